What follows belongs to an exercise in optimizing a design on an open flow for small area; a production flow would make more cautious choices. Only simulation tests tie the RTL to the original design; equivalence was not proved. Runs are listed by start time; runs that overlapped did not see each other's results, and the first one shown may already differ from the original design. The series may have gaps, and a smaller design here may also do less where the tests do not look. Power is estimated from default activity; no workload was simulated.

===== design/flow/run.sh =====
#!/bin/bash
# synth_recipe.tcl (not shown) runs the flow's synth.tcl, then flattens the netlist and writes it again
# the make line also repeats each setting of config.mk as NAME=value (left out here)
make -C /OpenROAD-flow-scripts/flow DESIGN_CONFIG=/design/flow/config.mk WORK_HOME=/design/flow/orfs CLKGATE_MAP_FILE= SYNTH_SCRIPT=/design/flow/synth_recipe.tcl finish

===== design/flow/config.mk =====
export PLATFORM = sky130hd
export DESIGN_NAME = wb_regfile
export DESIGN_NICKNAME = wb_regfile
export VERILOG_FILES = /design/flow/design.v
export SDC_FILE = /design/flow/constraint.sdc
export NUM_CORES = 4
export LEC_CHECK = 0
export CAP_MARGIN = 20
export CORE_MARGIN = 2
export CORE_UTILIZATION = 40
export SLEW_MARGIN = 20

===== design/flow/constraint.sdc =====
create_clock -name core_clock -period 6.0 [get_ports {clk}]
set_input_delay 1.2000 -clock core_clock [delete_from_list [all_inputs] [get_ports {clk}]]
set_output_delay 1.2000 -clock core_clock [all_outputs]
set_load 0.01 [all_outputs]

===== design/flow/design.v =====
`default_nettype none
module wb_regfile #(
  parameter int DATA_W = 32,
  parameter int ADDR_W = 5,
  parameter int DEPTH  = 32
) (
  input  logic              clk,
  input  logic              rst,
  input  logic [1:0]        wbIn,
  input  logic [DATA_W-1:0] readDataIn,
  input  logic [DATA_W-1:0] resultIn,
  input  logic [ADDR_W-1:0] registerRdIn,
  input  logic [ADDR_W-1:0] readReg1,
  input  logic [ADDR_W-1:0] readReg2,
  output logic [DATA_W-1:0] readData1,
  output logic [DATA_W-1:0] readData2,
  output logic [DATA_W-1:0] wbData,
  output logic              wbEnable,
  output logic [31:0]       writeCount
);
  localparam logic [ADDR_W-1:0] ZERO_IDX = '0;
  logic [DATA_W-1:0] regs [DEPTH];
  logic [31:0]       write_count;
  logic [DATA_W-1:0] wb_data;
  logic              wb_enable;
  always_comb begin
    wb_data   = wbIn[0] ? readDataIn : resultIn;
    wb_enable = wbIn[1] && (registerRdIn != ZERO_IDX) && rst;
  end
  always_ff @(posedge clk) begin
    if (!rst) begin
      for (int i = 0; i < DEPTH; i++) begin
        regs[i] <= '0;
      end
      write_count <= '0;
    end else if (wb_enable) begin
      regs[registerRdIn] <= wb_data;
      write_count        <= write_count + 32'd1;
    end
  end
  always_comb begin
    if (readReg1 == ZERO_IDX) begin
      readData1 = '0;
    end else if (wb_enable && (readReg1 == registerRdIn)) begin
      readData1 = wb_data;
    end else begin
      readData1 = regs[readReg1];
    end
    if (readReg2 == ZERO_IDX) begin
      readData2 = '0;
    end else if (wb_enable && (readReg2 == registerRdIn)) begin
      readData2 = wb_data;
    end else begin
      readData2 = regs[readReg2];
    end
  end
  assign wbData     = wb_data;
  assign wbEnable   = wb_enable;
  assign writeCount = write_count;
endmodule
`default_nettype wire

==> out/metrics.csv, run 1 <==
stage,metric,value,unit
power_and_ir_drop,leakage,22.4,nW
power_and_ir_drop,Switching Fraction,26.0,%
placement,input/output buffers,211,
worst_setup_path,Worst setup SP type,primary input,
worst_setup_path,Worst Path Max Fanout,58,
route,post-detailed-route count of antenna-violating nets,0,
placement,routability cong.,0.882,
route,vias per cell,6.36,
timing,RSZ-0062 raised after global routing,no,
timing,Max Slew Vio Count,0,
power_and_ir_drop,share of power burned in registers,47.8,%
grt,vias in the first global route,39061,
final_layout,area grow syn2layout,16.9,%
cts,clock sinks,1056,
route,WL/cell,32.9,µm
synth,Gate Count Post-Synth,4137,
synth,Post-synth EDFFs,1024,
floorplan,# rows,136,
synth,most frequent cell after synthesis,nor2_1,
run,max-cap violations,0,
synth,synth top area cells,"edfxtp_1 56%, mux4_2 16%, nor2_1 7.7%",
worst_setup_path,required time of the worst setup path,4.80,ns
grt,initial antenna violation count,1,
worst_setup_path,FF-to-FF Start,write_count[17],
grt,gr ovfl total,0,
route,Detailed Route Iter0 Violations,6099,
grt,GRT Overall Usage,28.7,%
power_and_ir_drop,Peak VDD IR,225,µV
final_layout,fraction of layout cells with a size suffix above 1,24.7,%
hold_path,Hold WC Path Type,reg2reg,
cts,number of setup buffers added after CTS,0,
worst_setup_path,Critical Path End Type,output pin,
placement,hpwl dp,126,mm
final_layout,nets@finish,4413,
timing,final hold vios,0,
timing,relative slew slack,19.9,%
timing,Worst Tran Pin Value,1.17,ns
synth,"Async S/R FF share, synth",0,%
timing,setup TNS,0,ns
grt,largest net degree at the start of global routing,59,
worst_setup_path,worst r2r dst,write_count[28],
cts,clock root cell,clkbuf_16,
grt,first-pass GRT wire length,288,mm
synth,"Seq/Total Area, Yosys",57.0,%
power_and_ir_drop,logic gate share of total power,14.6,%
worst_setup_path,CP Data Arrival Time,4.56,ns
worst_setup_path,kind of critical path,in2out,
synth,average size of a mapped cell,13.3,µm²
synth,post-synth top area share,55.8,%
power_and_ir_drop,clock share of power,37.7,%
timing,final setup vio count,0,
power_and_ir_drop,Power Dens Cells,282,nW/µm²
cts,CTS tree,built,
cts,Worst-Skew Late Latency,0.72,ns
floorplan,die area,141000,µm²
worst_setup_path,crit path to,readData1[5],
route,Remaining DRCs,0,
timing,final setup skew,0.00946,ns
timing,Final Critical Period,5.76,ns
floorplan,CORE AREA,137000,µm²
synth,number of library cell types mapped by synthesis,59,
placement,Setup WS pre-CTS,0.215,ns
synth,synthesized area,55100,µm²
placement,Placed Cells,6006,
cts,CTS H-Tree Depth,3,
worst_setup_path,flop2flop setup slack,3.69,ns
timing,final worst setup slack,0.237,ns
route,DRT Wirelength,204,mm
worst_setup_path,CP startpoint,wbIn[1],
timing,final worst path period share,96.0,%
floorplan,chip height,375,µm
power_and_ir_drop,NetSw,4.72,mW
floorplan,Initial Util,40.2,%
power_and_ir_drop,Internal,13.5,mW
final_layout,fin cells,6218,
timing,maximum clock frequency,174,MHz
synth,leading area contributor after synthesis,edfxtp_1,
cts,CTS Buf Count,115,
worst_setup_path,cell depth of the worst flop-to-flop path,5,
synth,"flops & latches, synth",1056,
floorplan,Horiz. Die Dim,375,µm
final_layout,post-layout util,47.0,%
synth,top_reg_cell synth,edfxtp_1,
floorplan,total I/O pin count,212,
synth,synthesis warning total,1,
synth,commonest cells in the netlist,"1135 x nor2_1, 1024 x edfxtp_1, 400 x mux4_2",
route,DR vias,39526,
route,drt pass-1 iters,6,
cts,clk buf depth,3,
run_status,status,"complete, no violations",
cts,"Reg clk slew, reported paths",0.06,ns
==> power by group through the flow <==
| stage | Clock [mW] | Sequential, mW | Combinational (mW) |
|---|---|---|---|
| after floorplan | 0 | 8.75 | 1.49 |
| after global placement | 0 | 8.79 | 2.61 |
| after detailed placement | 0 | 8.82 | 2.61 |
| after CTS | 6.87 | 8.67 | 2.62 |
| after global routing | 7.17 | 8.72 | 2.75 |
| final | 6.85 | 8.68 | 2.65 |
==> critical path, cell delays in order <==
cell	delay [ns]
clkdlybuf4s50_1	0.49
nand2_1	0.40
a2111oi_4	0.62
buf_12	0.36
nor4_1	0.17
a211oi_1	0.55
clkdlybuf4s50_1	0.67
==> registers in the layout, indices dropped and copies added (netlist names) <==
signal       cells
write_count     32
regs          1024
==> logic make-up after synthesis <==
family                     Yosys count  synth area share, %
adders and majority gates            1               0.0227
and+or+nand+nor                   1464                 11.1
buffers and inverters              466                 3.59
muxes                              808                 24.1
xor gates and xnor gates            28                0.445
DFF                               1056                 57.0
AOI/OAI and AO/OA                  313                 3.72
other                                1              0.00681
==> how the worst min path moves through the flow <==
stage	start	cells past startpoint	slack, ns	end
finish	write_count[24]	2	0.51	write_count[24]
global route	write_count[10]	2	0.54	write_count[10]
CTS	write_count[30]	2	0.51	write_count[30]
detailed placement	write_count[31]	1	0.49	write_count[31]
global placement	write_count[24]	1	0.47	write_count[24]
floorplan	write_count[24]	1	0.50	write_count[24]
==> cell usage in the layout, fill, tap and decap left out, types with 12 or more instances in the layout <==
cell type / Yosys / routed
inv_1: 40 / 39
a21oi_1: 44 / 44
nor2b_1: 60 / 60
nand3_1: 12 / 12
xnor2_1: 17 / 17
conb_1: 1 / 32
nor2_1: 1135 / 1134
clkinv_1: 0 / 32
a2111oi_0: 32 / 28
o22ai_1: 111 / 111
mux2_2: 161 / 161
mux4_2: 400 / 400
a211oi_1: 67 / 67
clkbuf_16: 0 / 116
mux2i_4: 0 / 32
nand2_1: 81 / 15
nor4_1: 70 / 70
buf_12: 0 / 43
clkinv_2: 0 / 12
nand2_2: 0 / 66
dfxtp_1: 32 / 32
o21ai_0: 41 / 41
nor3_1: 43 / 43
edfxtp_1: 1024 / 1024
clkbuf_1: 285 / 33
clkdlybuf4s50_1: 0 / 203
buf_4: 25 / 217
mux2i_1: 247 / 215
==> routing by layer <==
layer / part of all wire [%] / global-route usage [%] / up-vias / routed length [µm]
met1: 37 / 38.4 / 20143 / 76500
met3: 13 / 8.17 / 523 / 26100
met2: 44 / 43.4 / 2842 / 90800
met5: 0.12 / 0 / - / 254
li1: - / - / 16016 / -
met4: 5.3 / 13.2 / 2 / 10700
==> final cells by class <==
| class | count | area (µm²) |
|---|---|---|
| antenna | 2 | 5.00 |
| clock inverter | 57 | 440 |
| inverter | 40 | 151 |
| sequential | 1056 | 31400 |
| tap | 1794 | 2240 |
| fill | 12058 | 72800 |
| clock buffer | 153 | 3080 |
| multi-input combinational | 2646 | 22500 |
| timing repair buffer | 470 | 4610 |
==> metrics by stage <==
step / instance area (µm²) / power (mW) / hold WS (ns)
3_5_place_dp: 60900 / 11.4 / 0.492
3_3_place_gp: 60800 / 11.4 / 0.472
5_1_grt: 64400 / 18.6 / 0.539
2_1_floorplan: 55200 / 10.2 / 0.496
4_1_cts: 64400 / 18.2 / 0.506
6_report: 64400 / 18.2 / 0.508
==> what timing repair did <==
action                     CTS  global route
resized for setup            0             1
hold buffers                 0             0
setup endpoints to repair    0             1
==> run 2, diff against run 1 <==
==> design/flow/design.v (replaced) <==
`default_nettype none
module wb_regfile #(
  parameter int DATA_W = 32,
  parameter int ADDR_W = 5,
  parameter int DEPTH  = 32
) (
  input  logic              clk,
  input  logic              rst,
  input  logic [1:0]        wbIn,
  input  logic [DATA_W-1:0] readDataIn,
  input  logic [DATA_W-1:0] resultIn,
  input  logic [ADDR_W-1:0] registerRdIn,
  input  logic [ADDR_W-1:0] readReg1,
  input  logic [ADDR_W-1:0] readReg2,
  output logic [DATA_W-1:0] readData1,
  output logic [DATA_W-1:0] readData2,
  output logic [DATA_W-1:0] wbData,
  output logic              wbEnable,
  output logic [31:0]       writeCount
);
  logic [DATA_W-1:0] regs_q [1:DEPTH-1];
  logic              phase;
  logic [31:0]       write_count;
  logic [DATA_W-1:0] wb_data;
  logic              wb_enable;
  logic [DATA_W-1:0] col;
  logic [DEPTH-1:1]  row_sel;
  logic [DEPTH-1:1]  row_sel_n;
  always_comb begin
    wb_data   = wbIn[0] ? readDataIn : resultIn;
    wb_enable = wbIn[1] && (registerRdIn != '0) && rst;
  end
  always_comb begin
    col = rst ? (wb_data ^ {DATA_W{phase}}) : '1;
    for (int i = 1; i < DEPTH; i++) begin
      row_sel[i]   = (wb_enable && (registerRdIn == i[ADDR_W-1:0])) || !rst;
      row_sel_n[i] = !row_sel[i];
    end
  end
  always_ff @(posedge clk) begin
    phase <= rst ? !phase : 1'b0;
  end
  for (genvar i = 1; i < DEPTH; i++) begin : g_row
    wb_regfile_row #(.DATA_W(DATA_W)) u_row (
      .clk   (clk),
      .sel   (row_sel[i]),
      .sel_n (row_sel_n[i]),
      .col   (col),
      .q     (regs_q[i])
    );
  end
  always_ff @(posedge clk) begin
    write_count <= rst ? (write_count + {31'd0, wb_enable}) : 32'd0;
  end
  logic [DEPTH-1:0][DATA_W-1:0] rd_in;
  logic [DEPTH-1:0]             rd_sel1, rd_sel2;
  logic                         rd_inv1, rd_inv2;
  always_comb begin
    rd_in[0] = col;
    for (int i = 1; i < DEPTH; i++) rd_in[i] = regs_q[i];
  end
  function automatic logic [DEPTH-1:0] read_sel(input logic [ADDR_W-1:0] ra);
    logic byp;
    byp = wb_enable && (ra == registerRdIn);
    read_sel[0] = byp;
    for (int i = 1; i < DEPTH; i++) read_sel[i] = !byp && (ra == i[ADDR_W-1:0]);
  endfunction
  always_comb begin
    rd_sel1 = read_sel(readReg1);
    rd_sel2 = read_sel(readReg2);
    rd_inv1 = phase && (readReg1 != '0);
    rd_inv2 = phase && (readReg2 != '0);
  end
  wb_regfile_rdmux #(.DATA_W(DATA_W), .N(DEPTH)) u_rd1 (
    .sel(rd_sel1), .d(rd_in), .inv(rd_inv1), .y(readData1)
  );
  wb_regfile_rdmux #(.DATA_W(DATA_W), .N(DEPTH)) u_rd2 (
    .sel(rd_sel2), .d(rd_in), .inv(rd_inv2), .y(readData2)
  );
  assign wbData     = wb_data;
  assign wbEnable   = wb_enable;
  assign writeCount = write_count;
endmodule
module wb_regfile_row #(
  parameter int DATA_W = 32
) (
  input  logic              clk,
  input  logic              sel,
  input  logic              sel_n,
  input  logic [DATA_W-1:0] col,
  output logic [DATA_W-1:0] q
);
  always_ff @(posedge clk) begin
    q <= ~((q | {DATA_W{sel}}) & ({DATA_W{sel_n}} | col));
  end
endmodule
module wb_regfile_rdmux #(
  parameter int DATA_W = 32,
  parameter int N      = 32
) (
  input  logic [N-1:0]             sel,
  input  logic [N-1:0][DATA_W-1:0] d,
  input  logic                     inv,
  output logic [DATA_W-1:0]        y
);
  always_comb begin
    y = '0;
    for (int i = 0; i < N; i++) y = y | (d[i] & {DATA_W{sel[i]}});
    y = y ^ {DATA_W{inv}};
  end
endmodule
`default_nettype wire
--- a/design/flow/config.mk
+++ b/design/flow/config.mk
@@ -9,3 +9,4 @@
 export CORE_MARGIN = 2
 export CORE_UTILIZATION = 40
 export SLEW_MARGIN = 20
+export SYNTH_HIERARCHICAL = 1
==> run 2 against run 1 <==
Compared with the run above:
- the layout now fails its checks (negative setup slack)
- via count increased by 15%
- power increased by 3.2%
- sequential share of layout area decreased by 11 points
- sequential cell count decreased by 31
- fmax decreased by 4.0%
- global-route usage increased by 7.9 points
- combinational power increased by 19%
- register-to-register slack got worse by 0.13 ns
- wire length increased by 1.5%
- critical path depth increased by 5
- non-clock buffer count increased by 326
==> out/metrics.csv, run 2 <==
stage,metric,value,unit
final_layout,most frequent cells in the layout,"1024 x dfxtp_1, 1017 x a22oi_1, 992 x o22ai_1",
synth,Post-synth EDFFs,0,
synth,synthesized area,42600,µm²
synth,most frequent cell after synthesis,dfxtp_1,
synth,"Async S/R FF share, synth",0,%
final_layout,"commonest non-fill, non-tap cell in the layout",dfxtp_1,
power_and_ir_drop,logic gate share of total power,16.8,%
grt,vias in the first global route,42676,
route,WL/cell,33.3,µm
grt,GRT Overall Usage,36.6,%
final_layout,fin cells,6235,
route,vias per cell,7.26,
timing,Max Slew Vio Count,0,
floorplan,chip height,330,µm
power_and_ir_drop,Peak VDD IR,263,µV
worst_setup_path,Critical Path End Type,output pin,
grt,gr ovfl total,0,
synth,"flops & latches, synth",1025,
timing,Worst Tran Pin Value,1.19,ns
final_layout,max reg flops,992,
hold_path,Hold WC Path Type,reg2reg,
timing,relative slew slack,20.5,%
power_and_ir_drop,Switching Fraction,29.6,%
timing,Hold Slack,0.471,ns
power_and_ir_drop,clock share of power,38.1,%
placement,routability cong.,1.02,
synth,top_reg_cell synth,dfxtp_1,
placement,hpwl dp,133,mm
placement,Placed Cells,5937,
power_and_ir_drop,NetSw,5.54,mW
floorplan,die area,109000,µm²
route,post-detailed-route count of antenna-violating nets,0,
route,drt pass-1 iters,28,
grt,initial antenna violation count,1,
floorplan,Horiz. Die Dim,330,µm
power_and_ir_drop,Internal,13.2,mW
worst_setup_path,CP Data Arrival Time,4.80,ns
worst_setup_path,Worst Path Max Fanout,9,
timing,final worst setup slack,-0.00243,ns
grt,first-pass GRT wire length,295,mm
final_layout,nets@finish,4840,
floorplan,# rows,119,
worst_setup_path,kind of critical path,in2out,
run_status,status,finished with violations,
final_layout,biggest regs,"g_row.u_row.q: 992 flops, write_count: 32 flops, phase: 1 flops",
run,max-cap violations,0,
synth,post-synth top area share,48.2,%
synth,average size of a mapped cell,9.96,µm²
cts,"Reg clk slew, reported paths",0.06,ns
timing,final hold vios,0,
timing,final setup skew,0.0173,ns
cts,CTS H-Tree Depth,3,
power_and_ir_drop,PnR Total Power,18.8,mW
synth,leading area contributor after synthesis,dfxtp_1,
worst_setup_path,required time of the worst setup path,4.80,ns
cts,CTS tree,built,
timing,Final Critical Period,6.00,ns
route,Detailed Route Iter0 Violations,7704,
timing,maximum clock frequency,167,MHz
synth,commonest cells in the netlist,"1025 x dfxtp_1, 1024 x a22oi_1, 992 x o22ai_1",
grt,largest net degree at the start of global routing,64,
cts,clock root cell,clkbuf_16,
cts,clock sinks,1025,
synth,number of library cell types mapped by synthesis,37,
placement,input/output buffers,211,
floorplan,total I/O pin count,212,
floorplan,CORE AREA,105000,µm²
power_and_ir_drop,Power Dens Cells,344,nW/µm²
final_layout,fraction of layout cells with a size suffix above 1,21.0,%
power_and_ir_drop,share of power burned in registers,45.0,%
route,Remaining DRCs,0,
final_layout,antenna diode instance count,0,
synth,synth top area cells,"dfxtp_1 48%, a22oi_1 18%, o22ai_1 15%",
route,DRT Wirelength,207,mm
cts,CTS Buf Count,107,
run_status,Blocking Checks,negative setup slack,
synth,Gate Count Post-Synth,4273,
cts,Worst-Skew Late Latency,0.71,ns
power_and_ir_drop,leakage,19.5,nW
floorplan,Initial Util,40.4,%
timing,final worst path period share,100,%
route,DR vias,45272,
worst_setup_path,Worst setup SP type,primary input,
cts,hold-fix buffers at CTS,0,
timing,final setup vio count,1,
synth,"Seq/Total Area, Yosys",48.2,%
final_layout,area grow syn2layout,28.0,%
cts,clk buf depth,3,
synth,synthesis warning total,10,
final_layout,Top reg by flops,g_row.u_row.q,
timing,RSZ-0062 raised after global routing,yes,
==> run 2: final timing paths <==
check | cells past startpoint | slack (ns) | start | to
setup / recovery | 12 | -0.002 | readReg2[0] | readData2[11]
hold reg to reg | 1 | 0.47 | g_row[20].u_row.q[5] | g_row[20].u_row.q[5]
hold / removal | 1 | 0.47 | g_row[20].u_row.q[5] | g_row[20].u_row.q[5]
setup reg to reg | 6 | 3.56 | write_count[0] | write_count[22]
==> run 2: logic make-up after synthesis <==
logic type,Yosys count,synth area share (%)
DFF,1025,48.2
xor gates and xnor gates,116,2.39
and+or+nand+nor,538,8.26
adders and majority gates,2,0.0588
buffers and inverters,470,6.54
AOI/OAI and AO/OA,2088,33.6
muxes,34,0.894
==> run 2: layout make-up <==
cell class	instances	area, µm²
inverters	39	146
clock inverters	41	581
fillers	9466	50900
flip-flops and latches	1025	20500
multi-input cells	2786	20700
clock buffers	157	3190
well taps	1391	1740
repair buffers	796	7590
==> run 2: layer usage <==
metal  GRT usage (%)  part of all wire [%]  vias up
li1                -                     -    18591
met1            45.6                    37    21893
met2            52.3                    41     3933
met3            17.3                    17      849
met4            18.8                   5.6        6
met5               0                  0.15        -
==> run 2: timing repair <==
item / 4_1_cts / 5_1_grt
gates resized for setup: 138 / 75
pin swaps: 112 / 60
gates cloned: 8 / 0
endpoints found under the setup margin: 64 / 42
setup buffers: 87 / 5
==> run 2: stage by stage <==
stage	setup TNS (ns)	utilization (%)	setup WS (ns)	instance area, µm²
3_5_place_dp	-25.81	46.7	-0.699	49200
2_1_floorplan	0	-	1.00	42600
3_3_place_gp	-26.38	46.7	-0.696	49200
5_1_grt	-0.142	51.7	-0.0546	54500
4_1_cts	-0.00697	51.6	-0.00697	54400
6_report	-0.00243	51.7	-0.00243	54500
==> run 2: power by group through the flow <==
| stage | clock network (mW) | registers (mW) | logic [mW] |
|---|---|---|---|
| floorplan | 0 | 8.37 | 1.58 |
| global placement | 0 | 8.50 | 2.94 |
| detailed placement | 0 | 8.53 | 2.99 |
| CTS | 7.15 | 8.39 | 3.02 |
| global route | 7.43 | 8.53 | 3.25 |
| finish | 7.15 | 8.45 | 3.15 |
==> run 2: worst max-delay path, stage by stage <==
cell	delay, ns
clkdlybuf4s50_1	0.59
buf_4	0.21
or3b_2	0.65
buf_4	0.22
nor3_2	0.35
buf_4	0.38
buf_12	0.17
a22oi_1	0.09
nand4_1	0.17
nor4_2	0.08
xnor2_1	0.33
dlygate4sd2_1	0.35
==> run 3, diff against run 2 <==
--- a/design/flow/design.v
+++ b/design/flow/design.v
@@ -24,6 +24,7 @@
   logic [DATA_W-1:0] wb_data;
   logic              wb_enable;
   logic [DATA_W-1:0] col;
+  logic [DEPTH-1:1]  wr_dec;
   logic [DEPTH-1:1]  row_sel;
   logic [DEPTH-1:1]  row_sel_n;
   always_comb begin
@@ -33,7 +34,8 @@
   always_comb begin
     col = rst ? (wb_data ^ {DATA_W{phase}}) : '1;
     for (int i = 1; i < DEPTH; i++) begin
-      row_sel[i]   = (wb_enable && (registerRdIn == i[ADDR_W-1:0])) || !rst;
+      wr_dec[i]    = wbIn[1] && rst && (registerRdIn == i[ADDR_W-1:0]);
+      row_sel[i]   = wr_dec[i] || !rst;
       row_sel_n[i] = !row_sel[i];
     end
   end
@@ -52,30 +54,28 @@
   always_ff @(posedge clk) begin
     write_count <= rst ? (write_count + {31'd0, wb_enable}) : 32'd0;
   end
-  logic [DEPTH-1:0][DATA_W-1:0] rd_in;
-  logic [DEPTH-1:0]             rd_sel1, rd_sel2;
-  logic                         rd_inv1, rd_inv2;
+  localparam int NIN = DEPTH + 1;
+  logic [NIN-1:0][DATA_W-1:0] rd_in;
+  logic [NIN-1:0]             rd_sel1, rd_sel2;
   always_comb begin
-    rd_in[0] = col;
+    rd_in[0] = {DATA_W{phase}};
     for (int i = 1; i < DEPTH; i++) rd_in[i] = regs_q[i];
+    rd_in[DEPTH] = col;
   end
-  function automatic logic [DEPTH-1:0] read_sel(input logic [ADDR_W-1:0] ra);
-    logic byp;
-    byp = wb_enable && (ra == registerRdIn);
-    read_sel[0] = byp;
-    for (int i = 1; i < DEPTH; i++) read_sel[i] = !byp && (ra == i[ADDR_W-1:0]);
+  function automatic logic [NIN-1:0] read_sel(input logic [ADDR_W-1:0] ra);
+    read_sel[0] = (ra == '0);
+    for (int i = 1; i < DEPTH; i++) read_sel[i] = (ra == i[ADDR_W-1:0]) && !wr_dec[i];
+    read_sel[DEPTH] = wb_enable && (ra == registerRdIn);
   endfunction
   always_comb begin
     rd_sel1 = read_sel(readReg1);
     rd_sel2 = read_sel(readReg2);
-    rd_inv1 = phase && (readReg1 != '0);
-    rd_inv2 = phase && (readReg2 != '0);
   end
-  wb_regfile_rdmux #(.DATA_W(DATA_W), .N(DEPTH)) u_rd1 (
-    .sel(rd_sel1), .d(rd_in), .inv(rd_inv1), .y(readData1)
+  wb_regfile_rdmux #(.DATA_W(DATA_W), .N(NIN)) u_rd1 (
+    .sel(rd_sel1), .d(rd_in), .inv(phase), .y(readData1)
   );
-  wb_regfile_rdmux #(.DATA_W(DATA_W), .N(DEPTH)) u_rd2 (
-    .sel(rd_sel2), .d(rd_in), .inv(rd_inv2), .y(readData2)
+  wb_regfile_rdmux #(.DATA_W(DATA_W), .N(NIN)) u_rd2 (
+    .sel(rd_sel2), .d(rd_in), .inv(phase), .y(readData2)
   );
   assign wbData     = wb_data;
   assign wbEnable   = wb_enable;
@@ -96,17 +96,53 @@
 endmodule
 module wb_regfile_rdmux #(
   parameter int DATA_W = 32,
-  parameter int N      = 32
+  parameter int N      = 33
 ) (
   input  logic [N-1:0]             sel,
   input  logic [N-1:0][DATA_W-1:0] d,
   input  logic                     inv,
   output logic [DATA_W-1:0]        y
 );
-  always_comb begin
-    y = '0;
-    for (int i = 0; i < N; i++) y = y | (d[i] & {DATA_W{sel[i]}});
-    y = y ^ {DATA_W{inv}};
+  for (genvar b = 0; b < DATA_W; b++) begin : g_bit
+    logic [N-1:0] col_bits;
+    for (genvar i = 0; i < N; i++) begin : g_in
+      assign col_bits[i] = d[i][b];
+    end
+    wb_regfile_rdbit #(.N(N)) u_bit (
+      .sel(sel), .d(col_bits), .inv(inv), .y(y[b])
+    );
   end
 endmodule
+module wb_regfile_rdbit #(
+  parameter int N = 33
+) (
+  input  logic [N-1:0] sel,
+  input  logic [N-1:0] d,
+  input  logic         inv,
+  output logic         y
+);
+  localparam int NT = (N + 2) / 3;
+  logic [NT-1:0] t_n;
+  for (genvar k = 0; k < NT; k++) begin : g_term
+    if (3 * k + 2 < N) begin : g_3
+      wb_regfile_aoi222 u_aoi (
+        .a0(sel[3*k]),   .b0(d[3*k]),
+        .a1(sel[3*k+1]), .b1(d[3*k+1]),
+        .a2(sel[3*k+2]), .b2(d[3*k+2]),
+        .y_n(t_n[k])
+      );
+    end else if (3 * k + 1 < N) begin : g_2
+      assign t_n[k] = ~((sel[3*k] & d[3*k]) | (sel[3*k+1] & d[3*k+1]));
+    end else begin : g_1
+      assign t_n[k] = ~(sel[3*k] & d[3*k]);
+    end
+  end
+  assign y = ~(&t_n) ^ inv;
+endmodule
+module wb_regfile_aoi222 (
+  input  logic a0, b0, a1, b1, a2, b2,
+  output logic y_n
+);
+  assign y_n = ~((a0 & b0) | (a1 & b1) | (a2 & b2));
+endmodule
 `default_nettype wire
==> design/flow/flow/run.sh (new file) <==
#!/bin/bash
# Own layout flow: the standard flow (standard.sh), with two changes:
#  - port buffers are the small sky130_fd_sc_hd__buf_1 instead of the cell
#    buffer_ports picks by default (every port still gets its own buffer);
#  - clock tree synthesis does not add dummy loads.
# Synthesis is the standard synthesis, unchanged. Each step's full output is
# written to its own log file in this folder.
set -euo pipefail
cd "$(dirname "$0")/.."

export BUFFER_PORTS_ARGS="-buffer_cell sky130_fd_sc_hd__buf_1"
export CTS_ARGS="-sink_clustering_enable -repair_clock_nets -dont_use_dummy_load -buf_list {sky130_fd_sc_hd__clkbuf_4 sky130_fd_sc_hd__clkbuf_8}"

bash standard.sh synth > synth.log 2>&1
bash standard.sh floorplan > floorplan.log 2>&1
bash standard.sh place > place.log 2>&1
bash standard.sh cts > cts.log 2>&1
bash standard.sh route > route.log 2>&1
bash standard.sh finish > finish.log 2>&1
==> design/flow/standard.sh (new file) <==
#!/bin/bash
# synth_recipe.tcl (not shown) runs the flow's synth.tcl, then flattens the netlist and writes it again
# the make line also repeats each setting of config.mk as NAME=value (left out here)
make -C /OpenROAD-flow-scripts/flow DESIGN_CONFIG=/design/flow/config.mk WORK_HOME=/design/flow/orfs CLKGATE_MAP_FILE= SYNTH_SCRIPT=/design/flow/synth_recipe.tcl "${@:-finish}"
removed: design/flow/run.sh
==> run 3 against run 2 <==
Compared with the run above:
- area after synthesis is 4.9% lower
- wire length is 12% lower
- hold slack worse by 0.0038 ns
- clock power is 29% lower
- power is 14% lower
- setup slack worse by 0.057 ns
- still fails the layout checks on negative setup slack
- utilization is 5.5 points lower
- via count is 7.3% lower
- non-clock buffer count is 346 lower
- die area is 4.8% lower
==> out/metrics.csv, run 3 <==
stage,metric,value,unit
grt,vias in the first global route,38833,
timing,final setup skew,0.0494,ns
synth,xor and xnor fraction of the mapped netlist area,2.53,%
final_layout,"commonest non-fill, non-tap cell in the layout",dfxtp_1,
timing,setup TNS,-0.0589,ns
route,vias per cell,7.74,
final_layout,nets@finish,4203,
power_and_ir_drop,Power Dens Cells,347,nW/µm²
worst_setup_path,Worst Path Max Fanout,17,
route,DRT Wirelength,183,mm
synth,mux cell area share after synthesis,1.01,%
cts,CTS H-Tree Depth,4,
floorplan,chip height,322,µm
placement,Placed Instance Area,43900,µm²
synth,largest family of logic cells by synthesized area,compound AO/OA/AOI/OAI gates,
cts,clock root cell,clkbuf_8,
worst_setup_path,CP Data Arrival Time,4.86,ns
route,Detailed Route Iter0 Violations,10303,
timing,Final Critical Period,6.06,ns
synth,compound-gate portion of the synthesized area,33.5,%
placement,input/output buffers,211,
route,drt pass-1 iters,15,
synth,Gate Count Post-Synth,3725,
synth,top_reg_cell synth,dfxtp_1,
grt,initial antenna violation count,4,
final_layout,Top reg by flops,g_row.u_row.q,
final_layout,post-route cell area,46300,µm²
worst_setup_path,Critical Path End Type,output pin,
synth,Post-synth EDFFs,0,
worst_setup_path,kind of critical path,in2out,
power_and_ir_drop,Switching Fraction,30.9,%
run_status,Blocking Checks,negative setup slack,
power_and_ir_drop,leakage,15.8,nW
placement,hpwl dp,116,mm
synth,synth top area cells,"dfxtp_1 51%, a222oi_1 17%, o22ai_1 15%",
power_and_ir_drop,PnR Total Power,16.1,mW
timing,Max Slew Vio Count,0,
floorplan,Horiz. Die Dim,322,µm
timing,Hold Slack,0.467,ns
synth,synthesized area,40500,µm²
power_and_ir_drop,Internal,11.1,mW
floorplan,# rows,116,
final_layout,biggest regs,"g_row.u_row.q: 992 flops, write_count: 32 flops, phase: 1 flops",
final_layout,Filler cells,9405,
run_status,status,finished with violations,
synth,post-synth top area share,50.7,%
power_and_ir_drop,Peak VDD IR,222,µV
timing,final hold vios,0,
final_layout,most frequent cells in the layout,"1024 x dfxtp_1, 992 x o22ai_1, 704 x a222oi_1",
floorplan,total I/O pin count,212,
worst_setup_path,crit-path cells,buf_1 -> nor2_1 -> nand2_1 -> nor2_1 -> nor3_4 -> buf_4 -> a222oi_1 -> nand4_1 -> nor3_2 -> xnor2_1 -> buf_4 -> buf_1,
floorplan,Initial Util,40.4,%
worst_setup_path,CP max stage delay,0.85,ns
final_layout,post-layout util,46.2,%
final_layout,max reg flops,992,
timing,RSZ-0062 raised after global routing,no,
synth,"Seq/Total Area, Yosys",50.7,%
synth,commonest cells in the netlist,"1025 x dfxtp_1, 992 x o22ai_1, 704 x a222oi_1",
route,Remaining DRCs,0,
synth,average size of a mapped cell,10.9,µm²
synth,synthesis warning total,9,
floorplan,die area,104000,µm²
cts,CTS tree,built,
timing,relative slew slack,27.0,%
placement,routability cong.,0.963,
synth,"flops & latches, synth",1025,
route,WL/cell,33.7,µm
grt,gr ovfl total,0,
power_and_ir_drop,logic gate share of total power,16.1,%
power_and_ir_drop,clock share of power,31.4,%
power_and_ir_drop,share of power burned in registers,52.4,%
synth,number of library cell types mapped by synthesis,41,
worst_setup_path,critical path's slowest cell,nor3_4,
worst_setup_path,Worst setup SP type,primary input,
timing,final worst path period share,101,%
final_layout,area grow syn2layout,14.4,%
cts,clk buf depth,3,
grt,GRT Overall Usage,33.5,%
synth,Adder-Cell Fraction of Synth Area,0.0618,%
final_layout,register area,20500,µm²
timing,Worst Tran Pin Value,1.09,ns
final_layout,fraction of layout cells with a size suffix above 1,15.0,%
route,DR vias,41959,
timing,final worst setup slack,-0.0589,ns
synth,post-synthesis simple-gate area fraction,7.71,%
cts,"Reg clk slew, reported paths",0.05,ns
worst_setup_path,"CP delay by family, top",simple AND/OR/NAND/NOR gates,
cts,CTS Buf Count,168,
route,post-detailed-route count of antenna-violating nets,0,
worst_setup_path,required time of the worst setup path,4.80,ns
floorplan,CORE AREA,100000,µm²
timing,maximum clock frequency,165,MHz
hold_path,Hold WC Path Type,reg2reg,
cts,clock sinks,1025,
timing,final setup vio count,1,
grt,first-pass GRT wire length,263,mm
worst_setup_path,Buf/Inv on CP,4,
run,max-cap violations,0,
cts,Worst-Skew Late Latency,0.88,ns
synth,leading area contributor after synthesis,dfxtp_1,
synth,most frequent cell after synthesis,dfxtp_1,
synth,"Async S/R FF share, synth",0,%
power_and_ir_drop,NetSw,4.97,mW
grt,largest net degree at the start of global routing,87,
final_layout,multi-input logic area,19000,µm²
==> run 3: cell count changes after synthesis, sizes merged, moves of 6 or more <==
| cell | change |
|---|---|
| o31ai | -6 |
| nand4 | -130 |
| buf | -104 |
| a22oi | -1024 |
| a222oi | +704 |
| nor3 | +86 |
| nand3 | +68 |
| nand2 | +8 |
| clkbuf | -100 |
| nor2 | +16 |
| nor4 | -67 |
==> run 3: worst paths after layout <==
| check | start | slack, ns | depth (start not counted) | to |
|---|---|---|---|---|
| max reg2reg | write_count[0] | 3.43 | 5 | write_count[22] |
| min | g_row[7].u_row.q[13] | 0.47 | 1 | g_row[7].u_row.q[13] |
| min reg2reg | g_row[7].u_row.q[13] | 0.47 | 1 | g_row[7].u_row.q[13] |
| max | registerRdIn[2] | -0.06 | 12 | readData2[12] |
==> run 3: cell families after synthesis <==
| kind of cell | count (synthesis) |
|---|---|
| compound gates | 1756 |
| flops | 1025 |
| simple gates | 525 |
| buf+inv | 263 |
| xor+xnor | 117 |
| mux | 37 |
| fa+ha+maj | 2 |
==> run 3: timing repair <==
| item | CTS | global route |
|---|---|---|
| endpoints found under the setup margin | 0 | 5 |
| gates resized for setup | 0 | 2 |
| hold buffers | 0 | 0 |
| setup buffers | 0 | 3 |
==> run 3: cell type report <==
type | instances | area share (%)
Antenna cell | 5 | 0.0270
Clock buffer | 168 | 4.99
Sequential cell | 1025 | 44.3
Timing Repair Buffer | 450 | 5.88
Inverter | 36 | 0.292
Tap cell | 1298 | 3.51
Multi-Input combinational cell | 2437 | 41.0
==> run 3: per-module statistics from Yosys, one instance, submodules excluded, excerpt <==
module,cell area (µm²),flops+latches,cells inside,times used
wb_regfile,3530,33,531,1
wb_regfile_aoi222,10.0,0,1,704
==> run 3: metrics by stage <==
stage,instances,setup slack [ns]
final,5419,-0.0589
after global routing,5419,0.0156
after CTS,5411,0.0118
after detailed placement,5243,0.0341
after global placement,5242,-0.0499
after floorplan,3725,0.0128
==> run 3: power by group through the flow <==
stage	logic [mW]	registers [mW]	clock network, mW
after floorplan	1.56	8.34	0
after global placement	2.45	8.49	0
after detailed placement	2.50	8.51	0
after CTS	2.50	8.38	5.05
after global routing	2.70	8.51	5.35
final	2.60	8.43	5.05
==> run 3: routing by layer <==
metal	track usage [%]	part of all wire, %
met1	44.2	38
met2	49.9	43
met3	11.2	15
met4	14.5	4.3
met5	0	0.030
==> run 4, diff against run 3 <==
--- a/design/flow/design.v
+++ b/design/flow/design.v
@@ -31,10 +31,18 @@
     wb_data   = wbIn[0] ? readDataIn : resultIn;
     wb_enable = wbIn[1] && (registerRdIn != '0) && rst;
   end
+  logic [3:0] wr_lo;
+  logic [7:0] wr_hi;
+  wb_regfile_predec #(.W(2)) u_wr_lo (
+    .a(registerRdIn[1:0]), .en(wbIn[1] && rst), .y(wr_lo)
+  );
+  wb_regfile_predec #(.W(3)) u_wr_hi (
+    .a(registerRdIn[4:2]), .en(1'b1), .y(wr_hi)
+  );
   always_comb begin
     col = rst ? (wb_data ^ {DATA_W{phase}}) : '1;
     for (int i = 1; i < DEPTH; i++) begin
-      wr_dec[i]    = wbIn[1] && rst && (registerRdIn == i[ADDR_W-1:0]);
+      wr_dec[i]    = wr_lo[i % 4] && wr_hi[i / 4];
       row_sel[i]   = wr_dec[i] || !rst;
       row_sel_n[i] = !row_sel[i];
     end
@@ -62,15 +70,14 @@
     for (int i = 1; i < DEPTH; i++) rd_in[i] = regs_q[i];
     rd_in[DEPTH] = col;
   end
-  function automatic logic [NIN-1:0] read_sel(input logic [ADDR_W-1:0] ra);
-    read_sel[0] = (ra == '0);
-    for (int i = 1; i < DEPTH; i++) read_sel[i] = (ra == i[ADDR_W-1:0]) && !wr_dec[i];
-    read_sel[DEPTH] = wb_enable && (ra == registerRdIn);
-  endfunction
-  always_comb begin
-    rd_sel1 = read_sel(readReg1);
-    rd_sel2 = read_sel(readReg2);
-  end
+  wb_regfile_rdsel u_sel1 (
+    .ra(readReg1), .wr_lo(wr_lo), .wr_hi(wr_hi),
+    .byp(wb_enable && (readReg1 == registerRdIn)), .sel(rd_sel1)
+  );
+  wb_regfile_rdsel u_sel2 (
+    .ra(readReg2), .wr_lo(wr_lo), .wr_hi(wr_hi),
+    .byp(wb_enable && (readReg2 == registerRdIn)), .sel(rd_sel2)
+  );
   wb_regfile_rdmux #(.DATA_W(DATA_W), .N(NIN)) u_rd1 (
     .sel(rd_sel1), .d(rd_in), .inv(phase), .y(readData1)
   );
@@ -80,6 +87,44 @@
   assign wbData     = wb_data;
   assign wbEnable   = wb_enable;
   assign writeCount = write_count;
+endmodule
+module wb_regfile_predec #(
+  parameter int W = 2
+) (
+  input  logic [W-1:0]      a,
+  input  logic              en,
+  output logic [(1<<W)-1:0] y
+);
+  always_comb begin
+    for (int j = 0; j < (1 << W); j++) y[j] = en && (a == j[W-1:0]);
+  end
+endmodule
+module wb_regfile_rdsel (
+  input  logic [4:0]  ra,
+  input  logic [3:0]  wr_lo,
+  input  logic [7:0]  wr_hi,
+  input  logic        byp,
+  output logic [32:0] sel
+);
+  logic [3:0] ra_lo;
+  logic [7:0] ra_hi;
+  wb_regfile_predec #(.W(2)) u_lo (.a(ra[1:0]), .en(1'b1), .y(ra_lo));
+  wb_regfile_predec #(.W(3)) u_hi (.a(ra[4:2]), .en(1'b1), .y(ra_hi));
+  assign sel[0] = ra_lo[0] && ra_hi[0];
+  for (genvar i = 1; i < 32; i++) begin : g_sel
+    wb_regfile_selgate u_g (
+      .a_lo(ra_lo[i % 4]), .a_hi(ra_hi[i / 4]),
+      .w_lo(wr_lo[i % 4]), .w_hi(wr_hi[i / 4]),
+      .y(sel[i])
+    );
+  end
+  assign sel[32] = byp;
+endmodule
+module wb_regfile_selgate (
+  input  logic a_lo, a_hi, w_lo, w_hi,
+  output logic y
+);
+  assign y = a_lo && a_hi && !(w_lo && w_hi);
 endmodule
 module wb_regfile_row #(
   parameter int DATA_W = 32
@@ -137,7 +182,19 @@
       assign t_n[k] = ~(sel[3*k] & d[3*k]);
     end
   end
-  assign y = ~(&t_n) ^ inv;
+  logic [2:0] p;
+  assign p[0] = ~(&t_n[3:0]);
+  assign p[1] = ~(&t_n[7:4]);
+  assign p[2] = ~(&t_n[NT-1:8]);
+  logic any;
+  wb_regfile_or3 u_or (.a(p[0]), .b(p[1]), .c(p[2]), .y(any));
+  assign y = any ^ inv;
+endmodule
+module wb_regfile_or3 (
+  input  logic a, b, c,
+  output logic y
+);
+  assign y = a | b | c;
 endmodule
 module wb_regfile_aoi222 (
   input  logic a0, b0, a1, b1, a2, b2,
--- a/design/flow/flow/run.sh
+++ b/design/flow/flow/run.sh
@@ -9,7 +9,7 @@
 cd "$(dirname "$0")/.."
 
 export BUFFER_PORTS_ARGS="-buffer_cell sky130_fd_sc_hd__buf_1"
-export CTS_ARGS="-sink_clustering_enable -repair_clock_nets -dont_use_dummy_load -buf_list {sky130_fd_sc_hd__clkbuf_4 sky130_fd_sc_hd__clkbuf_8}"
+export CTS_ARGS="-sink_clustering_enable -repair_clock_nets -dont_use_dummy_load -sink_clustering_size 10 -sink_clustering_max_diameter 50 -buf_list {sky130_fd_sc_hd__clkbuf_4}"
 
 bash standard.sh synth > synth.log 2>&1
 bash standard.sh floorplan > floorplan.log 2>&1
--- a/design/flow/config.mk
+++ b/design/flow/config.mk
@@ -6,6 +6,8 @@
 export NUM_CORES = 4
 export LEC_CHECK = 0
 export CAP_MARGIN = 20
+export CELL_PAD_IN_SITES_DETAIL_PLACEMENT = 1
+export CELL_PAD_IN_SITES_GLOBAL_PLACEMENT = 1
 export CORE_MARGIN = 2
 export CORE_UTILIZATION = 40
 export SLEW_MARGIN = 20
==> run 4 against run 3 <==
Compared with the run above:
- the run now finishes clean
- wire length is 19% higher
- global-route usage is 6.4 points higher
- combinational power is about 20% lower
- sequential cell count stayed put
- cell area is 2.0% lower
- power is 13% lower
- fmax is 2.6% higher
- largest power group unchanged
==> out/metrics.csv, run 4 <==
stage,metric,value,unit
timing,final setup skew,0.0636,ns
run,max-cap violations,0,
final_layout,post-route cell area,45400,µm²
worst_setup_path,Critical Path End Type,output pin,
timing,final setup vio count,0,
floorplan,chip height,323,µm
final_layout,area grow syn2layout,11.4,%
cts,clock root cell,clkbuf_4,
cts,CTS H-Tree Depth,4,
synth,average size of a mapped cell,10.8,µm²
final_layout,Top reg by flops,g_row.u_row.q,
floorplan,Horiz. Die Dim,323,µm
cts,Worst-Skew Late Latency,1.15,ns
worst_setup_path,Worst setup SP type,primary input,
route,WL/cell,39.1,µm
power_and_ir_drop,Power Dens Cells,307,nW/µm²
timing,RSZ-0062 raised after global routing,no,
floorplan,# rows,117,
synth,leading area contributor after synthesis,dfxtp_1,
cts,number of setup buffers added after CTS,0,
final_layout,biggest regs,"g_row.u_row.q: 992 flops, write_count: 32 flops, phase: 1 flops",
worst_setup_path,Worst Path Max Fanout,32,
route,DRT Wirelength,217,mm
final_layout,most frequent cells in the layout,"1024 x dfxtp_1, 992 x o22ai_1, 704 x a222oi_1",
final_layout,"commonest non-fill, non-tap cell in the layout",dfxtp_1,
worst_setup_path,CP Data Arrival Time,4.71,ns
route,DR vias,43769,
synth,synthesis warning total,11,
grt,largest net degree at the start of global routing,130,
synth,"Seq/Total Area, Yosys",50.4,%
power_and_ir_drop,Peak VDD IR,172,µV
timing,final hold vios,0,
final_layout,fraction of layout cells with a size suffix above 1,12.2,%
grt,gr ovfl total,0,
timing,final worst path period share,98.4,%
grt,vias in the first global route,43024,
synth,synthesized area,40700,µm²
synth,Post-synth EDFFs,0,
timing,Worst Tran Pin Value,1.27,ns
synth,Gate Count Post-Synth,3759,
worst_setup_path,CP startpoint,rst,
final_layout,Filler cells,11158,
floorplan,die area,104000,µm²
floorplan,Initial Util,40.2,%
grt,GRT Overall Usage,39.9,%
timing,Final Critical Period,5.91,ns
grt,initial antenna violation count,5,
synth,synth top area cells,"dfxtp_1 50%, a222oi_1 17%, o22ai_1 15%",
run_status,status,"complete, no violations",
route,Remaining DRCs,0,
grt,first-pass GRT wire length,305,mm
worst_setup_path,FF-to-FF Start,write_count[0],
cts,"Reg clk slew, reported paths",0.05,ns
worst_setup_path,required time of the worst setup path,4.80,ns
cts,CTS tree,built,
cts,clock sinks,1025,
route,Detailed Route Iter0 Violations,10428,
final_layout,max reg flops,992,
worst_setup_path,flop2flop setup slack,3.34,ns
synth,top_reg_cell synth,dfxtp_1,
placement,routability cong.,0.968,
placement,input/output buffers,211,
route,drt pass-1 iters,10,
route,post-detailed-route count of antenna-violating nets,0,
power_and_ir_drop,leakage,16.2,nW
synth,most frequent cell after synthesis,dfxtp_1,
synth,post-synth top area share,50.4,%
synth,number of library cell types mapped by synthesis,41,
cts,clk buf depth,3,
synth,"flops & latches, synth",1025,
hold_path,HP Start,g_row[24].u_row.q[7],
synth,commonest cells in the netlist,"1025 x dfxtp_1, 992 x o22ai_1, 704 x a222oi_1",
hold_path,Hold WC Path Type,reg2reg,
timing,maximum clock frequency,169,MHz
power_and_ir_drop,PnR Total Power,13.9,mW
timing,Max Slew Vio Count,0,
cts,CTS Buf Count,135,
timing,relative slew slack,15.4,%
placement,hpwl dp,133,mm
worst_setup_path,kind of critical path,in2out,
synth,"Async S/R FF share, synth",0,%
placement,Placed Instance Area,44200,µm²
floorplan,total I/O pin count,212,
final_layout,nets@finish,4243,
floorplan,CORE AREA,101000,µm²
route,vias per cell,7.90,
==> run 4: layer usage <==
metal,global-route usage [%],part of all wire [%],vias to the layer above
met3,10.1,13,740
met5,0.231,0,-
met4,27.5,7.4,0
li1,-,-,17491
met2,57.6,42,3594
met1,52.1,38,21944
==> run 4: cell type report <==
cell class              count  area, µm²  share of cell area (%)
repair buffers            447       2890                    6.38
well taps                1368       1710                    3.77
multi-input cells        2511      19100                    42.0
flip-flops and latches   1025      20500                    45.2
diodes                     14       35.0                  0.0772
clock buffers             135       1010                    2.23
inverters                  38        143                   0.314
==> run 4: final timing paths <==
| kind | endpoint | cells past startpoint |
|---|---|---|
| hold / removal | g_row[24].u_row.q[7] | 1 |
| setup / recovery | readData1[15] | 13 |
| hold reg to reg | g_row[24].u_row.q[7] | 1 |
| setup reg to reg | write_count[30] | 6 |
==> run 4: metrics by stage <==
step	setup TNS (ns)	instances	setup WS (ns)	utilization, %	hold WS (ns)
after floorplan	0	3788	0.559	-	0.442
after global placement	-0.137	5382	-0.137	43.5	0.450
after detailed placement	-0.102	5384	-0.102	43.6	0.462
after CTS	0	5519	0.0929	44.6	0.473
after global routing	0	5532	0.107	44.7	0.489
final	0	5538	0.0932	44.7	0.474
==> run 4: logic make-up after synthesis <==
| family | synth area share [%] |
|---|---|
| other | 0.0276 |
| buffers and inverters | 4.37 |
| adder cells (fa/ha/maj) | 0.0614 |
| XOR/XNOR | 2.51 |
| flip-flops | 50.4 |
| AND/OR/NAND/NOR | 7.40 |
| multiplexers | 1.01 |
| AO/OA/AOI/OAI | 34.3 |
==> run 4: per-module statistics from Yosys (local to each module, per instance), excerpt <==
module,cells inside,flip-flops and latches
wb_regfile_or3,1,0
wb_regfile_selgate,2,0
wb_regfile_aoi222,1,0
wb_regfile_rdsel,3,0
wb_regfile,399,33
==> run 4: critical path: stages <==
cell	delay (ns)
buf_2	0.17
and2_1	0.21
and3b_2	0.39
buf_12	0.18
buf_4	0.17
a21oi_4	0.06
buf_4	0.32
a222oi_1	0.46
nand4_1	0.34
or3_1	0.51
xor2_2	0.31
buf_4	0.18
buf_1	0.16
==> run 4: power breakdown <==
group          switching [mW]  total, mW  internal (mW)
Combinational            1.35       2.07          0.719
Sequential              0.738       8.43           7.69
Clock                    2.39       3.42           1.04
Total                    4.48       13.9           9.44
==> run 4: timing repair <==
| action | 4_1_cts | 5_1_grt |
|---|---|---|
| hold buffers | 0 | 0 |
| gates resized for setup | 1 | 4 |
| endpoints found under the setup margin | 2 | 1 |
| cloned | 0 | 0 |
==> run 5, diff against run 4 <==
--- a/design/flow/config.mk
+++ b/design/flow/config.mk
@@ -6,8 +6,6 @@
 export NUM_CORES = 4
 export LEC_CHECK = 0
 export CAP_MARGIN = 20
-export CELL_PAD_IN_SITES_DETAIL_PLACEMENT = 1
-export CELL_PAD_IN_SITES_GLOBAL_PLACEMENT = 1
 export CORE_MARGIN = 2
 export CORE_UTILIZATION = 40
 export SLEW_MARGIN = 20
==> run 5 against run 4 <==
Compared with the run above:
- critical path depth decreased by 5
- highest routed layer is now met5
- the layout now fails its checks (negative setup slack)
- area after synthesis unchanged
- via count decreased by 0.37%
- largest power group unchanged
- largest cell class unchanged
- synthesized cell count unchanged
- utilization decreased by 0.14 points
==> out/metrics.csv, run 5 <==
stage,metric,value,unit
run_status,status,finished with violations,
run_status,Blocking Checks,negative setup slack,
cts,"Reg clk slew, reported paths",0.07,ns
floorplan,Initial Util,40.2,%
run,max-cap violations,0,
cts,post-CTS sizing,0,
grt,met1 usage,47.9,%
cts,hold-fix buffers at CTS,0,
power_and_ir_drop,Peak VDD IR,180,µV
final_layout,nets@finish,4213,
timing,setup TNS,-0.0104,ns
synth,synth top area cells,"dfxtp_1 50%, a222oi_1 17%, o22ai_1 15%",
route,post-detailed-route count of antenna-violating nets,0,
grt,vias in the first global route,40090,
route,WL/cell,37.0,µm
final_layout,biggest regs,"g_row.u_row.q: 992 flops, write_count: 32 flops, phase: 1 flops",
grt,gr busiest metal,met2,
grt,GRT met2 Usage,51.3,%
worst_setup_path,Critical Path End Type,output pin,
worst_setup_path,required time of the worst setup path,4.80,ns
placement,input/output buffers,211,
route,DR vias,43605,
route,Remaining DRCs,0,
floorplan,Horiz. Die Dim,323,µm
route,Detailed Route Iter0 Violations,12811,
timing,final setup skew,0.0886,ns
placement,hpwl dp,127,mm
final_layout,post-route cell area,45200,µm²
timing,final worst setup slack,-0.0104,ns
cts,clock root cell,clkbuf_4,
synth,commonest cells in the netlist,"1025 x dfxtp_1, 992 x o22ai_1, 704 x a222oi_1",
cts,number of setup buffers added after CTS,0,
worst_setup_path,kind of critical path,in2out,
cts,clock sinks,1025,
worst_setup_path,Worst setup SP type,primary input,
grt,initial antenna violation count,12,
floorplan,CORE AREA,101000,µm²
synth,synthesized area,40700,µm²
final_layout,max reg flops,992,
cts,Worst-Skew Late Latency,1.09,ns
synth,"Seq/Total Area, Yosys",50.4,%
synth,number of library cell types mapped by synthesis,41,
synth,synthesis warning total,11,
floorplan,chip height,323,µm
synth,leading area contributor after synthesis,dfxtp_1,
power_and_ir_drop,Power Dens Cells,301,nW/µm²
route,DRT Wirelength,204,mm
timing,relative slew slack,11.5,%
final_layout,Top reg by flops,g_row.u_row.q,
synth,Gate Count Post-Synth,3759,
placement,routability cong.,0.926,
hold_path,Hold WC Path Type,reg2reg,
timing,final setup vio count,1,
timing,final worst path period share,100,%
route,drt pass-1 iters,15,
power_and_ir_drop,leakage,16.1,nW
cts,clk buf depth,3,
worst_setup_path,Worst Path Max Fanout,24,
placement,Placed Instance Area,44100,µm²
timing,RSZ-0062 raised after global routing,no,
floorplan,# rows,117,
cts,CTS tree,built,
final_layout,post-layout util,44.6,%
synth,average size of a mapped cell,10.8,µm²
synth,"flops & latches, synth",1025,
timing,Final Critical Period,6.01,ns
final_layout,fraction of layout cells with a size suffix above 1,11.5,%
cts,CTS Buf Count,117,
synth,Post-synth EDFFs,0,
synth,"Async S/R FF share, synth",0,%
grt,GRT Overall Usage,37.0,%
synth,most frequent cell after synthesis,dfxtp_1,
floorplan,total I/O pin count,212,
synth,post-synth top area share,50.4,%
route,vias per cell,7.92,
grt,first-pass GRT wire length,285,mm
grt,gr ovfl total,0,
grt,met3 Usage GRT,13.4,%
worst_setup_path,CP Data Arrival Time,4.81,ns
power_and_ir_drop,PnR Total Power,13.6,mW
timing,maximum clock frequency,166,MHz
timing,Worst Tran Pin Value,1.32,ns
final_layout,"commonest non-fill, non-tap cell in the layout",dfxtp_1,
timing,Max Slew Vio Count,0,
final_layout,Filler cells,9767,
timing,final hold vios,0,
final_layout,most frequent cells in the layout,"1024 x dfxtp_1, 992 x o22ai_1, 704 x a222oi_1",
floorplan,die area,104000,µm²
synth,top_reg_cell synth,dfxtp_1,
final_layout,area grow syn2layout,11.0,%
cts,CTS H-Tree Depth,3,
grt,largest net degree at the start of global routing,107,
[run 5: cell counts after synthesis]
No cell type changed its count.
[run 5: routing by layer]
layer,share of wire (%),vias up
li1,-,17434
met1,36,20964
met2,40,4385
met3,17,816
met4,7.6,6
met5,0.034,-
[run 5: Yosys stat by module, one instance, submodules excluded, a selection]
module	cells	flops+latches	times used	area, µm²
wb_regfile_rdsel	3	0	2	17.5
wb_regfile_selgate	2	0	62	12.5
wb_regfile_or3	1	0	64	6.26
wb_regfile_aoi222	1	0	704	10.0
wb_regfile	399	33	1	2830
[run 5: final timing paths]
path	from	to	slack, ns	cells past startpoint
max reg2reg	write_count[0]	write_count[30]	3.39	6
min	g_row[28].u_row.q[8]	g_row[28].u_row.q[8]	0.47	1
min reg2reg	g_row[28].u_row.q[8]	g_row[28].u_row.q[8]	0.47	1
max	registerRdIn[4]	readData1[25]	-0.01	8
[run 5: cells by family after synthesis]
family                   share of synthesized area [%]
adder cells (fa/ha/maj)                         0.0614
other                                           0.0276
XOR/XNOR                                          2.51
multiplexers                                      1.01
flip-flops                                        50.4
AO/OA/AOI/OAI                                     34.3
AND/OR/NAND/NOR                                   7.40
buffers and inverters                             4.37
[run 5: area by class of cell]
class	instances	area, µm²	share of cell area (%)
Antenna cell	9	22.5	0.0498
Tap cell	1368	1710	3.78
Clock buffer	117	878	1.94
Inverter	38	143	0.315
Sequential cell	1025	20500	45.4
Timing Repair Buffer	435	2910	6.44
Multi-Input combinational cell	2511	19100	42.1
[run 5: through the flow]
step	hold slack, ns	worst slack [ns]	std cells
after global placement	0.450	0.171	5369
after detailed placement	0.459	0.235	5370
after floorplan	0.442	0.559	3788
final	0.474	-0.0104	5503
after CTS	0.473	0.221	5487
after global routing	0.489	0.00208	5497
[run 5: critical path: stages]
cell      delay, ns
buf_1          0.44
and4bb_2       0.70
a21oi_4        0.40
a222oi_1       0.52
nand4_1        0.59
or3_1          0.59
xor2_1         0.16
buf_1          0.17
[run 5: power by group]
part | internal [mW] | switching (mW) | total (mW)
combinational | 0.709 | 1.33 | 2.04
sequential | 7.69 | 0.695 | 8.38
clock | 0.888 | 2.30 | 3.19
==> run 6, diff against run 5 <==
--- a/design/flow/design.v
+++ b/design/flow/design.v
@@ -34,10 +34,10 @@
   logic [3:0] wr_lo;
   logic [7:0] wr_hi;
   wb_regfile_predec #(.W(2)) u_wr_lo (
-    .a(registerRdIn[1:0]), .en(wbIn[1] && rst), .y(wr_lo)
+    .a(registerRdIn[1:0]), .en(wbIn[1]), .y(wr_lo)
   );
   wb_regfile_predec #(.W(3)) u_wr_hi (
-    .a(registerRdIn[4:2]), .en(1'b1), .y(wr_hi)
+    .a(registerRdIn[4:2]), .en(rst), .y(wr_hi)
   );
   always_comb begin
     col = rst ? (wb_data ^ {DATA_W{phase}}) : '1;
@@ -99,6 +99,16 @@
     for (int j = 0; j < (1 << W); j++) y[j] = en && (a == j[W-1:0]);
   end
 endmodule
+module wb_regfile_dec #(
+  parameter int W = 2
+) (
+  input  logic [W-1:0]      a,
+  output logic [(1<<W)-1:0] y
+);
+  always_comb begin
+    for (int j = 0; j < (1 << W); j++) y[j] = (a == j[W-1:0]);
+  end
+endmodule
 module wb_regfile_rdsel (
   input  logic [4:0]  ra,
   input  logic [3:0]  wr_lo,
@@ -108,8 +118,8 @@
 );
   logic [3:0] ra_lo;
   logic [7:0] ra_hi;
-  wb_regfile_predec #(.W(2)) u_lo (.a(ra[1:0]), .en(1'b1), .y(ra_lo));
-  wb_regfile_predec #(.W(3)) u_hi (.a(ra[4:2]), .en(1'b1), .y(ra_hi));
+  wb_regfile_dec #(.W(2)) u_lo (.a(ra[1:0]), .y(ra_lo));
+  wb_regfile_dec #(.W(3)) u_hi (.a(ra[4:2]), .y(ra_hi));
   assign sel[0] = ra_lo[0] && ra_hi[0];
   for (genvar i = 1; i < 32; i++) begin : g_sel
     wb_regfile_selgate u_g (
--- a/design/flow/flow/run.sh
+++ b/design/flow/flow/run.sh
@@ -9,7 +9,7 @@
 cd "$(dirname "$0")/.."
 
 export BUFFER_PORTS_ARGS="-buffer_cell sky130_fd_sc_hd__buf_1"
-export CTS_ARGS="-sink_clustering_enable -repair_clock_nets -dont_use_dummy_load -sink_clustering_size 10 -sink_clustering_max_diameter 50 -buf_list {sky130_fd_sc_hd__clkbuf_4}"
+export CTS_ARGS="-sink_clustering_enable -repair_clock_nets -dont_use_dummy_load -sink_clustering_size 8 -sink_clustering_max_diameter 40 -buf_list {sky130_fd_sc_hd__clkbuf_4}"
 
 bash standard.sh synth > synth.log 2>&1
 bash standard.sh floorplan > floorplan.log 2>&1
--- a/design/flow/config.mk
+++ b/design/flow/config.mk
@@ -6,7 +6,10 @@
 export NUM_CORES = 4
 export LEC_CHECK = 0
 export CAP_MARGIN = 20
+export CELL_PAD_IN_SITES_DETAIL_PLACEMENT = 1
+export CELL_PAD_IN_SITES_GLOBAL_PLACEMENT = 1
 export CORE_MARGIN = 2
 export CORE_UTILIZATION = 40
+export SETUP_SLACK_MARGIN = 0.15
 export SLEW_MARGIN = 20
 export SYNTH_HIERARCHICAL = 1
==> run 6 against run 5 <==
Compared with the run above:
- the run now finishes clean
- setup slack gained 0.14 ns
- utilization grew 0.71 points
- critical path depth increased by 1
- cell area grew 0.57%
- fmax grew 2.4%
- register-to-register slack better by 0.06 ns
- combinational power increased by 28%
- first-iteration DRC count decreased by 22%
- largest cell class unchanged
- largest power group unchanged
==> out/metrics.csv, run 6 <==
stage,metric,value,unit
final_layout,nets@finish,4249,
run_status,status,"complete, no violations",
worst_setup_path,Worst setup SP type,primary input,
grt,gr ovfl total,0,
grt,vias in the first global route,43214,
route,post-detailed-route count of antenna-violating nets,0,
final_layout,fin cells,5530,
worst_setup_path,required time of the worst setup path,4.80,ns
timing,final setup skew,0.0760,ns
synth,number of library cell types mapped by synthesis,43,
synth,commonest cells in the netlist,"1025 x dfxtp_1, 992 x o22ai_1, 704 x a222oi_1",
final_layout,area grow syn2layout,12.0,%
synth,"Seq/Total Area, Yosys",50.5,%
synth,most frequent cell after synthesis,dfxtp_1,
synth,Gate Count Post-Synth,3754,
power_and_ir_drop,Peak VDD IR,149,µV
synth,"flops & latches, synth",1025,
placement,input/output buffers,211,
cts,CTS tree,built,
final_layout,fraction of layout cells with a size suffix above 1,13.0,%
hold_path,Hold WC Path Type,reg2reg,
cts,Worst-Skew Late Latency,1.08,ns
floorplan,chip height,323,µm
grt,first-pass GRT wire length,302,mm
power_and_ir_drop,Switching Fraction,33.4,%
worst_setup_path,cell depth of the worst flop-to-flop path,6,
floorplan,CORE AREA,100000,µm²
worst_setup_path,Worst Path Max Fanout,23,
synth,"Async S/R FF share, synth",0,%
power_and_ir_drop,logic gate share of total power,17.6,%
worst_setup_path,"CP delay by family, top",simple AND/OR/NAND/NOR gates,
power_and_ir_drop,share of power burned in registers,57.2,%
placement,Placed Cells,5345,
final_layout,most frequent cells in the layout,"1024 x dfxtp_1, 992 x o22ai_1, 704 x a222oi_1",
cts,"Reg clk slew, reported paths",0.08,ns
floorplan,total I/O pin count,212,
worst_setup_path,flop2flop setup slack,3.45,ns
floorplan,die area,104000,µm²
placement,hpwl dp,137,mm
run,max-cap violations,0,
timing,maximum clock frequency,170,MHz
worst_setup_path,FF-to-FF Start,write_count[0],
floorplan,Horiz. Die Dim,323,µm
hold_path,HP Start,g_row[1].u_row.q[10],
cts,clock root cell,clkbuf_4,
cts,clk buf depth,3,
timing,final worst path period share,97.8,%
power_and_ir_drop,Internal,9.85,mW
synth,top_reg_cell synth,dfxtp_1,
final_layout,max reg flops,992,
worst_setup_path,Critical Path End Type,output pin,
hold_path,Worst Hold Path EP,g_row[1].u_row.q[10],
floorplan,# rows,116,
power_and_ir_drop,NetSw,4.94,mW
cts,CTS Buf Count,167,
power_and_ir_drop,Power Dens Cells,325,nW/µm²
timing,Worst Tran Pin Value,1.28,ns
placement,routability cong.,0.943,
timing,RSZ-0062 raised after global routing,no,
synth,leading area contributor after synthesis,dfxtp_1,
timing,setup TNS,0,ns
route,DRT Wirelength,213,mm
synth,Post-synth EDFFs,0,
final_layout,"commonest non-fill, non-tap cell in the layout",dfxtp_1,
synth,synth top area cells,"dfxtp_1 51%, a222oi_1 17%, o22ai_1 15%",
timing,Max Slew Vio Count,0,
timing,relative slew slack,14.6,%
synth,post-synth top area share,50.5,%
synth,synthesized area,40600,µm²
grt,GRT Overall Usage,39.2,%
floorplan,Initial Util,40.4,%
final_layout,post-route cell area,45500,µm²
worst_setup_path,Buf/Inv on CP,2,
route,vias per cell,7.95,
route,drt pass-1 iters,11,
grt,initial antenna violation count,4,
synth,average size of a mapped cell,10.8,µm²
worst_setup_path,CP max stage delay,0.85,ns
timing,Final Critical Period,5.87,ns
route,Remaining DRCs,0,
placement,Setup WS pre-CTS,0.103,ns
cts,CTS H-Tree Depth,4,
worst_setup_path,worst r2r dst,write_count[28],
power_and_ir_drop,leakage,16.1,nW
worst_setup_path,crit-path cells,buf_1 -> nor3b_1 -> nand2_1 -> a21oi_4 -> a222oi_1 -> nand4_1 -> or3_1 -> xor2_1 -> buf_1,
route,Detailed Route Iter0 Violations,9950,
route,DR vias,43991,
route,WL/cell,38.6,µm
grt,largest net degree at the start of global routing,106,
final_layout,Top reg by flops,g_row.u_row.q,
timing,final worst setup slack,0.132,ns
hold_path,Min-Delay Path Depth,1,
timing,Hold Slack,0.474,ns
power_and_ir_drop,clock share of power,25.2,%
timing,final setup vio count,0,
worst_setup_path,CP Data Arrival Time,4.67,ns
placement,Placed Instance Area,44100,µm²
worst_setup_path,Most common cell on crit path,buf_1,
final_layout,biggest regs,"g_row.u_row.q: 992 flops, write_count: 32 flops, phase: 1 flops",
cts,clock sinks,1025,
synth,synthesis warning total,13,
worst_setup_path,kind of critical path,in2out,
timing,final hold vios,0,
worst_setup_path,critical path's slowest cell,a21oi_4,
==> run 6: cell types whose count changed after synthesis, sizes merged, moves of 4 or more <==
cell    previous run  this run
a21oi             76        80
and4b              9         3
and4bb             9         3
clkbuf            13        17
mux2i              5         0
nand2b             5         0
nor3b              3         7
==> run 6: layout make-up <==
type | count | area (µm²)
Fill cell | 11110 | 54900
Multi-Input combinational cell | 2474 | 18800
Tap cell | 1357 | 1700
Inverter | 39 | 146
Clock buffer | 167 | 1250
Timing Repair Buffer | 457 | 3020
Sequential cell | 1025 | 20500
Antenna cell | 11 | 27.5
==> run 6: cells by family after synthesis <==
family	count (synthesis)	share of synthesized area, %
AO/OA/AOI/OAI	1795	34.5
XOR/XNOR	118	2.54
adder cells (fa/ha/maj)	2	0.0616
buffers and inverters	255	4.41
flip-flops	1025	50.5
multiplexers	32	0.887
AND/OR/NAND/NOR	527	7.10
==> run 6: how the worst max path moves through the flow <==
stage,startpoint,end,cells after the start
2_1_floorplan,phase,readData1[10],8
3_3_place_gp,registerRdIn[2],readData1[24],9
3_5_place_dp,registerRdIn[2],readData1[5],9
4_1_cts,registerRdIn[3],readData2[3],9
5_1_grt,registerRdIn[3],readData1[3],9
6_report,readReg1[2],readData1[14],9
==> run 6: per-stage QoR <==
step | total power [mW] | utilization (%)
floorplan | 9.83 | -
global placement | 10.9 | 43.8
detailed placement | 11.1 | 43.9
CTS | 14.7 | 45.1
global route | 15.3 | 45.3
finish | 14.8 | 45.3
==> run 6: metal layers <==
layer / track usage [%] / wire length (µm) / vias to the layer above
li1: - / - / 17514
met1: 51.2 / 81500 / 22085
met2: 57.0 / 89000 / 3654
met3: 9.21 / 26500 / 736
met4: 27.7 / 16400 / 2
met5: 0 / 39 / -
==> run 6: power groups by stage <==
stage / sequential (mW) / combinational, mW / clock (mW)
after global routing: 8.54 / 2.69 / 4.07
after floorplan: 8.34 / 1.49 / 0
after global placement: 8.48 / 2.42 / 0
final: 8.46 / 2.61 / 3.72
after CTS: 8.41 / 2.51 / 3.76
after detailed placement: 8.56 / 2.51 / 0
==> run 6: per-module statistics from Yosys (local to each module, per instance), a selection <==
module / copies in the design / flip-flops and latches / area [µm²] / cells
wb_regfile_or3: 64 / 0 / 6.26 / 1
wb_regfile: 1 / 33 / 2800 / 396
wb_regfile_selgate: 62 / 0 / 12.5 / 2
wb_regfile_rdsel: 2 / 0 / 13.8 / 2
wb_regfile_aoi222: 704 / 0 / 10.0 / 1
==> run 6: timing repair <==
item,CTS,global route
cloned,0,0
setup buffers,0,3
pin swaps,0,1
gates resized for setup,4,5
setup endpoints to repair,12,18
hold buffers,0,0
endpoints found under the hold margin,0,0
==> run 7, diff against run 6 <==
--- a/design/flow/config.mk
+++ b/design/flow/config.mk
@@ -10,6 +10,6 @@
 export CELL_PAD_IN_SITES_GLOBAL_PLACEMENT = 1
 export CORE_MARGIN = 2
 export CORE_UTILIZATION = 40
-export SETUP_SLACK_MARGIN = 0.15
+export SETUP_SLACK_MARGIN = 0.3
 export SLEW_MARGIN = 20
 export SYNTH_HIERARCHICAL = 1
==> run 7 against run 6 <==
Compared with the run above:
- still clean
- first-iteration DRC count decreased by 1.8%
- global-route usage about the same
- sequential share of layout area decreased by 0.22 points
- via count increased by 0.45%
- hold slack got worse by 0.0015 ns
- clock-buffer cell count unchanged
- combinational power about the same
- die area unchanged
- sequential cell count unchanged
- register-to-register slack about the same
- largest power group unchanged
==> out/metrics.csv, run 7 <==
stage,metric,value,unit
floorplan,die area,104000,µm²
timing,Worst Tran Pin Value,1.29,ns
timing,Final Critical Period,5.83,ns
timing,final setup vio count,0,
timing,setup TNS,0,ns
floorplan,# rows,116,
cts,hold-fix buffers at CTS,0,
floorplan,Initial Util,40.4,%
final_layout,Top reg by flops,g_row.u_row.q,
timing,final worst path period share,97.2,%
final_layout,most frequent cells in the layout,"1024 x dfxtp_1, 992 x o22ai_1, 704 x a222oi_1",
synth,post-synth top area share,50.5,%
synth,compound-gate portion of the synthesized area,34.5,%
run_status,status,"complete, no violations",
floorplan,Horiz. Die Dim,323,µm
worst_setup_path,CP Data Arrival Time,4.63,ns
synth,most frequent cell after synthesis,dfxtp_1,
route,WL/cell,38.7,µm
route,Detailed Route Iter0 Violations,9774,
synth,synthesis warning total,13,
power_and_ir_drop,leakage,16.2,nW
timing,final worst setup slack,0.169,ns
route,DRT Wirelength,215,mm
route,drt pass-1 iters,12,
cts,CTS H-Tree Depth,4,
worst_setup_path,Worst setup SP type,primary input,
synth,post-synthesis simple-gate area fraction,7.10,%
timing,final setup skew,0.0799,ns
timing,RSZ-0062 raised after global routing,yes,
cts,clock sinks,1025,
timing,relative slew slack,13.9,%
synth,leading area contributor after synthesis,dfxtp_1,
timing,final hold vios,0,
timing,Max Slew Vio Count,0,
worst_setup_path,kind of critical path,in2out,
synth,commonest cells in the netlist,"1025 x dfxtp_1, 992 x o22ai_1, 704 x a222oi_1",
timing,maximum clock frequency,171,MHz
final_layout,max reg flops,992,
placement,hpwl dp,137,mm
cts,clock root cell,clkbuf_4,
final_layout,Filler cells,11113,
cts,clk buf depth,3,
synth,Post-synth EDFFs,0,
synth,xor and xnor fraction of the mapped netlist area,2.54,%
floorplan,CORE AREA,100000,µm²
floorplan,chip height,323,µm
synth,"Seq/Total Area, Yosys",50.5,%
cts,"Reg clk slew, reported paths",0.08,ns
final_layout,nets@finish,4269,
synth,mux cell area share after synthesis,0.887,%
placement,input/output buffers,211,
worst_setup_path,required time of the worst setup path,4.80,ns
timing,Hold Slack,0.472,ns
synth,synth top area cells,"dfxtp_1 51%, a222oi_1 17%, o22ai_1 15%",
final_layout,area grow syn2layout,12.5,%
route,post-detailed-route count of antenna-violating nets,0,
grt,first-pass GRT wire length,302,mm
synth,number of library cell types mapped by synthesis,43,
run,max-cap violations,0,
power_and_ir_drop,Power Dens Cells,324,nW/µm²
synth,average size of a mapped cell,10.8,µm²
synth,synthesized area,40600,µm²
synth,top_reg_cell synth,dfxtp_1,
final_layout,register area,20500,µm²
placement,Setup WS pre-CTS,0.103,ns
final_layout,biggest regs,"g_row.u_row.q: 992 flops, write_count: 32 flops, phase: 1 flops",
grt,gr ovfl total,0,
grt,vias in the first global route,43224,
synth,Gate Count Post-Synth,3754,
synth,Adder-Cell Fraction of Synth Area,0.0616,%
cts,Worst-Skew Late Latency,1.16,ns
route,vias per cell,7.96,
power_and_ir_drop,Peak VDD IR,151,µV
hold_path,Hold WC Path Type,reg2reg,
synth,"flops & latches, synth",1025,
cts,CTS Buf Count,167,
worst_setup_path,Worst Path Max Fanout,17,
synth,largest family of logic cells by synthesized area,compound AO/OA/AOI/OAI gates,
final_layout,"commonest non-fill, non-tap cell in the layout",dfxtp_1,
placement,Placed Instance Area,44100,µm²
floorplan,total I/O pin count,212,
worst_setup_path,Critical Path End Type,output pin,
cts,CTS tree,built,
route,Remaining DRCs,0,
placement,routability cong.,0.943,
grt,largest net degree at the start of global routing,106,
final_layout,post-route cell area,45700,µm²
grt,initial antenna violation count,4,
final_layout,multi-input logic area,18900,µm²
final_layout,fraction of layout cells with a size suffix above 1,13.4,%
synth,"Async S/R FF share, synth",0,%
route,DR vias,44189,
grt,GRT Overall Usage,39.2,%
## run 7: kinds of logic (layout without fill, tap and decap cells)
kind of cell / after synthesis / after routing
simple gates: 527 / 527
mux: 32 / 32
flops: 1025 / 1025
compound gates: 1795 / 1798
other cells: 0 / 9
xor+xnor: 118 / 118
buf+inv: 255 / 680
fa+ha+maj: 2 / 2
## run 7: critical path, cell delays in order
cell and delay (ns):
buf_1 0.32, and3b_4 0.50, buf_12 0.27, a21oi_4 0.24
buf_4 0.30, a222oi_1 0.52, nand4_1 0.32, or3_1 0.49
xor2_1 0.24, buf_1 0.19
## run 7: Yosys stat by module (local to each module, per instance), excerpt
module              area (µm²)  times used  flops+latches
wb_regfile_selgate        12.5          62              0
wb_regfile                2800           1             33
wb_regfile_rdsel          13.8           2              0
wb_regfile_aoi222         10.0         704              0
wb_regfile_or3            6.26          64              0
## run 7: stage by stage
stage                     util, %  power [mW]  instances
after floorplan                 -        9.83       3754
after global placement       43.8        10.9       5344
after detailed placement     43.9        11.1       5345
after CTS                    45.1        14.7       5512
after global routing         45.5        15.3       5546
final                        45.5        14.8       5548
## run 7: cell type report
cell class / count / area share (%)
flip-flops and latches: 1025 / 44.9
diodes: 9 / 0.0493
multi-input cells: 2477 / 41.3
clock buffers: 167 / 2.74
repair buffers: 474 / 7.02
inverters: 39 / 0.320
well taps: 1357 / 3.71
## run 7: path summary, 6_finish.rpt
path	startpoint	to	slack [ns]	cells past startpoint
setup / recovery	registerRdIn[1]	readData2[3]	0.17	10
hold / removal	g_row[1].u_row.q[10]	g_row[1].u_row.q[10]	0.47	1
setup reg to reg	write_count[0]	write_count[28]	3.46	6
hold reg to reg	g_row[1].u_row.q[10]	g_row[1].u_row.q[10]	0.47	1
## run 7: timing repair
action | CTS | global route
endpoints found under the hold margin | 0 | 0
gates cloned | 0 | 3
endpoints found under the setup margin | 62 | 49
setup buffers | 0 | 20
gates resized for setup | 9 | 2
pin swaps | 0 | 0
## run 7: power by group
| group | leakage [nW] | internal, mW | switching [mW] | total (mW) |
|---|---|---|---|---|
| combinational | 6.79 | 0.892 | 1.72 | 2.62 |
| sequential | 8.61 | 7.70 | 0.766 | 8.46 |
| clock | 0.768 | 1.27 | 2.45 | 3.72 |
| total | 16.2 | 9.86 | 4.94 | 14.8 |
## run 7: layer usage
metal | GRT usage (%) | vias up | part of all wire (%)
met2 | 57.0 | 3740 | 42
met3 | 9.21 | 770 | 12
met1 | 51.1 | 22127 | 38
li1 | - | 17550 | -
met5 | 0 | - | 0.0056
met4 | 27.9 | 2 | 7.7

afterwards: timing with drivers on the ports:
No port has a modelled driver above. Below, the same layouts with a new extraction and two added sets of constraints. Step 1 (the two cells are an assumption about what drives the block):
set clk [get_ports {clk}]
set_driving_cell -lib_cell sky130_fd_sc_hd__clkbuf_16 $clk
set_driving_cell -lib_cell sky130_fd_sc_hd__buf_2 [delete_from_list [all_inputs] $clk]
Step 2 moves the port delays by t, midway between the first and last clock arrival at a register: inputs arrive t later, outputs are due t later. That takes back most of the time a late clock gives input paths. Slacks: ideal ports / drivers / drivers and shift; pairs: ideal ports / drivers.
| run | t (ns) | setup WS [ns] | hold WS [ns] | worst data-port slew with drivers (ns) | pins driven straight from the clock port |
|---|---|---|---|---|---|
| run 1 | 0.786 | 0.237 / 0.205 / 0.205 | 0.508 / 0.508 / 0.508 | 0.06 | 1 |
| run 2 | 0.766 | -0.002 / -0.035 / -0.035 | 0.471 / 0.471 / 0.471 | 0.05 | 1 |
| run 3 | 0.902 | -0.059 / -0.081 / -0.081 | 0.467 / 0.467 / 0.467 | 0.04 | 1 |
| run 4 | 1.157 | 0.093 / 0.064 / 0.064 | 0.474 / 0.474 / 0.474 | 0.04 | 1 |
| run 5 | 1.077 | -0.010 / -0.042 / -0.042 | 0.474 / 0.474 / 0.474 | 0.08 | 1 |
| run 6 | 1.151 | 0.132 / 0.107 / 0.107 | 0.474 / 0.474 / 0.474 | 0.04 | 1 |
| run 7 | 1.157 | 0.169 / 0.122 / 0.122 | 0.472 / 0.472 / 0.472 | 0.05 | 1 |
The setup slack of run 7, which loses most, moves by -0.047 ns with the drivers and by -0.047 ns with both steps.
